From an optimization exercise on the open Yosys and OpenROAD flow, aimed at small area and a short achievable clock period; shortcuts taken in it are not production practice. RTL that was checked went through simulation tests only; none was proved equivalent to the original. Order is by start time. A run may have started before the one above it ended, and the first run may already hold edits. Some runs may be left out. An edit can pass the tests and still lose a function that they never use. The RTL of runs 3 and 4 was laid out without a check of its function.

==> flow/design.v <==
`timescale 1ns/1ps
`default_nettype none
package fp_pkg;
  localparam int SIGN_W = 1;
  localparam int EXP_W  = 8;
  localparam int MANT_W = 23;
  localparam int WORD_W = SIGN_W + EXP_W + MANT_W;
  localparam logic [EXP_W-1:0] EXP_SUBNORM_HI = 8'd254;
  localparam logic [EXP_W-1:0] EXP_SUBNORM_LO = 8'd253;
  localparam logic [EXP_W-1:0] EXP_RECIP_EXACT   = 8'd254;
  localparam logic [EXP_W-1:0] EXP_RECIP_ROUNDED = 8'd253;
  typedef struct packed {
    logic [SIGN_W-1:0] sign;
    logic [EXP_W-1:0]  exponent;
    logic [MANT_W-1:0] mantissa;
  } float_fields_t;
  typedef union packed {
    logic [WORD_W-1:0] raw;
    float_fields_t     f;
  } float_t;
  localparam int FIX_W         = 64;
  localparam int SEED_IDX_W    = 8;
  localparam int PROD_SHIFT    = 31;
  localparam int CORR_SHIFT    = 32;
  localparam int TARGET_LSB    = 8;
  localparam int RECIP_LATENCY = 4;
  typedef logic [FIX_W-1:0] fix_t;
  typedef struct packed {
    logic   valid;
    float_t word;
    fix_t   x;
    fix_t   prod;
  } newton_state_t;
  function automatic logic [SEED_IDX_W-1:0] seed_upper(input int unsigned idx);
    int unsigned num;
    int unsigned den;
    int unsigned q;
    num = 32'd1 << (2 * SEED_IDX_W + 1);
    den = (32'd1 << SEED_IDX_W) + idx;
    q   = num / den - (32'd1 << SEED_IDX_W);
    if (q > (32'd1 << SEED_IDX_W) - 1) begin
      q = (32'd1 << SEED_IDX_W) - 1;
    end
    seed_upper = q[SEED_IDX_W-1:0];
  endfunction
endpackage
`default_nettype wire
`timescale 1ns/1ps
`default_nettype none
module recip_seed_stage
(
  input  logic          clk,
  input  logic          reset,
  input  logic          in_valid,
  input  fp_pkg::float_t        in_word,
  output fp_pkg::newton_state_t seed_state
);
  logic [fp_pkg::SEED_IDX_W-1:0] seed_rom [2**fp_pkg::SEED_IDX_W];
  logic [fp_pkg::SEED_IDX_W-1:0] seed_idx;
  fp_pkg::fix_t                  target;
  fp_pkg::fix_t                  x0;
  for (genvar i = 0; i < 2**fp_pkg::SEED_IDX_W; i++) begin : g_seed
    assign seed_rom[i] = fp_pkg::seed_upper(i);
  end
  assign seed_idx = in_word.f.mantissa[fp_pkg::MANT_W-1 -: fp_pkg::SEED_IDX_W];
  assign target = {(fp_pkg::FIX_W-fp_pkg::MANT_W-1-fp_pkg::TARGET_LSB)'(0), 1'b1, in_word.f.mantissa,
                   fp_pkg::TARGET_LSB'(0)};
  assign x0 = {(fp_pkg::FIX_W-fp_pkg::SEED_IDX_W-fp_pkg::MANT_W)'(1), seed_rom[seed_idx], fp_pkg::MANT_W'(0)};
  always_ff @(posedge clk) begin
    if (reset) begin
      seed_state.valid <= 1'b0;
    end else begin
      seed_state.valid <= in_valid;
    end
    seed_state.word.raw <= in_word.raw;
    seed_state.x        <= x0;
    seed_state.prod     <= (target * x0) >> fp_pkg::PROD_SHIFT;
  end
endmodule
`default_nettype wire
`timescale 1ns/1ps
`default_nettype none
module recip_newton_stage
(
  input  logic          clk,
  input  logic          reset,
  input  fp_pkg::newton_state_t seed_state,
  output fp_pkg::newton_state_t iter_state
);
  fp_pkg::fix_t   x1;
  logic   mid_valid;
  fp_pkg::float_t mid_word;
  fp_pkg::fix_t   mid_x;
  fp_pkg::fix_t   target;
  assign x1 = (seed_state.x << 1) - ((seed_state.prod * seed_state.x) >> fp_pkg::CORR_SHIFT);
  always_ff @(posedge clk) begin
    if (reset) begin
      mid_valid <= 1'b0;
    end else begin
      mid_valid <= seed_state.valid;
    end
    mid_word.raw <= seed_state.word.raw;
    mid_x        <= x1;
  end
  assign target = {(fp_pkg::FIX_W-fp_pkg::MANT_W-1-fp_pkg::TARGET_LSB)'(0), 1'b1, mid_word.f.mantissa,
                   fp_pkg::TARGET_LSB'(0)};
  always_ff @(posedge clk) begin
    if (reset) begin
      iter_state.valid <= 1'b0;
    end else begin
      iter_state.valid <= mid_valid;
    end
    iter_state.word.raw <= mid_word.raw;
    iter_state.x        <= mid_x;
    iter_state.prod     <= (target * mid_x) >> fp_pkg::PROD_SHIFT;
  end
endmodule
`default_nettype wire
`timescale 1ns/1ps
`default_nettype none
module recip_round_pack_stage
(
  input  logic          clk,
  input  logic          reset,
  input  fp_pkg::newton_state_t iter_state,
  output logic          out_valid,
  output fp_pkg::float_t        out_word
);
  fp_pkg::fix_t          x2;
  fp_pkg::float_fields_t src;
  fp_pkg::float_fields_t res;
  logic          ulp;
  logic          guard;
  logic          round;
  logic          sticky;
  logic          inc;
  logic          mant_zero;
  assign src = iter_state.word.f;
  assign x2  = (iter_state.x << 1) - ((iter_state.prod * iter_state.x) >> fp_pkg::CORR_SHIFT);
  assign ulp    = x2[fp_pkg::TARGET_LSB];
  assign guard  = x2[fp_pkg::TARGET_LSB-1];
  assign round  = x2[fp_pkg::TARGET_LSB-2];
  assign sticky = |x2[fp_pkg::TARGET_LSB-3:0];
  assign inc    = guard & (round | sticky | ulp);
  assign mant_zero = (src.mantissa == '0);
  always_comb begin
    res.sign = src.sign;
    if (src.exponent == fp_pkg::EXP_SUBNORM_HI) begin
      res.exponent = '0;
    end else if (mant_zero) begin
      res.exponent = fp_pkg::EXP_RECIP_EXACT - src.exponent;
    end else begin
      res.exponent = fp_pkg::EXP_RECIP_ROUNDED - src.exponent;
    end
    if (src.exponent == fp_pkg::EXP_SUBNORM_HI) begin
      res.mantissa = x2[fp_pkg::TARGET_LSB+2 +: fp_pkg::MANT_W];
    end else if (src.exponent == fp_pkg::EXP_SUBNORM_LO) begin
      res.mantissa = x2[fp_pkg::TARGET_LSB+1 +: fp_pkg::MANT_W];
    end else if (mant_zero) begin
      res.mantissa = '0;
    end else begin
      res.mantissa = x2[fp_pkg::TARGET_LSB +: fp_pkg::MANT_W] + fp_pkg::MANT_W'(inc);
    end
  end
  always_ff @(posedge clk) begin
    if (reset) begin
      out_valid <= 1'b0;
    end else begin
      out_valid <= iter_state.valid;
    end
    out_word.f <= res;
  end
endmodule
`default_nettype wire
`timescale 1ns/1ps
`default_nettype none
module fp_recip
(
  input  logic   clk,
  input  logic   reset,
  input  logic   in_valid,
  input  fp_pkg::float_t in_word,
  output logic   out_valid,
  output fp_pkg::float_t out_word
);
  fp_pkg::newton_state_t seed_state;
  fp_pkg::newton_state_t iter_state;
  recip_seed_stage u_seed (
    .clk        (clk),
    .reset      (reset),
    .in_valid   (in_valid),
    .in_word    (in_word),
    .seed_state (seed_state)
  );
  recip_newton_stage u_newton (
    .clk        (clk),
    .reset      (reset),
    .seed_state (seed_state),
    .iter_state (iter_state)
  );
  recip_round_pack_stage u_round_pack (
    .clk        (clk),
    .reset      (reset),
    .iter_state (iter_state),
    .out_valid  (out_valid),
    .out_word   (out_word)
  );
endmodule
`default_nettype wire
==> flow/run.sh <==
#!/bin/bash
# synth_recipe.tcl (not shown) runs the flow's synth.tcl, then flattens the netlist and writes it again
# the make line also repeats each setting of config.mk as NAME=value (left out here)
make -C /OpenROAD-flow-scripts/flow DESIGN_CONFIG=/design/flow/config.mk WORK_HOME=/design/flow/orfs CLKGATE_MAP_FILE= SYNTH_SCRIPT=/design/flow/synth_recipe.tcl finish
==> flow/config.mk <==
export PLATFORM = sky130hd
export DESIGN_NAME = fp_recip
export DESIGN_NICKNAME = fp_recip
export VERILOG_FILES = /design/flow/design.v
export SDC_FILE = /design/flow/constraint.sdc
export NUM_CORES = 4
export LEC_CHECK = 0
export CAP_MARGIN = 20
export CORE_MARGIN = 2
export CORE_UTILIZATION = 40
export SLEW_MARGIN = 20
==> flow/constraint.sdc <==
create_clock -name core_clock -period 12.0 [get_ports {clk}]
set_input_delay 2.4000 -clock core_clock [delete_from_list [all_inputs] [get_ports {clk}]]
set_output_delay 2.4000 -clock core_clock [all_outputs]
set_load 0.01 [all_outputs]
==> results of run 1 <==
-- cells by family (layout without fill, tap and decap cells) --
family	count (synthesis)	in the layout
multiplexers	14	14
AO/OA/AOI/OAI	675	675
AND/OR/NAND/NOR	2975	2975
other	0	3
buffers and inverters	2633	2668
XOR/XNOR	185	185
adder cells (fa/ha/maj)	2579	2579
flip-flops	272	272
-- cell usage after synthesis, types with 9 or more instances --
| master | number | share of area (%) |
|---|---|---|
| nand2_1 | 1312 | 5.9 |
| a21oi_1 | 194 | 1.2 |
| o21ai_0 | 118 | 0.71 |
| o21a_1 | 33 | 0.30 |
| ha_1 | 574 | 8.6 |
| a31oi_1 | 33 | 0.25 |
| nor4_1 | 19 | 0.14 |
| a211oi_1 | 16 | 0.14 |
| o221ai_1 | 13 | 0.14 |
| mux2i_1 | 9 | 0.11 |
| clkbuf_1 | 456 | 2.0 |
| and2_1 | 1073 | 8.0 |
| dfxtp_1 | 272 | 6.5 |
| a22oi_1 | 18 | 0.16 |
| fa_1 | 2005 | 48 |
| o21bai_1 | 13 | 0.12 |
| nor2_1 | 211 | 0.95 |
| or2_2 | 20 | 0.15 |
| o22ai_1 | 28 | 0.21 |
| nor3_1 | 65 | 0.39 |
| nor2b_1 | 82 | 0.61 |
| and3_1 | 23 | 0.17 |
| buf_1 | 11 | 0.049 |
| inv_1 | 2155 | 9.7 |
| o211ai_1 | 21 | 0.19 |
| xor2_1 | 52 | 0.54 |
| xnor2_1 | 133 | 1.4 |
| or3_1 | 16 | 0.12 |
| a21boi_0 | 9 | 0.081 |
| nand4_1 | 27 | 0.20 |
| a21o_1 | 63 | 0.57 |
| a221oi_1 | 16 | 0.17 |
| nand2b_1 | 31 | 0.23 |
| nand3_1 | 52 | 0.31 |
-- layout make-up --
class                           count  area, um^2  area share [%]
Clock buffer                       50        1060            1.17
Sequential cell                   272        5490            6.07
Multi-Input combinational cell   6428       68300            75.7
Inverter                         2157        8100            8.96
Antenna cell                        3        7.51         0.00831
Clock inverter                     21         211           0.234
Tap cell                         2788        3490            3.86
Timing Repair Buffer              440        3640            4.03
-- sequential cells by signal (all words and copies together), names as in the netlist --
signal	count
u_newton.mid_x	33
u_newton.mid_word	32
u_round_pack.out_word	32
u_seed.seed_state	74
u_newton.mid_valid	1
u_newton.iter_state	99
u_round_pack.out_valid	1
-- worst max-delay path, delay by kind of cell, from the launching register on --
kind	cells	cell delay [ps]
buffers and inverters	5	670
AND/OR/NAND/NOR	11	2460
AO/OA/AOI/OAI	13	2710
XOR/XNOR	2	330
flip-flops	1	730
adder cells (fa/ha/maj)	10	4480
-- how the worst min path moves through the flow --
stage	from	to	slack [ps]	depth (start not counted)
detailed placement	u_seed.seed_state[128]	u_newton.mid_word[0]	310	0
global route	u_seed.seed_state[134]	u_newton.mid_word[6]	330	0
global placement	u_seed.seed_state[129]	u_newton.mid_word[1]	310	0
CTS	u_seed.seed_state[134]	u_newton.mid_word[6]	320	0
finish	u_seed.seed_state[141]	u_newton.mid_word[13]	320	0
floorplan	u_newton.mid_word[23]	u_newton.iter_state[151]	310	0
-- layer usage --
layer / vias up / share of wire (%) / track usage [%]
met5: - / 0.019 / 0
met4: 6 / 2.6 / 5.40
li1: 27400 / - / -
met1: 32200 / 44 / 32.3
met3: 341 / 6.6 / 3.12
met2: 1998 / 47 / 37.6
-- through the flow --
stage	setup slack (ps)	area, um^2	std cells	hold slack [ps]	utilization, %
floorplan	1350	83600	9333	310	-
global placement	102	89000	12100	310	42.9
CTS	126	90300	12200	323	43.5
finish	549	90300	12200	324	43.5
global route	7.34	90300	12200	328	43.5
detailed placement	155	89000	12100	312	42.9
-- timing repair --
item	in CTS	in global routing
setup buffers	0	0
endpoints found under the setup margin	0	14
resized for setup	0	18
hold buffers	0	0
==> flow_summary.json, run 1 <==
{
  "status": "finished clean",
  "clk_pin_slew_ps": 70,
  "routedWlPerCell_um": 19.6,
  "start_util_pct": 40.3,
  "hpwl_mm": 190,
  "worstPathRequired_ps": 12540,
  "antenna_found_initial": 17,
  "r2r_end": "u_round_pack.out_word[11]",
  "synth_cells": 9333,
  "syn_area_um2": 83600,
  "max_stage_delay_ps": 730,
  "synth_ff_type": "dfxtp_1",
  "rrSetupSlack_ps": 550,
  "final_cell_mix": "2155 x inv_1, 2005 x fa_1, 1312 x nand2_1, 1073 x and2_1, 574 x ha_1",
  "min_period_ps": 11450,
  "final_max_slew_viol_count": 0,
  "end_kind": "flop",
  "finClkSkew_ps": 52.9,
  "synth_enable_flop_cells": 0,
  "tightest_slew_ps": 1210,
  "clock_latency_ps": 640,
  "timing.final.crit_share_pct": 95.4,
  "final_common_cell": "inv_1",
  "drt_iter0_markers": 3980,
  "hold_class": "reg2reg",
  "num_vias": 62000,
  "rows": 167,
  "cts_root_buffer": "clkbuf_16",
  "fmax_ghz": 0.0873,
  "cpMostUsedCell": "fa_1",
  "place.gp.congestion": 0.907,
  "yosysWarnings": 4,
  "die_area_um2": 213000,
  "antenna_left": 0,
  "synth_fa_ha_area_share_pct": 56.6,
  "grt_pass1_vias": 67200,
  "overflow": 0,
  "slew_headroom_pct": 18.8,
  "htree_num_levels": 2,
  "crit_end": "u_round_pack.out_word[11]",
  "post_drt_via_cell_ratio": 5.10,
  "cts_tree": "built",
  "synth_compound_area_share_pct": 5.26,
  "syn2layout_area_growth_pct": 8.02,
  "synth_xor_xnor_area_share_pct": 1.94,
  "ff2ff_path_depth": 41,
  "start_kind": "flop",
  "wl_mm": 238,
  "crit_slowest_cell": "dfxtp_1",
  "synth-simple-area-share_pct": 17.7,
  "die_width_um": 461,
  "grt_pass1_wl_mm": 382,
  "io_pins": 68,
  "core_area_um2": 207000,
  "hold_violations": 0,
  "critPathArrivalTime_ps": 11990,
  "grt_max_degree": 87,
  "cp-startpoint": "u_newton.iter_state[69]",
  "synth_mux_area_share_pct": 0.175,
  "first_pass_iters": 6,
  "rsz0062_at_grt": "no",
  "drc_errors": 0,
  "die_h_um": 461,
  "nFillCells": 20300,
  "setup_viol": 0,
  "gr-usage-all-layers_pct": 23.0,
  "synth_comb_area_leader": "adder cells",
  "syn_area_per_cell_um2": 8.96,
  "port_buffers": 67,
  "numCtsBuffers": 39,
  "ys_seq_elements": 272,
  "async_flop_share_pct": 0,
  "cap_violations": 0,
  "cts.sinks": 272,
  "fin_nets": 12000,
  "ys_types": 87,
  "clk_path_buf_depth": 3,
  "ys_seq_area_share_pct": 6.51,
  "drive_above_1_share_pct": 5.65,
  "fin_tns_setup_ps": 0,
  "r2r_start": "u_newton.iter_state[69]",
  "crit_type": "reg2reg",
  "crit_fanout": 11
}
Power of run 1 is left out: the tool's default activity adds up to more than one toggle a clock period on the data nets, which glitch-free logic cannot reach.
==> inputs of run 2 (changes only) <==
==> flow/design.v (replaced) <==
`timescale 1ns/1ps
`default_nettype none
module fp_recip
(
  input  logic        clk,
  input  logic        reset,
  input  logic        in_valid,
  input  logic [31:0] in_word,
  output logic        out_valid,
  output logic [31:0] out_word
);
  logic [7:0] q_in;
  logic [6:0] s_in;    
  always_comb begin
    q_in = 8'd0;
    s_in = 7'd0;
    case (in_word[22:15])
      8'd0: begin q_in = 8'd255; s_in = 7'd0; end
      8'd1: begin q_in = 8'd254; s_in = 7'd1; end
      8'd2: begin q_in = 8'd252; s_in = 7'd4; end
      8'd3: begin q_in = 8'd250; s_in = 7'd9; end
      8'd4: begin q_in = 8'd248; s_in = 7'd16; end
      8'd5: begin q_in = 8'd246; s_in = 7'd25; end
      8'd6: begin q_in = 8'd244; s_in = 7'd36; end
      8'd7: begin q_in = 8'd242; s_in = 7'd49; end
      8'd8: begin q_in = 8'd240; s_in = 7'd64; end
      8'd9: begin q_in = 8'd238; s_in = 7'd81; end
      8'd10: begin q_in = 8'd236; s_in = 7'd100; end
      8'd11: begin q_in = 8'd234; s_in = 7'd121; end
      8'd12: begin q_in = 8'd233; s_in = 7'd4; end
      8'd13: begin q_in = 8'd231; s_in = 7'd28; end
      8'd14: begin q_in = 8'd229; s_in = 7'd54; end
      8'd15: begin q_in = 8'd227; s_in = 7'd82; end
      8'd16: begin q_in = 8'd225; s_in = 7'd112; end
      8'd17: begin q_in = 8'd224; s_in = 7'd0; end
      8'd18: begin q_in = 8'd222; s_in = 7'd33; end
      8'd19: begin q_in = 8'd220; s_in = 7'd68; end
      8'd20: begin q_in = 8'd218; s_in = 7'd105; end
      8'd21: begin q_in = 8'd217; s_in = 7'd124; end
      8'd22: begin q_in = 8'd215; s_in = 7'd36; end
      8'd23: begin q_in = 8'd213; s_in = 7'd78; end
      8'd24: begin q_in = 8'd212; s_in = 7'd100; end
      8'd25: begin q_in = 8'd210; s_in = 7'd17; end
      8'd26: begin q_in = 8'd208; s_in = 7'd64; end
      8'd27: begin q_in = 8'd207; s_in = 7'd88; end
      8'd28: begin q_in = 8'd205; s_in = 7'd10; end
      8'd29: begin q_in = 8'd203; s_in = 7'd62; end
      8'd30: begin q_in = 8'd202; s_in = 7'd89; end
      8'd31: begin q_in = 8'd200; s_in = 7'd16; end
      8'd32: begin q_in = 8'd199; s_in = 7'd44; end
      8'd33: begin q_in = 8'd197; s_in = 7'd102; end
      8'd34: begin q_in = 8'd195; s_in = 7'd34; end
      8'd35: begin q_in = 8'd194; s_in = 7'd65; end
      8'd36: begin q_in = 8'd192; s_in = 7'd0; end
      8'd37: begin q_in = 8'd191; s_in = 7'd32; end
      8'd38: begin q_in = 8'd189; s_in = 7'd98; end
      8'd39: begin q_in = 8'd188; s_in = 7'd4; end
      8'd40: begin q_in = 8'd186; s_in = 7'd73; end
      8'd41: begin q_in = 8'd185; s_in = 7'd108; end
      8'd42: begin q_in = 8'd183; s_in = 7'd52; end
      8'd43: begin q_in = 8'd182; s_in = 7'd89; end
      8'd44: begin q_in = 8'd180; s_in = 7'd36; end
      8'd45: begin q_in = 8'd179; s_in = 7'd74; end
      8'd46: begin q_in = 8'd178; s_in = 7'd113; end
      8'd47: begin q_in = 8'd176; s_in = 7'd64; end
      8'd48: begin q_in = 8'd175; s_in = 7'd104; end
      8'd49: begin q_in = 8'd173; s_in = 7'd58; end
      8'd50: begin q_in = 8'd172; s_in = 7'd100; end
      8'd51: begin q_in = 8'd170; s_in = 7'd57; end
      8'd52: begin q_in = 8'd169; s_in = 7'd100; end
      8'd53: begin q_in = 8'd168; s_in = 7'd16; end
      8'd54: begin q_in = 8'd166; s_in = 7'd105; end
      8'd55: begin q_in = 8'd165; s_in = 7'd22; end
      8'd56: begin q_in = 8'd164; s_in = 7'd68; end
      8'd57: begin q_in = 8'd162; s_in = 7'd33; end
      8'd58: begin q_in = 8'd161; s_in = 7'd80; end
      8'd59: begin q_in = 8'd160; s_in = 7'd0; end
      8'd60: begin q_in = 8'd158; s_in = 7'd97; end
      8'd61: begin q_in = 8'd157; s_in = 7'd18; end
      8'd62: begin q_in = 8'd156; s_in = 7'd68; end
      8'd63: begin q_in = 8'd154; s_in = 7'd41; end
      8'd64: begin q_in = 8'd153; s_in = 7'd92; end
      8'd65: begin q_in = 8'd152; s_in = 7'd16; end
      8'd66: begin q_in = 8'd151; s_in = 7'd68; end
      8'd67: begin q_in = 8'd149; s_in = 7'd46; end
      8'd68: begin q_in = 8'd148; s_in = 7'd100; end
      8'd69: begin q_in = 8'd147; s_in = 7'd26; end
      8'd70: begin q_in = 8'd146; s_in = 7'd81; end
      8'd71: begin q_in = 8'd144; s_in = 7'd64; end
      8'd72: begin q_in = 8'd143; s_in = 7'd120; end
      8'd73: begin q_in = 8'd142; s_in = 7'd49; end
      8'd74: begin q_in = 8'd141; s_in = 7'd106; end
      8'd75: begin q_in = 8'd139; s_in = 7'd94; end
      8'd76: begin q_in = 8'd138; s_in = 7'd25; end
      8'd77: begin q_in = 8'd137; s_in = 7'd84; end
      8'd78: begin q_in = 8'd136; s_in = 7'd16; end
      8'd79: begin q_in = 8'd135; s_in = 7'd76; end
      8'd80: begin q_in = 8'd134; s_in = 7'd9; end
      8'd81: begin q_in = 8'd132; s_in = 7'd4; end
      8'd82: begin q_in = 8'd131; s_in = 7'd66; end
      8'd83: begin q_in = 8'd130; s_in = 7'd1; end
      8'd84: begin q_in = 8'd129; s_in = 7'd64; end
      8'd85: begin q_in = 8'd128; s_in = 7'd0; end
      8'd86: begin q_in = 8'd127; s_in = 7'd64; end
      8'd87: begin q_in = 8'd126; s_in = 7'd1; end
      8'd88: begin q_in = 8'd125; s_in = 7'd66; end
      8'd89: begin q_in = 8'd123; s_in = 7'd70; end
      8'd90: begin q_in = 8'd122; s_in = 7'd9; end
      8'd91: begin q_in = 8'd121; s_in = 7'd76; end
      8'd92: begin q_in = 8'd120; s_in = 7'd16; end
      8'd93: begin q_in = 8'd119; s_in = 7'd84; end
      8'd94: begin q_in = 8'd118; s_in = 7'd25; end
      8'd95: begin q_in = 8'd117; s_in = 7'd94; end
      8'd96: begin q_in = 8'd116; s_in = 7'd36; end
      8'd97: begin q_in = 8'd115; s_in = 7'd106; end
      8'd98: begin q_in = 8'd114; s_in = 7'd49; end
      8'd99: begin q_in = 8'd113; s_in = 7'd120; end
      8'd100: begin q_in = 8'd112; s_in = 7'd64; end
      8'd101: begin q_in = 8'd111; s_in = 7'd8; end
      8'd102: begin q_in = 8'd110; s_in = 7'd81; end
      8'd103: begin q_in = 8'd109; s_in = 7'd26; end
      8'd104: begin q_in = 8'd108; s_in = 7'd100; end
      8'd105: begin q_in = 8'd107; s_in = 7'd46; end
      8'd106: begin q_in = 8'd106; s_in = 7'd121; end
      8'd107: begin q_in = 8'd105; s_in = 7'd68; end
      8'd108: begin q_in = 8'd104; s_in = 7'd16; end
      8'd109: begin q_in = 8'd103; s_in = 7'd92; end
      8'd110: begin q_in = 8'd102; s_in = 7'd41; end
      8'd111: begin q_in = 8'd101; s_in = 7'd118; end
      8'd112: begin q_in = 8'd100; s_in = 7'd68; end
      8'd113: begin q_in = 8'd99; s_in = 7'd18; end
      8'd114: begin q_in = 8'd98; s_in = 7'd97; end
      8'd115: begin q_in = 8'd97; s_in = 7'd48; end
      8'd116: begin q_in = 8'd96; s_in = 7'd0; end
      8'd117: begin q_in = 8'd95; s_in = 7'd80; end
      8'd118: begin q_in = 8'd94; s_in = 7'd33; end
      8'd119: begin q_in = 8'd93; s_in = 7'd114; end
      8'd120: begin q_in = 8'd92; s_in = 7'd68; end
      8'd121: begin q_in = 8'd91; s_in = 7'd22; end
      8'd122: begin q_in = 8'd90; s_in = 7'd105; end
      8'd123: begin q_in = 8'd89; s_in = 7'd60; end
      8'd124: begin q_in = 8'd88; s_in = 7'd16; end
      8'd125: begin q_in = 8'd88; s_in = 7'd16; end
      8'd126: begin q_in = 8'd87; s_in = 7'd100; end
      8'd127: begin q_in = 8'd86; s_in = 7'd57; end
      8'd128: begin q_in = 8'd85; s_in = 7'd14; end
      8'd129: begin q_in = 8'd84; s_in = 7'd100; end
      8'd130: begin q_in = 8'd83; s_in = 7'd58; end
      8'd131: begin q_in = 8'd82; s_in = 7'd17; end
      8'd132: begin q_in = 8'd81; s_in = 7'd104; end
      8'd133: begin q_in = 8'd80; s_in = 7'd64; end
      8'd134: begin q_in = 8'd80; s_in = 7'd64; end
      8'd135: begin q_in = 8'd79; s_in = 7'd24; end
      8'd136: begin q_in = 8'd78; s_in = 7'd113; end
      8'd137: begin q_in = 8'd77; s_in = 7'd74; end
      8'd138: begin q_in = 8'd76; s_in = 7'd36; end
      8'd139: begin q_in = 8'd75; s_in = 7'd126; end
      8'd140: begin q_in = 8'd74; s_in = 7'd89; end
      8'd141: begin q_in = 8'd74; s_in = 7'd89; end
      8'd142: begin q_in = 8'd73; s_in = 7'd52; end
      8'd143: begin q_in = 8'd72; s_in = 7'd16; end
      8'd144: begin q_in = 8'd71; s_in = 7'd108; end
      8'd145: begin q_in = 8'd70; s_in = 7'd73; end
      8'd146: begin q_in = 8'd70; s_in = 7'd73; end
      8'd147: begin q_in = 8'd69; s_in = 7'd38; end
      8'd148: begin q_in = 8'd68; s_in = 7'd4; end
      8'd149: begin q_in = 8'd67; s_in = 7'd98; end
      8'd150: begin q_in = 8'd66; s_in = 7'd65; end
      8'd151: begin q_in = 8'd66; s_in = 7'd65; end
      8'd152: begin q_in = 8'd65; s_in = 7'd32; end
      8'd153: begin q_in = 8'd64; s_in = 7'd0; end
      8'd154: begin q_in = 8'd63; s_in = 7'd96; end
      8'd155: begin q_in = 8'd62; s_in = 7'd65; end
      8'd156: begin q_in = 8'd62; s_in = 7'd65; end
      8'd157: begin q_in = 8'd61; s_in = 7'd34; end
      8'd158: begin q_in = 8'd60; s_in = 7'd4; end
      8'd159: begin q_in = 8'd59; s_in = 7'd102; end
      8'd160: begin q_in = 8'd59; s_in = 7'd102; end
      8'd161: begin q_in = 8'd58; s_in = 7'd73; end
      8'd162: begin q_in = 8'd57; s_in = 7'd44; end
      8'd163: begin q_in = 8'd56; s_in = 7'd16; end
      8'd164: begin q_in = 8'd56; s_in = 7'd16; end
      8'd165: begin q_in = 8'd55; s_in = 7'd116; end
      8'd166: begin q_in = 8'd54; s_in = 7'd89; end
      8'd167: begin q_in = 8'd53; s_in = 7'd62; end
      8'd168: begin q_in = 8'd53; s_in = 7'd62; end
      8'd169: begin q_in = 8'd52; s_in = 7'd36; end
      8'd170: begin q_in = 8'd51; s_in = 7'd10; end
      8'd171: begin q_in = 8'd50; s_in = 7'd113; end
      8'd172: begin q_in = 8'd50; s_in = 7'd113; end
      8'd173: begin q_in = 8'd49; s_in = 7'd88; end
      8'd174: begin q_in = 8'd48; s_in = 7'd64; end
      8'd175: begin q_in = 8'd48; s_in = 7'd64; end
      8'd176: begin q_in = 8'd47; s_in = 7'd40; end
      8'd177: begin q_in = 8'd46; s_in = 7'd17; end
      8'd178: begin q_in = 8'd46; s_in = 7'd17; end
      8'd179: begin q_in = 8'd45; s_in = 7'd122; end
      8'd180: begin q_in = 8'd44; s_in = 7'd100; end
      8'd181: begin q_in = 8'd43; s_in = 7'd78; end
      8'd182: begin q_in = 8'd43; s_in = 7'd78; end
      8'd183: begin q_in = 8'd42; s_in = 7'd57; end
      8'd184: begin q_in = 8'd41; s_in = 7'd36; end
      8'd185: begin q_in = 8'd41; s_in = 7'd36; end
      8'd186: begin q_in = 8'd40; s_in = 7'd16; end
      8'd187: begin q_in = 8'd39; s_in = 7'd124; end
      8'd188: begin q_in = 8'd39; s_in = 7'd124; end
      8'd189: begin q_in = 8'd38; s_in = 7'd105; end
      8'd190: begin q_in = 8'd37; s_in = 7'd86; end
      8'd191: begin q_in = 8'd37; s_in = 7'd86; end
      8'd192: begin q_in = 8'd36; s_in = 7'd68; end
      8'd193: begin q_in = 8'd35; s_in = 7'd50; end
      8'd194: begin q_in = 8'd35; s_in = 7'd50; end
      8'd195: begin q_in = 8'd34; s_in = 7'd33; end
      8'd196: begin q_in = 8'd33; s_in = 7'd16; end
      8'd197: begin q_in = 8'd33; s_in = 7'd16; end
      8'd198: begin q_in = 8'd32; s_in = 7'd0; end
      8'd199: begin q_in = 8'd32; s_in = 7'd0; end
      8'd200: begin q_in = 8'd31; s_in = 7'd112; end
      8'd201: begin q_in = 8'd30; s_in = 7'd97; end
      8'd202: begin q_in = 8'd30; s_in = 7'd97; end
      8'd203: begin q_in = 8'd29; s_in = 7'd82; end
      8'd204: begin q_in = 8'd28; s_in = 7'd68; end
      8'd205: begin q_in = 8'd28; s_in = 7'd68; end
      8'd206: begin q_in = 8'd27; s_in = 7'd54; end
      8'd207: begin q_in = 8'd27; s_in = 7'd54; end
      8'd208: begin q_in = 8'd26; s_in = 7'd41; end
      8'd209: begin q_in = 8'd25; s_in = 7'd28; end
      8'd210: begin q_in = 8'd25; s_in = 7'd28; end
      8'd211: begin q_in = 8'd24; s_in = 7'd16; end
      8'd212: begin q_in = 8'd24; s_in = 7'd16; end
      8'd213: begin q_in = 8'd23; s_in = 7'd4; end
      8'd214: begin q_in = 8'd22; s_in = 7'd121; end
      8'd215: begin q_in = 8'd22; s_in = 7'd121; end
      8'd216: begin q_in = 8'd21; s_in = 7'd110; end
      8'd217: begin q_in = 8'd21; s_in = 7'd110; end
      8'd218: begin q_in = 8'd20; s_in = 7'd100; end
      8'd219: begin q_in = 8'd19; s_in = 7'd90; end
      8'd220: begin q_in = 8'd19; s_in = 7'd90; end
      8'd221: begin q_in = 8'd18; s_in = 7'd81; end
      8'd222: begin q_in = 8'd18; s_in = 7'd81; end
      8'd223: begin q_in = 8'd17; s_in = 7'd72; end
      8'd224: begin q_in = 8'd17; s_in = 7'd72; end
      8'd225: begin q_in = 8'd16; s_in = 7'd64; end
      8'd226: begin q_in = 8'd15; s_in = 7'd56; end
      8'd227: begin q_in = 8'd15; s_in = 7'd56; end
      8'd228: begin q_in = 8'd14; s_in = 7'd49; end
      8'd229: begin q_in = 8'd14; s_in = 7'd49; end
      8'd230: begin q_in = 8'd13; s_in = 7'd42; end
      8'd231: begin q_in = 8'd13; s_in = 7'd42; end
      8'd232: begin q_in = 8'd12; s_in = 7'd36; end
      8'd233: begin q_in = 8'd12; s_in = 7'd36; end
      8'd234: begin q_in = 8'd11; s_in = 7'd30; end
      8'd235: begin q_in = 8'd10; s_in = 7'd25; end
      8'd236: begin q_in = 8'd10; s_in = 7'd25; end
      8'd237: begin q_in = 8'd9; s_in = 7'd20; end
      8'd238: begin q_in = 8'd9; s_in = 7'd20; end
      8'd239: begin q_in = 8'd8; s_in = 7'd16; end
      8'd240: begin q_in = 8'd8; s_in = 7'd16; end
      8'd241: begin q_in = 8'd7; s_in = 7'd12; end
      8'd242: begin q_in = 8'd7; s_in = 7'd12; end
      8'd243: begin q_in = 8'd6; s_in = 7'd9; end
      8'd244: begin q_in = 8'd6; s_in = 7'd9; end
      8'd245: begin q_in = 8'd5; s_in = 7'd6; end
      8'd246: begin q_in = 8'd5; s_in = 7'd6; end
      8'd247: begin q_in = 8'd4; s_in = 7'd4; end
      8'd248: begin q_in = 8'd4; s_in = 7'd4; end
      8'd249: begin q_in = 8'd3; s_in = 7'd2; end
      8'd250: begin q_in = 8'd3; s_in = 7'd2; end
      8'd251: begin q_in = 8'd2; s_in = 7'd1; end
      8'd252: begin q_in = 8'd2; s_in = 7'd1; end
      8'd253: begin q_in = 8'd1; s_in = 7'd0; end
      8'd254: begin q_in = 8'd1; s_in = 7'd0; end
      8'd255: begin q_in = 8'd0; s_in = 7'd0; end
      default: begin q_in = 8'd0; s_in = 7'd0; end
    endcase
  end
  logic        v1;
  logic        s1;
  logic [7:0]  e1;
  logic [22:0] m1;
  logic [7:0]  q1;
  logic [6:0]  sq1;
  always_ff @(posedge clk) begin
    if (reset) v1 <= 1'b0;
    else       v1 <= in_valid;
    s1  <= in_word[31];
    e1  <= in_word[30:23];
    m1  <= in_word[22:0];
    q1  <= q_in;
    sq1 <= s_in;
  end
  logic [8:0]  Q1;
  logic [8:0]  S1;
  logic [24:0] n0;
  logic [8:0]  dl;
  logic        mz1;
  logic [7:0]  eo1;
  assign Q1  = {1'b1, q1};
  assign S1  = {sq1, 1'b0, q1[0]};
  assign n0  = 25'(m1 * Q1) + {Q1[1:0], 23'd0};
  assign dl  = 9'(m1[8:0] * S1);
  assign mz1 = (m1 == 23'd0);
  assign eo1 = (e1 == 8'd254) ? 8'd0 : (8'd253 - e1 + {7'd0, mz1});
  logic        v2;
  logic        s2;
  logic [7:0]  eo2;
  logic        sub2;    
  logic        sub3;    
  logic [24:0] n02;
  logic [8:0]  dl2;
  logic [7:0]  q2;
  logic [22:0] m2;
  always_ff @(posedge clk) begin
    if (reset) v2 <= 1'b0;
    else       v2 <= v1;
    s2   <= s1;
    eo2  <= eo1;
    sub2 <= (e1 == 8'd253);
    sub3 <= (e1 == 8'd254);
    n02  <= n0;
    dl2  <= dl;
    q2   <= q1;
    m2   <= m1;
  end
  logic [8:0]  Q2;
  logic [23:0] a;
  logic        a24;
  logic [48:0] sq;
  logic [48:0] t;
  logic [16:0] d1;
  logic [15:0] d1c;
  logic [41:0] x1f;
  assign Q2  = {1'b1, q2};
  assign a   = n02[23:0];
  assign a24 = n02[24];
  always_comb begin
    sq = '0;
    for (int i = 0; i < 24; i++) begin
      sq = sq + (49'(a[i]) << (2*i));
      sq = sq + (49'(a & {24{a[i]}} & ~((24'd2 << i) - 24'd1)) << (i + 1));
    end
  end
  assign t   = sq + {a24, 48'd0} - (49'({24{a24}} & a) << 25)
             - 49'({1'b1, m2} * dl2) + 49'h0_FFFF_FFFF;
  assign d1  = t[48:32];
  assign d1c = d1[16] ? 16'd0 : d1[15:0];
  assign x1f = {1'b0, Q2, 32'd0} + 42'({9{a24}} & Q2) * 42'd33554432 + 42'd511 - 42'(n02 * Q2);
  logic        v3;
  logic        s3;
  logic [7:0]  eo3;
  logic        sub2_3;
  logic        sub3_3;
  logic [15:0] d13;
  logic [30:0] x13;    
  always_ff @(posedge clk) begin
    if (reset) v3 <= 1'b0;
    else       v3 <= v2;
    s3     <= s2;
    eo3    <= eo2;
    sub2_3 <= sub2;
    sub3_3 <= sub3;
    d13    <= d1c;
    x13    <= x1f[39:9];
  end
  logic [31:0] x1;
  logic        rnd;
  logic [64:0] y;
  logic [22:0] mo;
  assign x1  = {1'b1, x13};
  assign rnd = ~(sub2_3 | sub3_3);
  assign y   = 65'(d13 * x1) + {1'b0, x1, 32'd0} + 65'h0_FFFF_FFFF + {25'd0, rnd, 39'd0};
  always_comb begin
    if (sub3_3)      mo = y[64:42];
    else if (sub2_3) mo = y[63:41];
    else             mo = {y[62:41], y[40] & (y[39:32] != 8'd0)};
  end
  always_ff @(posedge clk) begin
    if (reset) out_valid <= 1'b0;
    else       out_valid <= v3;
    out_word <= {s3, eo3, mo};
  end
endmodule
`default_nettype wire
==> flow_summary.json, run 2 <==
{
  "synth_cells": 6435,
  "ys_types": 93,
  "grt_max_degree": 82,
  "synthTopCellsByArea": "fa_1 43%, ha_1 13%, inv_1 9.8%",
  "rows": 138,
  "synth_xor_xnor_area_share_pct": 1.69,
  "critPathArrivalTime_ps": 9620,
  "drt_iter0_markers": 2915,
  "final_max_slew_viol_count": 0,
  "first_pass_iters": 6,
  "holdPathStages": 0,
  "synth_mux_area_share_pct": 0.483,
  "post_cts_buffers": 0,
  "cap_violations": 0,
  "num_vias": 42500,
  "largest-register": "out_word",
  "cts_tree": "built",
  "cts.sinks": 216,
  "setup_viol": 0,
  "start_kind": "flop",
  "fin_tns_setup_ps": 0,
  "hpwl_mm": 121,
  "wl_mm": 160,
  "clock_latency_ps": 610,
  "numCtsBuffers": 29,
  "end_kind": "flop",
  "multiInputGateArea_um2": 45600,
  "fin_nets": 8131,
  "core_area_um2": 141000,
  "die_h_um": 381,
  "async_flop_share_pct": 0,
  "hold_class": "reg2reg",
  "timing.final.crit_share_pct": 76.6,
  "final_cell_mix": "1481 x inv_1, 1209 x fa_1, 805 x nand2_1, 584 x ha_1, 557 x and2_1",
  "m1WireLength_mm": 68.7,
  "grt_pass1_wl_mm": 261,
  "grt_pass1_vias": 46100,
  "fin_area_um2": 60200,
  "hold_violations": 0,
  "drc_errors": 0,
  "synth_top_area_share_pct": 42.6,
  "die_width_um": 381,
  "seqCellArea_um2": 4340,
  "antenna_left": 0,
  "syn2layout_area_growth_pct": 5.99,
  "yosys.area.top_type": "fa_1",
  "yosysWarnings": 1,
  "cts_root_buffer": "clkbuf_16",
  "synth_enable_flop_cells": 0,
  "yosys.cell_count.top_type": "inv_1",
  "crit_type": "reg2reg",
  "htree_num_levels": 1,
  "crit_fanout": 20,
  "nFillCells": 14100,
  "place.gp.congestion": 0.925,
  "rsz0062_at_grt": "no",
  "drive_above_1_share_pct": 3.08,
  "start_util_pct": 40.2,
  "ys_top_cells_by_count": "1481 x inv_1, 1209 x fa_1, 805 x nand2_1",
  "synth_fa_ha_area_share_pct": 55.5,
  "status": "finished clean",
  "tightest_slew_ps": 1130,
  "antenna_found_initial": 3,
  "finClkSkew_ps": 39.4,
  "clk_path_buf_depth": 3,
  "post_drt_via_cell_ratio": 5.17,
  "ys_seq_area_share_pct": 7.62,
  "io_pins": 68,
  "ys_seq_elements": 216,
  "postLayoutCoreUtil_pct": 42.6,
  "min_period_ps": 9200,
  "routedWlPerCell_um": 19.4,
  "die_area_um2": 145000,
  "port_buffers": 67,
  "syn_area_um2": 56800,
  "slew_headroom_pct": 24.8,
  "worstPathRequired_ps": 12430,
  "overflow": 0,
  "synth-simple-area-share_pct": 16.0,
  "top_layer": "met4",
  "clk_pin_slew_ps": 60,
  "synth_ff_type": "dfxtp_1",
  "wl_met3_mm": 9.72,
  "hold_buffers": 0,
  "ff2ff_path_depth": 25,
  "fmax_ghz": 0.109,
  "synth_compound_area_share_pct": 6.67,
  "top_regs": "out_word: 32 flops, x13: 31 flops, n02: 24 flops",
  "place_area_um2": 59200,
  "synth_comb_area_leader": "adder cells",
  "largest_register_ffs": 32,
  "final_common_cell": "inv_1",
  "syn_area_per_cell_um2": 8.82,
  "wl_met2_mm": 75.3,
  "cts_resized": 0,
  "gr-usage-all-layers_pct": 22.7
}
[run 2: cell count changes in the layout (fill, tap and decap cells not counted), moves of 22 or more]
cell     previous run  this run
a21o_1             63        33
xor2_1             52        30
fa_1             2005      1209
and2_1           1073       557
dfxtp_1           240       201
buf_4             358        80
inv_1            2155      1481
nor2_1            210       347
nand2_1          1312       805
a21oi_1           194       156
nor2b_1            82        20
xnor2_1           133        78
[run 2: per-layer routing]
metal / vias up / track usage, %
met4: 0 / 7.44
met2: 1465 / 38.2
met1: 21700 / 30.7
met5: - / 0
li1: 19000 / -
met3: 303 / 2.37
[run 2: cell type report]
type	count	share of cell area (%)
multi-input combinational	4416	75.8
inverter	1494	9.32
sequential	216	7.22
tap	1890	3.93
timing repair buffer	146	2.07
clock buffer	38	1.33
clock inverter	15	0.308
antenna	1	0.00416
[run 2: worst max-delay path, stage by stage, from the launching register on]
cell       delay, ps
dfxtp_1          740
clkinv_1         880
nor2_1           500
fa_1             490
inv_1            100
fa_1             400
ha_1             310
fa_1             530
inv_1             50
fa_1             460
fa_1             500
inv_1             50
fa_1             480
inv_1             50
ha_1             290
nand4_1          100
a211oi_1         350
nand3_1          250
a2111oi_2        500
a211oi_1         310
o21ai_2          370
a21oi_1          170
o31ai_2          340
a21oi_2          120
xnor2_2          540
nor3_1           140
[run 2: cell families (layout without fill, tap and decap cells)]
family	count (synthesis)	after routing
AND/OR/NAND/NOR	1922	1922
buffers and inverters	1803	1693
adder cells (fa/ha/maj)	1793	1793
AO/OA/AOI/OAI	571	571
flip-flops	216	216
XOR/XNOR	109	109
multiplexers	21	21
other	0	1
[run 2: final timing paths]
kind | start | endpoint | slack (ps)
max reg2reg | n02[21] | d13[10] | 2800
min reg2reg | s2 | s3 | 330
max | n02[21] | d13[10] | 2800
min | s2 | s3 | 330
[run 2: through the flow]
step	instances	hold WS, ps	worst slack (ps)
2_1_floorplan	6435	310	4900
3_3_place_gp	8162	310	2900
3_5_place_dp	8162	312	2730
4_1_cts	8215	326	2670
5_1_grt	8215	333	2230
6_report	8216	326	2800
Power of run 2 is left out for the same reason.
--- run 3: outline of the changes from run 2 ---
flow/design.v: 383 -> 3129 lines; modules unchanged: 0
  fp_recip: edited, 380 -> 3126 lines, shown in part
==> module fp_recip, changes in run 3, first 26 of 2875 lines <==
@@ -288,14 +288,646 @@
     sq1 <= s_in;
   end
-  logic [8:0]  Q1;
-  logic [8:0]  S1;
+  wire n0s1 = (m1[6] & q1[0]) ^ (m1[5] & q1[1]);
+  wire n0c2 = (m1[6] & q1[0]) & (m1[5] & q1[1]);
+  wire n0s3 = (m1[7] & q1[0]) ^ (m1[6] & q1[1]) ^ (m1[5] & q1[2]);
+  wire n0c4 = ((m1[7] & q1[0]) & (m1[6] & q1[1])) | ((m1[7] & q1[0]) & (m1[5] & q1[2])) | ((m1[6] & q1[1]) & (m1[5] & q1[2]));
+  wire n0s5 = (m1[4] & q1[3]) ^ (m1[3] & q1[4]);
+  wire n0c6 = (m1[4] & q1[3]) & (m1[3] & q1[4]);
+  wire n0s7 = m1[0] ^ (m1[8] & q1[0]) ^ (m1[7] & q1[1]);
+  wire n0c8 = (m1[0] & (m1[8] & q1[0])) | (m1[0] & (m1[7] & q1[1])) | ((m1[8] & q1[0]) & (m1[7] & q1[1]));
+  wire n0s9 = (m1[6] & q1[2]) ^ (m1[5] & q1[3]) ^ (m1[4] & q1[4]);
+  wire n0c10 = ((m1[6] & q1[2]) & (m1[5] & q1[3])) | ((m1[6] & q1[2]) & (m1[4] & q1[4])) | ((m1[5] & q1[3]) & (m1[4] & q1[4]));
+  wire n0s11 = (m1[3] & q1[5]) ^ (m1[2] & q1[6]);
+  wire n0c12 = (m1[3] & q1[5]) & (m1[2] & q1[6]);
+  wire n0s13 = m1[1] ^ (m1[9] & q1[0]) ^ (m1[8] & q1[1]);
+  wire n0c14 = (m1[1] & (m1[9] & q1[0])) | (m1[1] & (m1[8] & q1[1])) | ((m1[9] & q1[0]) & (m1[8] & q1[1]));
+  wire n0s15 = (m1[7] & q1[2]) ^ (m1[6] & q1[3]) ^ (m1[5] & q1[4]);
+  wire n0c16 = ((m1[7] & q1[2]) & (m1[6] & q1[3])) | ((m1[7] & q1[2]) & (m1[5] & q1[4])) | ((m1[6] & q1[3]) & (m1[5] & q1[4]));
+  wire n0s17 = (m1[4] & q1[5]) ^ (m1[3] & q1[6]) ^ (m1[2] & q1[7]);
+  wire n0c18 = ((m1[4] & q1[5]) & (m1[3] & q1[6])) | ((m1[4] & q1[5]) & (m1[2] & q1[7])) | ((m1[3] & q1[6]) & (m1[2] & q1[7]));
+  wire n0s19 = m1[2] ^ (m1[10] & q1[0]) ^ (m1[9] & q1[1]);
+  wire n0c20 = (m1[2] & (m1[10] & q1[0])) | (m1[2] & (m1[9] & q1[1])) | ((m1[10] & q1[0]) & (m1[9] & q1[1]));
+  wire n0s21 = (m1[8] & q1[2]) ^ (m1[7] & q1[3]) ^ (m1[6] & q1[4]);
==> flow_summary.json, run 3 <==
{
  "drc_errors": 0,
  "die_width_um": 376,
  "syn_area_per_cell_um2": 8.92,
  "core_area_um2": 137000,
  "cts.sinks": 276,
  "cp-startpoint": "b2[18]",
  "max_stage_delay_ps": 1040,
  "min_period_ps": 6840,
  "final_cell_mix": "1367 x inv_1, 1203 x fa_1, 681 x and2_1, 672 x nand2_1, 329 x ha_1",
  "crit_slowest_cell": "dfxtp_1",
  "synth_top_area_share_pct": 43.5,
  "start_kind": "flop",
  "syn2layout_area_growth_pct": 6.80,
  "synth_ff_type": "dfxtp_1",
  "finClkSkew_ps": 36.5,
  "min_from": "eo3[1]",
  "synth_cells": 6203,
  "setup_viol": 0,
  "wl_mm": 153,
  "yosys.cell_count.top_type": "inv_1",
  "ys_seq_elements": 276,
  "r2r_start": "b2[18]",
  "crit_fanout": 20,
  "syn_area_um2": 55300,
  "cts_root_buffer": "clkbuf_16",
  "tightest_slew_ps": 1110,
  "die_area_um2": 141000,
  "antenna_found_initial": 2,
  "hpwl_mm": 114,
  "post_drt_via_cell_ratio": 5.17,
  "largest-register": "md2S",
  "fin_tns_setup_ps": 0,
  "post_cts_buffers": 0,
  "ys_types": 73,
  "yosys.area.top_type": "fa_1",
  "slew_headroom_pct": 25.8,
  "diodes": 0,
  "worstPathRequired_ps": 12500,
  "clk_pin_slew_ps": 60,
  "synthTopCellsByArea": "fa_1 44%, dfxtp_1 10%, inv_1 9.3%",
  "crit_type": "reg2reg",
  "grt_pass1_wl_mm": 249,
  "path_cells": "inv_1, nor2_1, fa_1, fa_1, inv_1, fa_1, inv_1, fa_1, fa_1, ha_1, a21o_1, a21oi_1, nand4b_1, o21ai_0, o21bai_1, a31oi_1, a21oi_1, o21ai_0, xor2_1",
  "clk_path_buf_depth": 3,
  "cpMostUsedCell": "fa_1",
  "rows": 136,
  "timing.final.crit_share_pct": 57.0,
  "drt_iter0_markers": 2687,
  "hold_violations": 0,
  "largest_register_ffs": 32,
  "synth_enable_flop_cells": 0,
  "async_flop_share_pct": 0,
  "ys_seq_area_share_pct": 9.99,
  "gr-usage-all-layers_pct": 22.3,
  "hold_buffers": 0,
  "cap_violations": 0,
  "drive_above_1_share_pct": 3.06,
  "fin_nets": 7680,
  "overflow": 0,
  "final_max_slew_viol_count": 0,
  "clock_latency_ps": 600,
  "grt_pass1_vias": 44300,
  "port_buffers": 67,
  "start_util_pct": 40.3,
  "fmax_ghz": 0.146,
  "ys_top_cells_by_count": "1367 x inv_1, 1203 x fa_1, 681 x and2_1",
  "htree_num_levels": 2,
  "end_kind": "flop",
  "num_vias": 41000,
  "numCtsBuffers": 36,
  "first_pass_iters": 6,
  "antenna_left": 0,
  "yosysWarnings": 1,
  "cts_resized": 0,
  "hold_class": "reg2reg",
  "grt_max_degree": 73,
  "place.gp.congestion": 0.923,
  "final_common_cell": "inv_1",
  "io_pins": 68,
  "rsz0062_at_grt": "no",
  "critPathArrivalTime_ps": 7350,
  "cts_tree": "built",
  "status": "finished clean",
  "die_h_um": 376,
  "routedWlPerCell_um": 19.3
}
-- run 3: logic make-up (layout without fill, tap and decap cells) --
family	Yosys count	in the layout	share of synthesized area (%)
AO/OA/AOI/OAI	634	634	7.29
XOR/XNOR	167	167	2.67
adder cells (fa/ha/maj)	1532	1532	51.0
buffers and inverters	1659	1590	11.3
flip-flops	276	276	9.99
multiplexers	26	26	0.676
other	2	6	0.0136
AND/OR/NAND/NOR	1907	1907	17.1
-- run 3: routing by layer --
metal | GRT usage (%) | wire length, um
met1 | 30.4 | 66700
met2 | 37.2 | 72700
met3 | 2.69 | 9360
met4 | 6.38 | 4350
met5 | 0 | 13
-- run 3: final timing paths --
kind | end | cells past startpoint | slack, ps
min | eo4[1] | 0 | 320
max | d13[11] | 19 | 5160
max reg2reg | d13[11] | 19 | 5160
min reg2reg | eo4[1] | 0 | 320
-- run 3: area by class of cell --
cell class	count	area, um^2
Clock buffer	41	950
Clock inverter	22	287
Fill cell	13500	78200
Inverter	1372	5150
Multi-Input combinational cell	4272	43600
Sequential cell	276	5540
Tap cell	1794	2240
Timing Repair Buffer	155	1310
-- run 3: stage by stage --
step	util, %	cell area (um^2)	instances	worst slack, ps	hold slack (ps)
2_1_floorplan	-	55300	6207	6110	310
3_3_place_gp	42.1	57800	7869	5440	310
3_5_place_dp	42.1	57800	7869	5270	312
4_1_cts	43.0	59100	7932	5210	325
5_1_grt	43.0	59100	7932	4830	329
6_report	43.0	59100	7932	5160	325
-- run 3: worst max-delay path: cells and delay by family, from the launching register on --
family / cells / cell delay, ps
and+or+nand+nor: 2 / 480
DFF: 1 / 1040
buffers and inverters: 3 / 470
AOI/OAI and AO/OA: 7 / 1740
adders and majority gates: 6 / 2900
xor gates and xnor gates: 1 / 160
Power of run 3 is left out for the same reason.
==> inputs of run 4 (changes only) <==
--- a/flow/config.mk
+++ b/flow/config.mk
@@ -8,4 +8,5 @@
 export CAP_MARGIN = 20
 export CORE_MARGIN = 2
-export CORE_UTILIZATION = 40
+export CORE_UTILIZATION = 60
+export SETUP_SLACK_MARGIN = 5
 export SLEW_MARGIN = 20
==> flow_summary.json, run 4 <==
{
  "die_width_um": 308,
  "critPathArrivalTime_ps": 4330,
  "cts_tree": "built",
  "grt_pass1_vias": 43600,
  "ys_seq_elements": 276,
  "wl_mm": 150,
  "cts.sinks": 276,
  "slew_headroom_pct": 26.1,
  "yosysWarnings": 1,
  "crit_fanout": 4,
  "drive_above_1_share_pct": 3.12,
  "nFillCells": 7889,
  "synth_top_area_share_pct": 43.5,
  "hold_violations": 0,
  "fmax_ghz": 0.149,
  "timing.final.crit_share_pct": 56.1,
  "post_cts_buffers": 0,
  "yosys.area.top_type": "fa_1",
  "die_h_um": 308,
  "antenna_left": 0,
  "port_buffers": 67,
  "synth_enable_flop_cells": 0,
  "place.gp.congestion": 0.967,
  "final_common_cell": "inv_1",
  "syn_area_per_cell_um2": 8.92,
  "status": "finished clean",
  "io_pins": 68,
  "placed_cells": 7268,
  "clk_path_buf_depth": 3,
  "finClkSkew_ps": 41.6,
  "min_period_ps": 6730,
  "end_kind": "output pin",
  "largest-register": "md2S",
  "clk_pin_slew_ps": 60,
  "setup_viol": 0,
  "numCtsBuffers": 35,
  "start_util_pct": 60.4,
  "hold_class": "reg2reg",
  "routedWlPerCell_um": 20.5,
  "crit_type": "reg2out",
  "cap_violations": 0,
  "htree_num_levels": 2,
  "hpwl_mm": 112,
  "die_area_um2": 94600,
  "clock_latency_ps": 580,
  "ys_seq_area_share_pct": 9.99,
  "tightest_slew_ps": 1110,
  "syn_area_um2": 55300,
  "ys_top_cells_by_count": "1367 x inv_1, 1203 x fa_1, 681 x and2_1",
  "final_cell_mix": "1367 x inv_1, 1202 x fa_1, 681 x and2_1, 672 x nand2_1, 329 x ha_1",
  "overflow": 0,
  "num_vias": 41000,
  "async_flop_share_pct": 0,
  "drc_errors": 0,
  "synthTopCellsByArea": "fa_1 44%, dfxtp_1 10%, inv_1 9.3%",
  "drt_iter0_markers": 2903,
  "finalNonFillerCells": 7332,
  "rsz0062_at_grt": "no",
  "post_drt_via_cell_ratio": 5.60,
  "fin_nets": 7686,
  "first_pass_iters": 7,
  "gr-usage-all-layers_pct": 32.9,
  "final_max_slew_viol_count": 0,
  "cts_root_buffer": "clkbuf_16",
  "synth_cells": 6203,
  "core_area_um2": 91500,
  "fin_tns_setup_ps": 0,
  "ys_types": 73,
  "rows": 111,
  "start_kind": "flop",
  "hold_slack_ps": 325,
  "grt_max_degree": 94,
  "grt_pass1_wl_mm": 242,
  "yosys.cell_count.top_type": "inv_1",
  "largest_register_ffs": 32,
  "antenna_found_initial": 1,
  "syn2layout_area_growth_pct": 5.56,
  "synth_ff_type": "dfxtp_1",
  "worstPathRequired_ps": 9600
}
[run 4: cell counts after synthesis]
Identical to the previous run, type by type.
[run 4: layout make-up]
class,instances,area (um^2),share of cell area (%)
diodes,1,2.50,0.00429
clock inverters,24,322,0.551
inverters,1372,5150,8.82
clock buffers,39,942,1.61
flip-flops and latches,276,5530,9.47
well taps,1186,1480,2.54
multi-input cells,4272,43600,74.7
repair buffers,162,1370,2.34
[run 4: cells by family (layout without fill, tap and decap cells)]
family | after synthesis | after routing | share of synthesized area, %
compound gates | 634 | 634 | 7.29
xor+xnor | 167 | 167 | 2.67
fa+ha+maj | 1532 | 1532 | 51.0
buf+inv | 1659 | 1597 | 11.3
flops | 276 | 276 | 9.99
mux | 26 | 26 | 0.676
other cells | 2 | 7 | 0.0136
simple gates | 1907 | 1907 | 17.1
[run 4: metrics by stage]
| stage | util [%] | cell area [um^2] | setup WS, ps |
|---|---|---|---|
| global placement | 62.4 | 57100 | 5440 |
| global route | 63.8 | 58400 | 5090 |
| floorplan | - | 55300 | 6110 |
| detailed placement | 62.4 | 57100 | 5380 |
| finish | 63.8 | 58400 | 5270 |
| CTS | 63.8 | 58400 | 5140 |
[run 4: path summary, 6_finish.rpt]
| check | startpoint | to | slack (ps) | cells after the start |
|---|---|---|---|---|
| max reg2reg | b2[23] | d13[11] | 5460 | 17 |
| max | yS4[0] | out_word[10] | 5270 | 12 |
| min reg2reg | eo2[6] | eo3[6] | 320 | 0 |
| min | eo2[6] | eo3[6] | 320 | 0 |
[run 4: repair_timing]
action / in CTS / in global routing
gates resized for setup: 0 / 3
hold buffers: 0 / 0
endpoints found under the setup margin: 0 / 12
[run 4: worst max-delay path: stages, from the launching register on]
cell and delay [ps]:
dfxtp_1 320, fa_1 480, fa_1 430, a21o_1 210, nand4_1 130, and3_1 230, o211ai_1 160, a21boi_1 330
a21oi_1 130, xor2_1 260, nor3_1 80, a221oi_1 390, clkdlybuf4s50_1 620
[run 4: layer usage]
metal  routed length (um)  vias to the layer above  track usage, %
met5                    0                        -               0
met3                10400                      325            4.12
li1                     -                    18400               -
met2                72100                     1699            55.4
met4                 6050                        0            11.9
met1                61600                    20600            43.9
Power of run 4 is left out for the same reason.
--- run 5: outline of the changes from run 4 ---
flow/design.v: 3129 -> 3164 lines; modules unchanged: 0
  fp_recip: edited, 3126 -> 3140 lines, shown in part
  fp_recip_fa: new, 11 lines
  fp_recip_ha: new, 10 lines
==> module fp_recip as of run 5, first 43 of 3140 lines <==
module fp_recip
(
  input  logic        clk,
  input  logic        reset,
  input  logic        in_valid,
  input  logic [31:0] in_word,
  output logic        out_valid,
  output logic [31:0] out_word
);
  logic [7:0] q_in;
  logic [6:0] s_in;    
  always_comb begin
    q_in = 8'd0;
    s_in = 7'd0;
    case (in_word[22:15])
      8'd0: begin q_in = 8'd255; s_in = 7'd0; end
      8'd1: begin q_in = 8'd254; s_in = 7'd1; end
      8'd2: begin q_in = 8'd252; s_in = 7'd4; end
      8'd3: begin q_in = 8'd250; s_in = 7'd9; end
      8'd4: begin q_in = 8'd248; s_in = 7'd16; end
      8'd5: begin q_in = 8'd246; s_in = 7'd25; end
      8'd6: begin q_in = 8'd244; s_in = 7'd36; end
      8'd7: begin q_in = 8'd242; s_in = 7'd49; end
      8'd8: begin q_in = 8'd240; s_in = 7'd64; end
      8'd9: begin q_in = 8'd238; s_in = 7'd81; end
      8'd10: begin q_in = 8'd236; s_in = 7'd100; end
      8'd11: begin q_in = 8'd234; s_in = 7'd121; end
      8'd12: begin q_in = 8'd233; s_in = 7'd4; end
      8'd13: begin q_in = 8'd231; s_in = 7'd28; end
      8'd14: begin q_in = 8'd229; s_in = 7'd54; end
      8'd15: begin q_in = 8'd227; s_in = 7'd82; end
      8'd16: begin q_in = 8'd225; s_in = 7'd112; end
      8'd17: begin q_in = 8'd224; s_in = 7'd0; end
      8'd18: begin q_in = 8'd222; s_in = 7'd33; end
      8'd19: begin q_in = 8'd220; s_in = 7'd68; end
      8'd20: begin q_in = 8'd218; s_in = 7'd105; end
      8'd21: begin q_in = 8'd217; s_in = 7'd124; end
      8'd22: begin q_in = 8'd215; s_in = 7'd36; end
      8'd23: begin q_in = 8'd213; s_in = 7'd78; end
      8'd24: begin q_in = 8'd212; s_in = 7'd100; end
      8'd25: begin q_in = 8'd210; s_in = 7'd17; end
      8'd26: begin q_in = 8'd208; s_in = 7'd64; end
      8'd27: begin q_in = 8'd207; s_in = 7'd88; end
==> module fp_recip_fa as of run 5 <==
module fp_recip_fa
(
  input  logic a,
  input  logic b,
  input  logic c,
  output logic s,
  output logic co
);
  assign s  = a ^ b ^ c;
  assign co = (a & b) | (a & c) | (b & c);
endmodule
==> module fp_recip_ha as of run 5 <==
module fp_recip_ha
(
  input  logic a,
  input  logic b,
  output logic s,
  output logic co
);
  assign s  = a ^ b;
  assign co = a & b;
endmodule
--- a/flow/config.mk
+++ b/flow/config.mk
@@ -11,2 +11,3 @@
 export SETUP_SLACK_MARGIN = 5
 export SLEW_MARGIN = 20
+export SYNTH_HIERARCHICAL = 1
==> flow_summary.json, run 5 <==
{
  "diodes": 0,
  "num_vias": 39300,
  "max_stage_delay_ps": 670,
  "post_drt_via_cell_ratio": 5.99,
  "grt_pass1_vias": 42400,
  "first_pass_iters": 7,
  "ys_types": 93,
  "drive_above_1_share_pct": 3.99,
  "r2r_start": "b2[12]",
  "ys_top_cells_by_count": "1324 x nand2_1, 1243 x fa_1, 654 x inv_1",
  "placed_cells": 6495,
  "start_kind": "flop",
  "cts_root_buffer": "clkbuf_16",
  "ff2ff_path_depth": 19,
  "synthTopCellsByArea": "fa_1 48%, dfxtp_1 11%, nand2_1 9.6%",
  "grt_pass1_wl_mm": 240,
  "syn_area_um2": 51800,
  "io_pins": 68,
  "status": "finished clean",
  "yosys.cell_count.top_type": "nand2_1",
  "cp-startpoint": "b2[12]",
  "critPathArrivalTime_ps": 7060,
  "synth_top_area_share_pct": 48.0,
  "drt_iter0_markers": 3626,
  "fin_tns_setup_ps": 0,
  "post_cts_buffers": 0,
  "gr-usage-all-layers_pct": 34.9,
  "cts_tree": "built",
  "die_h_um": 298,
  "rsz0062_at_grt": "no",
  "crit_fanout": 17,
  "rows": 107,
  "hpwl_mm": 112,
  "clk_pin_slew_ps": 60,
  "timing.final.crit_share_pct": 55.1,
  "fmax_ghz": 0.151,
  "ys_seq_area_share_pct": 10.7,
  "cpMostUsedCell": "fa_1",
  "die_area_um2": 88700,
  "final_max_slew_viol_count": 0,
  "finClkSkew_ps": 29.6,
  "die_width_um": 298,
  "fin_nets": 6982,
  "fin_area_um2": 54700,
  "setup_viol": 0,
  "port_buffers": 67,
  "core_area_um2": 85400,
  "path_cells": "buf_4, clkinv_1, fa_1, fa_1, fa_1, fa_1, fa_1, fa_1, inv_1, ha_1, nand3_1, nor4_1, nand2_1, a2111oi_2, a2111oi_4, nor2_2, a211o_1, a21oi_1, xnor2_1",
  "numCtsBuffers": 38,
  "drc_errors": 0,
  "yosys.area.top_type": "fa_1",
  "worstPathRequired_ps": 12450,
  "postLayoutCoreUtil_pct": 64.0,
  "r2r_end": "d13[12]",
  "synth_enable_flop_cells": 0,
  "htree_num_levels": 2,
  "syn_area_per_cell_um2": 9.35,
  "routedWlPerCell_um": 23.0,
  "rrSetupSlack_ps": 5390,
  "final_cell_mix": "1324 x nand2_1, 1242 x fa_1, 654 x inv_1, 313 x ha_1, 272 x dfxtp_1",
  "syn2layout_area_growth_pct": 5.54,
  "largest-register": "md2S",
  "largest_register_ffs": 32,
  "slew_headroom_pct": 19.0,
  "synth_cells": 5540,
  "tightest_slew_ps": 1210,
  "antenna_left": 0,
  "ys_seq_elements": 276,
  "crit_slowest_cell": "fa_1",
  "start_util_pct": 60.6,
  "clk_path_buf_depth": 3,
  "end_kind": "flop",
  "overflow": 0,
  "cts.sinks": 276,
  "clock_latency_ps": 590,
  "yosysWarnings": 7,
  "final_common_cell": "nand2_1",
  "hold_class": "reg2reg",
  "nFillCells": 7349,
  "grt_max_degree": 90,
  "place_area_um2": 53300,
  "crit_type": "reg2reg",
  "async_flop_share_pct": 0,
  "finalNonFillerCells": 6561,
  "crit_end": "d13[12]",
  "hold_violations": 0,
  "wl_mm": 151,
  "place.gp.congestion": 0.981,
  "min_period_ps": 6610,
  "cap_violations": 0,
  "antenna_found_initial": 2,
  "synth_ff_type": "dfxtp_1"
}
run 5: critical path: cells and delay by family (launching register included):
family / cells / cell delay [ps]
compound gates: 4 / 960
xor+xnor: 1 / 130
fa+ha+maj: 7 / 3360
buf+inv: 3 / 750
flops: 1 / 300
simple gates: 4 / 930
run 5: cell type report:
cell class                      instances  area, um^2  share of cell area, %
Multi-Input combinational cell       4252       42500                   77.8
Clock inverter                         21         292                  0.533
Sequential cell                       276        5530                   10.1
Inverter                              660        2480                   4.53
Tap cell                             1144        1430                   2.62
Clock buffer                           45        1030                   1.88
Timing Repair Buffer                  163        1380                   2.52
run 5: cell families (layout without fill, tap and decap cells):
kind of cell,Yosys count,in the layout,synth area share (%)
DFF,276,276,10.7
xor gates and xnor gates,122,122,2.12
adders and majority gates,1556,1556,55.6
other,2,8,0.0145
AOI/OAI and AO/OA,671,671,8.61
muxes,22,22,0.582
buffers and inverters,1018,889,7.43
and+or+nand+nor,1873,1873,15.0
run 5: layer usage:
metal / global-route usage, % / up-vias / wire length (um)
li1: - / 16900 / -
met1: 48.0 / 20100 / 61600
met2: 57.2 / 1913 / 71400
met3: 6.13 / 316 / 13000
met4: 10.6 / 4 / 4830
met5: 0 / - / 34
run 5: worst min-delay path by stage:
stage              to  slack, ps  startpoint  depth (start not counted)
2_1_floorplan  eo3[0]        310      eo2[0]                          0
3_3_place_gp       s2        310          s1                          0
3_5_place_dp       s4        310          s3                          0
4_1_cts        sub3_3        330        sub3                          0
5_1_grt        eo4[7]        330      eo3[7]                          0
6_report       eo4[6]        320      eo3[6]                          0
run 5: stage by stage:
stage	setup WS, ps	hold slack (ps)
after floorplan	6200	310
after global placement	5370	310
after detailed placement	5150	312
after CTS	5140	326
after global routing	5130	329
final	5390	324
run 5: repair_timing:
| item | in CTS | in global routing |
|---|---|---|
| gates resized for setup | 0 | 1 |
| endpoints found under the setup margin | 0 | 29 |
| hold buffers | 0 | 0 |
run 5: modules after synthesis, one instance, submodules excluded:
module | copies in the design | cells inside
fp_recip | 1 | 4281
fp_recip_fa | 1239 | 1
fp_recip_ha | 20 | 1
Power of run 5 is left out for the same reason.
## Run 6: large edit since run 5, in outline
flow/design.v: 3164 -> 2538 lines; modules unchanged: 2
  fp_recip: edited, 3140 -> 2514 lines, shown in part
==> module fp_recip, changes in run 6, first 37 of 3241 lines <==
@@ -944,4 +944,47 @@
   assign n0  = n0_S + n0_C;
   assign mz1 = (m1 == 23'd0);
+  logic [12:0] sqo_in;
+  logic [12:0] sqt_in;
+  logic [4:0]  qo_in;
+  logic [4:0]  qt_in;
+  logic [4:0]  qn_in;
+  logic [9:0]  qx;
+  assign sqo_in[0] = n0[0];
+  assign sqt_in[0] = n0[1] & ~n0[0];
+  assign sqo_in[1] = n0[2] ^ n0[1];
+  assign sqt_in[1] = (n0[3] & ~n0[2] & ~n0[1]) | (~n0[3] & n0[2] & n0[1]);
+  assign sqo_in[2] = n0[4] ^ n0[3];
+  assign sqt_in[2] = (n0[5] & ~n0[4] & ~n0[3]) | (~n0[5] & n0[4] & n0[3]);
+  assign sqo_in[3] = n0[6] ^ n0[5];
+  assign sqt_in[3] = (n0[7] & ~n0[6] & ~n0[5]) | (~n0[7] & n0[6] & n0[5]);
+  assign sqo_in[4] = n0[8] ^ n0[7];
+  assign sqt_in[4] = (n0[9] & ~n0[8] & ~n0[7]) | (~n0[9] & n0[8] & n0[7]);
+  assign sqo_in[5] = n0[10] ^ n0[9];
+  assign sqt_in[5] = (n0[11] & ~n0[10] & ~n0[9]) | (~n0[11] & n0[10] & n0[9]);
+  assign sqo_in[6] = n0[12] ^ n0[11];
+  assign sqt_in[6] = (n0[13] & ~n0[12] & ~n0[11]) | (~n0[13] & n0[12] & n0[11]);
+  assign sqo_in[7] = n0[14] ^ n0[13];
+  assign sqt_in[7] = (n0[15] & ~n0[14] & ~n0[13]) | (~n0[15] & n0[14] & n0[13]);
+  assign sqo_in[8] = n0[16] ^ n0[15];
+  assign sqt_in[8] = (n0[17] & ~n0[16] & ~n0[15]) | (~n0[17] & n0[16] & n0[15]);
+  assign sqo_in[9] = n0[18] ^ n0[17];
+  assign sqt_in[9] = (n0[19] & ~n0[18] & ~n0[17]) | (~n0[19] & n0[18] & n0[17]);
+  assign sqo_in[10] = n0[20] ^ n0[19];
+  assign sqt_in[10] = (n0[21] & ~n0[20] & ~n0[19]) | (~n0[21] & n0[20] & n0[19]);
+  assign sqo_in[11] = n0[22] ^ n0[21];
+  assign sqt_in[11] = (n0[23] & ~n0[22] & ~n0[21]) | (~n0[23] & n0[22] & n0[21]);
+  assign sqo_in[12] = n0[24] ^ n0[23];
+  assign sqt_in[12] = (n0[24] & ~n0[24] & ~n0[23]) | (~n0[24] & n0[24] & n0[23]);
+  assign qx = {1'b0, 1'b1, q1};    
+  for (genvar k = 0; k < 5; k++) begin : g_qenc
==> flow_summary.json, run 6 <==
{
  "status": "finished clean",
  "antenna_found_initial": 3,
  "grt_pass1_vias": 40500,
  "largest-register": "md2S",
  "syn_area_per_cell_um2": 9.40,
  "yosys.area.top_type": "fa_1",
  "cts_tree": "built",
  "fmax_ghz": 0.150,
  "die_h_um": 292,
  "grt_max_degree": 91,
  "clock_latency_ps": 610,
  "port_buffers": 67,
  "nFillCells": 6892,
  "ys_types": 78,
  "overflow": 0,
  "routedWlPerCell_um": 24.3,
  "fin_nets": 6247,
  "ys_seq_elements": 324,
  "hold_class": "reg2reg",
  "end_kind": "output pin",
  "worstPathRequired_ps": 9600,
  "multiInputGateArea_um2": 40300,
  "synth_cells": 5290,
  "ys_seq_area_share_pct": 13.0,
  "synth_enable_flop_cells": 0,
  "rsz0062_at_grt": "no",
  "min_period_ps": 6680,
  "grt_pass1_wl_mm": 236,
  "start_kind": "flop",
  "antenna_left": 0,
  "final_cell_mix": "842 x fa_1, 589 x xnor2_1, 546 x nand2_1, 482 x a22oi_1, 324 x inv_1",
  "gr-usage-all-layers_pct": 35.2,
  "setup_viol": 0,
  "num_vias": 39400,
  "die_width_um": 292,
  "synth_top_area_share_pct": 33.9,
  "hold_violations": 0,
  "timing.final.crit_share_pct": 55.7,
  "htree_num_levels": 2,
  "drc_errors": 0,
  "slew_headroom_pct": 23.8,
  "core_area_um2": 82100,
  "critPathArrivalTime_ps": 4280,
  "cts_root_buffer": "clkbuf_16",
  "hold_buffers": 0,
  "syn_area_um2": 49700,
  "largest_register_ffs": 32,
  "final_common_cell": "fa_1",
  "synthTopCellsByArea": "fa_1 34%, dfxtp_1 13%, xnor2_1 10%",
  "seqCellArea_um2": 6510,
  "finClkSkew_ps": 42.3,
  "start_util_pct": 60.6,
  "hpwl_mm": 107,
  "yosysWarnings": 7,
  "clk_pin_slew_ps": 60,
  "yosys.cell_count.top_type": "fa_1",
  "post_cts_buffers": 0,
  "clk_path_buf_depth": 3,
  "numCtsBuffers": 41,
  "die_area_um2": 85200,
  "first_pass_iters": 9,
  "io_pins": 68,
  "crit_type": "reg2out",
  "top_regs": "md2S: 32 flops, md2C: 31 flops, x13: 31 flops",
  "async_flop_share_pct": 0,
  "place.gp.congestion": 0.983,
  "ys_top_cells_by_count": "842 x fa_1, 593 x xnor2_1, 546 x nand2_1",
  "synth_ff_type": "dfxtp_1",
  "syn2layout_area_growth_pct": 5.14,
  "rows": 105,
  "cap_violations": 0,
  "drive_above_1_share_pct": 4.81,
  "drt_iter0_markers": 3840,
  "crit_fanout": 4,
  "tightest_slew_ps": 1140,
  "post_drt_via_cell_ratio": 6.41,
  "fin_tns_setup_ps": 0,
  "cts.sinks": 324,
  "final_max_slew_viol_count": 0,
  "wl_mm": 149
}
run 6: cell types whose count changed after synthesis, moves of 24 or more:
cell / previous run / this run
a21oi_1: 193 / 217
buf_1: 44 / 70
a22oi_1: 4 / 482
xor2_1: 46 / 70
o21ai_0: 138 / 179
xnor2_1: 74 / 593
inv_1: 654 / 324
dfxtp_1: 276 / 324
fa_1: 1243 / 842
nand2_1: 1324 / 546
and2_1: 64 / 25
clkbuf_1: 305 / 398
run 6: metal layers:
metal	vias to the layer above	track usage, %	routed length [um]
met1	19800	48.7	61900
met4	2	12.0	5280
met2	2031	56.5	68900
met3	335	5.75	13100
met5	-	0	13
li1	17300	-	-
run 6: area by class of cell:
class / instances / area share [%]
Clock inverter: 18 / 0.469
Tap cell: 1070 / 2.56
Timing Repair Buffer: 181 / 2.89
Clock buffer: 54 / 2.21
Antenna cell: 1 / 0.00479
Inverter: 330 / 2.37
Sequential cell: 324 / 12.4
Multi-Input combinational cell: 4170 / 77.1
run 6: path summary, 6_finish.rpt:
check | startpoint | endpoint | slack [ps] | depth (start not counted)
worst max-delay path | yS4[1] | out_word[16] | 5320 | 12
worst min-delay path | eo2[7] | eo3[7] | 320 | 0
worst max register to register | q1[0] | sqt2[9] | 5580 | 20
worst min register to register | eo2[7] | eo3[7] | 320 | 0
run 6: through the flow:
stage | instance area [um^2] | hold slack (ps) | setup slack [ps] | utilization, % | std cells
after global routing | 52300 | 329 | 5040 | 63.7 | 6147
after CTS | 52300 | 325 | 5310 | 63.7 | 6147
final | 52300 | 324 | 5320 | 63.7 | 6148
after detailed placement | 50900 | 312 | 5630 | 62.0 | 6075
after floorplan | 49800 | 310 | 6290 | - | 5296
after global placement | 50900 | 311 | 5650 | 62.0 | 6075
run 6: timing repair:
| item | CTS | global route |
|---|---|---|
| resized for setup | 0 | 1 |
| endpoints found under the setup margin | 0 | 2 |
| endpoints found under the hold margin | 0 | 0 |
run 6: logic make-up (layout without fill, tap and decap cells):
| logic type | after synthesis | after routing | synth area share (%) |
|---|---|---|---|
| AOI/OAI and AO/OA | 1205 | 1205 | 16.4 |
| xor gates and xnor gates | 663 | 663 | 11.7 |
| adders and majority gates | 1164 | 1164 | 42.0 |
| buffers and inverters | 802 | 583 | 6.07 |
| DFF | 324 | 324 | 13.0 |
| muxes | 38 | 38 | 0.994 |
| other | 2 | 9 | 0.0151 |
| and+or+nand+nor | 1092 | 1092 | 9.78 |
run 6: modules after synthesis, one instance, submodules excluded:
module       times used  cells inside  flops+latches  cell area [um^2]
fp_recip_ha          74             1              0              12.5
fp_recip_fa         838             1              0              20.0
fp_recip              1          4378            324             32000
run 6: worst max-delay path: stages, from the launching register on:
cell	delay, ps
dfxtp_1	330
ha_1	290
nor2b_1	140
o31a_1	290
o211ai_1	300
a21oi_1	110
a2111oi_0	670
o21ai_0	180
a21o_1	220
xor2_1	300
mux2i_1	110
o21ai_0	190
clkdlybuf4s50_1	560
Power of run 6 is left out for the same reason.
==> inputs of run 7 (changes only) <==
==> flow/flow/run.sh (new file) <==
#!/bin/bash
export SETUP_SLACK_MARGIN=6
bash standard.sh > standard.log 2>&1
status=$?
exit $status
==> flow/standard.sh (new file) <==
#!/bin/bash
# synth_recipe.tcl (not shown) runs the flow's synth.tcl, then flattens the netlist and writes it again
# the make line also repeats each setting of config.mk as NAME=value (left out here)
make -C /OpenROAD-flow-scripts/flow DESIGN_CONFIG=/design/flow/config.mk WORK_HOME=/design/flow/orfs CLKGATE_MAP_FILE= SYNTH_SCRIPT=/design/flow/synth_recipe.tcl "${@:-finish}"
--- a/flow/config.mk
+++ b/flow/config.mk
@@ -9,5 +9,4 @@
 export CORE_MARGIN = 2
 export CORE_UTILIZATION = 60
-export SETUP_SLACK_MARGIN = 5
 export SLEW_MARGIN = 20
 export SYNTH_HIERARCHICAL = 1
removed: flow/run.sh
==> flow_summary.json, run 7 <==
{
  "status": "finished clean",
  "synth_cells": 5290,
  "synth_ff_type": "dfxtp_1",
  "fin_tns_setup_ps": 0,
  "cts.sinks": 324,
  "crit_fanout": 4,
  "clk_path_buf_depth": 3,
  "hold_buffers": 0,
  "syn_area_um2": 49700,
  "pre_cts_ws_ps": 5630,
  "die_width_um": 292,
  "drive_above_1_share_pct": 6.75,
  "grt_pass1_vias": 40600,
  "cap_violations": 0,
  "fmax_ghz": 0.169,
  "yosys.area.top_type": "fa_1",
  "numCtsBuffers": 41,
  "final_max_slew_viol_count": 0,
  "die_area_um2": 85200,
  "ys_types": 78,
  "clock_latency_ps": 610,
  "fin_nets": 6269,
  "yosys.cell_count.top_type": "fa_1",
  "cts_root_buffer": "clkbuf_16",
  "core_area_um2": 82100,
  "post_drt_via_cell_ratio": 6.43,
  "synth_enable_flop_cells": 0,
  "yosysWarnings": 7,
  "crit_type": "reg2out",
  "syn2layout_area_growth_pct": 6.48,
  "rsz0062_at_grt": "yes",
  "synthTopCellsByArea": "fa_1 34%, dfxtp_1 13%, xnor2_1 10%",
  "largest_register_ffs": 32,
  "setup_slack_ps": 6080,
  "hold_class": "reg2reg",
  "num_vias": 39700,
  "htree_num_levels": 2,
  "multiInputGateArea_um2": 40500,
  "critPathArrivalTime_ps": 3520,
  "overflow": 0,
  "io_pins": 68,
  "rows": 105,
  "die_h_um": 292,
  "antenna_found_initial": 3,
  "ys_top_cells_by_count": "842 x fa_1, 593 x xnor2_1, 546 x nand2_1",
  "grt_pass1_wl_mm": 236,
  "min_period_ps": 5920,
  "start_kind": "flop",
  "first_pass_iters": 6,
  "slew_headroom_pct": 23.4,
  "timing.final.crit_share_pct": 49.3,
  "synth_top_area_share_pct": 33.9,
  "drt_iter0_markers": 3940,
  "diodes": 0,
  "place.gp.congestion": 0.983,
  "final_cell_mix": "838 x fa_1, 583 x xnor2_1, 545 x nand2_1, 482 x a22oi_1, 321 x inv_1",
  "tightest_slew_ps": 1150,
  "cts_tree": "built",
  "finClkSkew_ps": 44.1,
  "setup_viol": 0,
  "ff2ff_path_depth": 18,
  "syn_area_per_cell_um2": 9.40,
  "nFillCells": 6842,
  "holdPathStages": 0,
  "clk_pin_slew_ps": 60,
  "async_flop_share_pct": 0,
  "seqCellArea_um2": 6560,
  "drc_errors": 0,
  "largest-register": "md2S",
  "grt_max_degree": 91,
  "gr-usage-all-layers_pct": 35.3,
  "final_common_cell": "fa_1",
  "start_util_pct": 60.6,
  "port_buffers": 67,
  "top_regs": "md2S: 32 flops, md2C: 31 flops, x13: 31 flops",
  "routedWlPerCell_um": 24.5,
  "wl_mm": 151,
  "hpwl_mm": 107,
  "antenna_left": 0,
  "end_kind": "output pin",
  "hold_violations": 0,
  "worstPathRequired_ps": 9600,
  "ys_seq_elements": 324,
  "ys_seq_area_share_pct": 13.0
}
==> run 7: cell counts after synthesis <==
Identical to the previous run, type by type.
==> run 7: final timing paths <==
| check | startpoint | end | slack, ps |
|---|---|---|---|
| max | yS4[1] | out_word[14] | 6080 |
| min | eo2[7] | eo3[7] | 320 |
| max reg2reg | n02[5] | yt3[6] | 6230 |
| min reg2reg | eo2[7] | eo3[7] | 320 |
==> run 7: repair_timing <==
action                     CTS  global route
gates resized for setup     56           118
pin swaps                   10            23
cloned                       0             2
setup buffers               12             8
setup endpoints to repair   80            80
==> run 7: cells by family (layout without fill, tap and decap cells) <==
family | count (synthesis) | count (layout) | share of synthesized area (%)
AOI/OAI and AO/OA | 1205 | 1205 | 16.4
xor gates and xnor gates | 663 | 663 | 11.7
adders and majority gates | 1164 | 1164 | 42.0
buffers and inverters | 802 | 605 | 6.07
DFF | 324 | 324 | 13.0
muxes | 38 | 38 | 0.994
other | 2 | 8 | 0.0151
and+or+nand+nor | 1092 | 1092 | 9.78
==> run 7: per-module statistics from Yosys, one instance, submodules excluded <==
module | times used | cells inside | area, um^2
fp_recip | 1 | 4378 | 32000
fp_recip_fa | 838 | 1 | 20.0
fp_recip_ha | 74 | 1 | 12.5
==> run 7: through the flow <==
| step | util, % | hold WS, ps | cells | area (um^2) |
|---|---|---|---|---|
| 5_1_grt | 64.5 | 329 | 6169 | 53000 |
| 6_report | 64.5 | 324 | 6169 | 53000 |
| 3_3_place_gp | 62.0 | 311 | 6075 | 50900 |
| 3_5_place_dp | 62.0 | 312 | 6075 | 50900 |
| 2_1_floorplan | - | 310 | 5296 | 49800 |
| 4_1_cts | 63.9 | 325 | 6159 | 52500 |
==> run 7: area by class of cell <==
cell class | instances | share of cell area, %
repair buffers | 203 | 3.53
multi-input cells | 4170 | 76.6
well taps | 1070 | 2.53
clock inverters | 18 | 0.463
clock buffers | 54 | 2.18
inverters | 330 | 2.35
flip-flops and latches | 324 | 12.4
==> run 7: metal layers <==
layer	routed length [um]	GRT usage (%)	vias up
li1	-	-	17400
met1	62200	48.9	19800
met2	69600	56.8	2127
met3	13600	5.50	360
met4	5480	11.9	2
met5	13	0	-
==> run 7: critical path: stages, from the launching register on <==
cell and delay (ps):
dfxtp_1 330, ha_1 290, nor2b_1 150, o31a_1 300, o211ai_1 250, a21oi_1 130
a2111oi_2 390, buf_4 180, buf_4 100, buf_4 100, xnor2_1 180, mux2i_1 110
o21ai_0 140, dlygate4sd2_1 310
Power of run 7 is left out for the same reason.
==> inputs of run 8 (changes only) <==
--- a/flow/design.v
+++ b/flow/design.v
@@ -2477,16 +2477,16 @@
   wire [64:0] y_S = {1'b0, yc326, ys326, ys325, ys324, ys323, ys322, ys321, ys320, ys319, ys318, ys317, ys316, ys315, ys314, ys313, ys312, ys311, ys310, ys309, ys308, ys307, ys306, ys305, ys304, ys303, ys302, ys301, ys300, ys299, ys298, ys297, ys296, ys295, ys294, ys293, ys292, ys291, ys290, ys289, ys288, ys287, ys286, ys285, ys284, ys283, ys282, ys281, ys280, ys279, ys278, ys277, ys276, ys275, ys274, ys273, ys272, ys271, ys270, ys269, ys268, ys267, ys266, ys265, ys264};
   wire [64:0] y_C = {1'b0, 1'b0, yc325, yc324, yc323, yc322, yc321, yc320, yc319, yc318, yc317, yc316, yc315, yc314, yc313, yc312, yc311, yc310, yc309, yc308, yc307, yc306, yc305, yc304, yc303, yc302, yc301, yc300, yc299, yc298, yc297, yc296, yc295, yc294, yc293, yc292, yc291, yc290, yc289, yc288, yc287, yc286, yc285, yc284, yc283, yc282, yc281, yc280, yc279, yc278, yc277, yc276, yc275, yc274, yc273, yc272, yc271, yc270, yc269, yc268, yc267, yc266, yc265, yc264, (((yo3[0] & x13[0])) ^ yn3[0])};
-  logic [42:0] ylo;
-  logic [9:0]  yl;
-  assign ylo = {1'b0, y_S[41:0]} + {1'b0, y_C[41:0]};
-  assign yl  = ylo[41:32];
+  logic [53:0] ylo;
+  logic [20:0] yl;
+  assign ylo = {1'b0, y_S[52:0]} + {1'b0, y_C[52:0]};
+  assign yl  = ylo[52:32];
   logic        s4;
   logic [7:0]  eo4;
   logic        sub2_4;
   logic        sub3_4;
-  logic [22:0] yS4;
-  logic [22:0] yC4;
+  logic [11:0] yS4;
+  logic [11:0] yC4;
   logic        ycy4;
-  logic [9:0]  yl4;
+  logic [20:0] yl4;
   always_ff @(posedge clk) begin
     if (reset) out_valid <= 1'b0;
@@ -2496,20 +2496,18 @@
     sub2_4 <= sub2_3;
     sub3_4 <= sub3_3;
-    yS4    <= y_S[64:42];
-    yC4    <= y_C[64:42];
-    ycy4   <= ylo[42];
+    yS4    <= y_S[64:53];
+    yC4    <= y_C[64:53];
+    ycy4   <= ylo[53];
     yl4    <= yl;
   end
-  logic [22:0] yh;     
+  logic [11:0] yh;     
+  logic [32:0] y;
   logic [22:0] mo;
-  logic        y9_4;
-  logic        ylsb4;
-  assign y9_4  = yl4[9];
-  assign ylsb4 = yl4[8] & (yl4[7:0] != 8'd0);
-  assign yh = yS4 + yC4 + {22'd0, ycy4};
+  assign yh = yS4 + yC4 + {11'd0, ycy4};
+  assign y  = {yh, yl4};
   always_comb begin
-    if (sub3_4)      mo = yh;
-    else if (sub2_4) mo = {yh[21:0], y9_4};
-    else             mo = {yh[20:0], y9_4, ylsb4};
+    if (sub3_4)      mo = y[32:10];
+    else if (sub2_4) mo = y[31:9];
+    else             mo = {y[30:9], y[8] & (y[7:0] != 8'd0)};
   end
   assign out_word = {s4, eo4, mo};
==> flow_summary.json, run 8 <==
{
  "hold_violations": 0,
  "ys_seq_area_share_pct": 12.6,
  "grt_pass1_wl_mm": 243,
  "yosysWarnings": 7,
  "setup_viol": 0,
  "largest-register": "md2S",
  "drive_above_1_share_pct": 6.71,
  "die_width_um": 292,
  "postLayoutCoreUtil_pct": 64.5,
  "drc_errors": 0,
  "num_vias": 40300,
  "yosys.cell_count.top_type": "fa_1",
  "die_area_um2": 85200,
  "htree_num_levels": 2,
  "final_cell_mix": "842 x fa_1, 584 x xnor2_1, 564 x nand2_1, 483 x a22oi_1, 332 x inv_1",
  "synth_ff_type": "dfxtp_1",
  "overflow": 0,
  "finClkSkew_ps": 19.5,
  "clk_pin_slew_ps": 60,
  "syn_area_um2": 49800,
  "routedWlPerCell_um": 25.2,
  "antenna_left": 0,
  "synthTopCellsByArea": "fa_1 34%, dfxtp_1 13%, xnor2_1 10%",
  "die_h_um": 292,
  "syn_area_per_cell_um2": 9.33,
  "first_pass_iters": 6,
  "async_flop_share_pct": 0,
  "cts_root_buffer": "clkbuf_16",
  "numCtsBuffers": 40,
  "timing.final.crit_share_pct": 48.8,
  "syn2layout_area_growth_pct": 6.43,
  "fin_nets": 6298,
  "antenna_found_initial": 2,
  "io_pins": 68,
  "grt_max_degree": 70,
  "rsz0062_at_grt": "yes",
  "yosys.area.top_type": "fa_1",
  "end_kind": "flop",
  "grt_pass1_vias": 41200,
  "tightest_slew_ps": 1160,
  "core_area_um2": 82100,
  "top_regs": "md2S: 32 flops, md2C: 31 flops, x13: 31 flops",
  "synth_enable_flop_cells": 0,
  "synth_top_area_share_pct": 33.9,
  "ys_types": 90,
  "wl_mm": 156,
  "largest_register_ffs": 32,
  "hpwl_mm": 110,
  "min_period_ps": 5860,
  "crit_type": "reg2reg",
  "drt_iter0_markers": 4457,
  "status": "finished clean",
  "clock_latency_ps": 580,
  "diodes": 0,
  "gr-usage-all-layers_pct": 36.6,
  "port_buffers": 67,
  "synth_cells": 5333,
  "ys_seq_elements": 313,
  "fmax_ghz": 0.171,
  "ys_top_cells_by_count": "842 x fa_1, 590 x xnor2_1, 564 x nand2_1",
  "hold_slack_ps": 325,
  "cap_violations": 0,
  "slew_headroom_pct": 22.7,
  "start_util_pct": 60.6,
  "post_drt_via_cell_ratio": 6.50,
  "final_max_slew_viol_count": 0,
  "start_kind": "flop",
  "critPathArrivalTime_ps": 6350,
  "place.gp.congestion": 0.957,
  "clk_path_buf_depth": 3,
  "rows": 105,
  "cts.sinks": 313,
  "worstPathRequired_ps": 12490,
  "cts_tree": "built",
  "fin_tns_setup_ps": 0,
  "final_common_cell": "fa_1",
  "crit_fanout": 32,
  "hold_class": "reg2reg"
}
[run 8: area by class of cell]
cell class	count	area, um^2
repair buffers	189	1890
well taps	1070	1340
flip-flops and latches	313	6400
clock buffers	49	1120
inverters	340	1280
fillers	6927	29200
clock inverters	24	262
multi-input cells	4215	40700
[run 8: kinds of logic (layout without fill, tap and decap cells)]
logic type / after synthesis / after routing / synth area share [%]
compound gates: 1247 / 1247 / 17.0
xor+xnor: 662 / 662 / 11.7
fa+ha+maj: 1164 / 1164 / 42.0
buf+inv: 811 / 602 / 6.14
flops: 313 / 313 / 12.6
mux: 35 / 35 / 0.885
other cells: 2 / 8 / 0.0151
simple gates: 1099 / 1099 / 9.71
[run 8: repair_timing]
action,in CTS,in global routing
gates resized for setup,59,96
setup buffers,4,16
cloned,0,3
hold buffers,0,0
pin swaps,1,12
setup endpoints to repair,56,45
[run 8: path summary, 6_finish.rpt]
check                            start      end  slack, ps  cells past startpoint
worst max-delay path            yo3[3]  yl4[18]       6140                     18
worst min-delay path            eo3[1]   eo4[1]        330                      0
worst max register to register  yo3[3]  yl4[18]       6140                     18
worst min register to register  eo3[1]   eo4[1]        330                      0
[run 8: critical path: stages, from the launching register on]
cell	delay [ps]
dfxtp_4	660
a22oi_1	210
xnor2_1	180
ha_1	320
fa_1	520
fa_1	390
fa_1	510
fa_1	440
ha_1	350
a21oi_2	200
o21ai_0	180
a31oi_4	250
nand2_1	110
o31ai_4	330
o21ai_4	110
a31o_1	270
a221o_1	400
a21oi_2	180
xnor2_1	140
[run 8: per-module statistics from Yosys, one instance, submodules excluded]
| module | cells | cell area (um^2) |
|---|---|---|
| fp_recip_fa | 1 | 20.0 |
| fp_recip | 4421 | 32000 |
| fp_recip_ha | 1 | 12.5 |
[run 8: routing by layer]
| metal | share of wire [%] | GRT usage (%) | up-vias |
|---|---|---|---|
| met5 | 0.0058 | 0 | - |
| li1 | - | - | 17500 |
| met2 | 43 | 54.7 | 2243 |
| met3 | 11 | 7.86 | 360 |
| met1 | 42 | 52.7 | 20300 |
| met4 | 3.8 | 13.3 | 2 |
[run 8: through the flow]
stage	setup slack (ps)	area [um^2]	std cells
3_5_place_dp	5630	50800	6104
2_1_floorplan	6260	49800	5339
4_1_cts	5890	52400	6181
3_3_place_gp	5620	50800	6104
5_1_grt	5960	53000	6200
6_report	6140	53000	6200
Power of run 8 is left out for the same reason.
==> inputs of run 9 (changes only) <==
==> flow/flow/run.sh (replaced) <==
#!/bin/bash
export SETUP_SLACK_MARGIN=6.5
bash standard.sh > standard.log 2>&1
status=$?
exit $status
==> flow_summary.json, run 9 <==
{
  "status": "finished clean",
  "crit_type": "reg2reg",
  "hold_class": "reg2reg",
  "synth_ff_type": "dfxtp_1",
  "grt_max_degree": 87,
  "die_area_um2": 85200,
  "numCtsBuffers": 38,
  "synth_enable_flop_cells": 0,
  "holdPathStages": 0,
  "ff2ff_path_depth": 20,
  "synthTopCellsByArea": "fa_1 34%, dfxtp_1 13%, xnor2_1 10%",
  "syn_area_um2": 49800,
  "wl_mm": 164,
  "end_kind": "flop",
  "finClkSkew_ps": 17.9,
  "rsz0062_at_grt": "yes",
  "final_common_cell": "fa_1",
  "cts_tree": "built",
  "synth_cells": 5333,
  "slew_headroom_pct": 28.5,
  "cap_violations": 0,
  "setup_viol": 0,
  "post_drt_via_cell_ratio": 6.59,
  "hold_violations": 0,
  "critPathArrivalTime_ps": 6170,
  "ys_seq_elements": 313,
  "min_period_ps": 5710,
  "yosys.cell_count.top_type": "fa_1",
  "first_pass_iters": 8,
  "syn2layout_area_growth_pct": 11.3,
  "min_from": "eo3[2]",
  "final_cell_mix": "798 x fa_1, 572 x xnor2_1, 558 x nand2_1, 465 x a22oi_1, 323 x inv_1",
  "postLayoutCoreUtil_pct": 67.4,
  "multiInputGateArea_um2": 41700,
  "start_util_pct": 60.6,
  "timing.final.crit_share_pct": 47.6,
  "cts_root_buffer": "clkbuf_16",
  "ys_types": 90,
  "core_area_um2": 82100,
  "htree_num_levels": 2,
  "die_width_um": 292,
  "drive_above_1_share_pct": 11.9,
  "die_h_um": 292,
  "rows": 105,
  "drc_errors": 0,
  "ys_seq_area_share_pct": 12.6,
  "synth_top_area_share_pct": 33.9,
  "crit_fanout": 17,
  "final_max_slew_viol_count": 0,
  "grt_pass1_vias": 41400,
  "overflow": 0,
  "clk_path_buf_depth": 3,
  "antenna_left": 0,
  "worstPathRequired_ps": 12460,
  "syn_area_per_cell_um2": 9.33,
  "start_kind": "flop",
  "hold_path_end": "eo4[2]",
  "clock_latency_ps": 590,
  "largest-register": "md2S",
  "r2r_start": "yt3[3]",
  "io_pins": 68,
  "seqCellArea_um2": 6520,
  "clk_pin_slew_ps": 60,
  "drt_iter0_markers": 5436,
  "antenna_found_initial": 1,
  "r2r_end": "yl4[17]",
  "fmax_ghz": 0.175,
  "fin_nets": 6379,
  "ys_top_cells_by_count": "842 x fa_1, 590 x xnor2_1, 564 x nand2_1",
  "hold_buffers": 0,
  "nFillCells": 6610,
  "cts.sinks": 313,
  "rrSetupSlack_ps": 6290,
  "hpwl_mm": 110,
  "routedWlPerCell_um": 26.1,
  "num_vias": 41400,
  "port_buffers": 67,
  "yosys.area.top_type": "fa_1",
  "largest_register_ffs": 32,
  "grt_pass1_wl_mm": 249,
  "gr-usage-all-layers_pct": 37.7,
  "fin_tns_setup_ps": 0,
  "async_flop_share_pct": 0,
  "yosysWarnings": 7,
  "place.gp.congestion": 1.00,
  "tightest_slew_ps": 1070,
  "top_regs": "md2S: 32 flops, md2C: 31 flops, x13: 31 flops"
}
-- run 9: cell counts after synthesis --
Identical to the previous run, type by type.
-- run 9: metal layers --
| metal | GRT usage, % | share of wire (%) |
|---|---|---|
| met1 | 52.7 | 40 |
| met2 | 56.3 | 44 |
| met3 | 9.48 | 12 |
| met4 | 14.8 | 4.5 |
| met5 | 0 | 0 |
-- run 9: worst max path at each step --
stage | from | endpoint | slack (ps)
CTS | yS4[0] | out_word[22] | 6370
detailed placement | x13[22] | yl4[20] | 5500
global placement | x13[21] | yl4[20] | 5570
global route | yo3[0] | yl4[17] | 6190
finish | yt3[3] | yl4[17] | 6290
floorplan | x13[30] | yl4[20] | 6500
-- run 9: cell families (layout without fill, tap and decap cells) --
group           Yosys count  after routing  share of synthesized area, %
compound gates         1247           1247                          17.0
xor+xnor                662            662                          11.7
fa+ha+maj              1164           1164                          42.0
buf+inv                 811            680                          6.14
flops                   313            313                          12.6
mux                      35             35                         0.885
other cells               2              9                        0.0151
simple gates           1099           1099                          9.71
-- run 9: layout make-up --
| type | count | area share (%) |
|---|---|---|
| inverters | 340 | 2.35 |
| clock buffers | 44 | 1.79 |
| repair buffers | 272 | 5.62 |
| diodes | 1 | 0.00452 |
| flip-flops and latches | 313 | 11.8 |
| well taps | 1070 | 2.42 |
| clock inverters | 24 | 0.712 |
| multi-input cells | 4215 | 75.3 |
-- run 9: worst max-delay path: stages, from the launching register on --
cell      delay (ps)
dfxtp_4          560
buf_8            260
a22oi_1          130
xnor2_1          170
ha_1             350
fa_1             510
fa_2             350
fa_1             470
fa_1             570
ha_4             230
a211oi_2         240
nor3_1           110
a211oi_2         190
nor2_2            90
o31ai_4          180
buf_6            150
o21ai_4           80
a31o_1           220
a221o_1          410
buf_4            160
xor2_1           130
-- run 9: through the flow --
step	cells	setup WS, ps	area [um^2]	hold WS (ps)
CTS	6213	6370	53800	326
global route	6278	6190	55400	329
finish	6279	6290	55400	325
detailed placement	6094	5500	50700	312
global placement	6094	5570	50700	310
floorplan	5339	6500	49800	310
-- run 9: per-module statistics from Yosys (local to each module, per instance) --
module | area, um^2 | cells inside | copies in the design | flip-flops and latches
fp_recip | 32000 | 4421 | 1 | 313
fp_recip_fa | 20.0 | 1 | 838 | 0
fp_recip_ha | 12.5 | 1 | 74 | 0
-- run 9: repair_timing --
item,4_1_cts,5_1_grt
setup endpoints to repair,111,98
pin swaps,34,73
resized for setup,297,218
setup buffers,44,55
cloned,7,10
Power of run 9 is left out for the same reason.
--- run 10: outline of the changes from run 9 ---
flow/design.v: 2536 -> 2422 lines; modules unchanged: 2
  fp_recip: edited, 2512 -> 2398 lines, shown in part
==> module fp_recip, changes in run 10, first 47 of 1087 lines <==
@@ -273,4 +273,19 @@
     endcase
   end
+  logic [4:0]  qo_in;
+  logic [4:0]  qt_in;
+  logic [4:0]  qn_in;
+  logic [9:0]  qx;
+  assign qx = {1'b0, 1'b1, q_in};    
+  for (genvar k = 0; k < 5; k++) begin : g_qenc
+    if (k == 0) begin : g0
+      assign qo_in[0] = qx[0];
+      assign qt_in[0] = qx[1] & ~qx[0];
+    end else begin : gk
+      assign qo_in[k] = qx[2*k] ^ qx[2*k-1];
+      assign qt_in[k] = (qx[2*k+1] & ~qx[2*k] & ~qx[2*k-1]) | (~qx[2*k+1] & qx[2*k] & qx[2*k-1]);
+    end
+    assign qn_in[k] = ~qx[2*k+1];
+  end
   logic        v1;
   logic        s1;
@@ -279,4 +294,7 @@
   logic [7:0]  q1;
   logic [6:0]  sq1;
+  logic [4:0]  qo1;
+  logic [4:0]  qt1;
+  logic [4:0]  qn1;
   always_ff @(posedge clk) begin
     if (reset) v1 <= 1'b0;
@@ -287,656 +305,539 @@
     q1  <= q_in;
     sq1 <= s_in;
+    qo1 <= qo_in;
+    qt1 <= qt_in;
+    qn1 <= qn_in;
   end
-  wire n0s1 = ~(m1[6] & q1[0]) ^ ~(m1[5] & q1[1]);
-  wire n0c1 = ~(m1[6] & q1[0]) | ~(m1[5] & q1[1]);
+  wire n0s1, n0c1;
+  fp_recip_ha u_n01 (.a(~qn1[3]), .b((((qo1[0] & m1[6]) | (qt1[0] & m1[5])) ^ ~qn1[0])), .s(n0s1), .co(n0c1));
   wire n0s2, n0c2;
-  fp_recip_fa u_n02 (.a(~(m1[7] & q1[0])), .b(~(m1[6] & q1[1])), .c(~(m1[5] & q1[2])), .s(n0s2), .co(n0c2));
-  wire n0s3 = ~(m1[4] & q1[3]) ^ ~(m1[3] & q1[4]);
-  wire n0c3 = ~(m1[4] & q1[3]) | ~(m1[3] & q1[4]);
+  fp_recip_ha u_n02 (.a((((qo1[0] & m1[7]) | (qt1[0] & m1[6])) ^ ~qn1[0])), .b((((qo1[1] & m1[5]) | (qt1[1] & m1[4])) ^ ~qn1[1])), .s(n0s2), .co(n0c2));
+  wire n0s3, n0c3;
+  fp_recip_fa u_n03 (.a(~qn1[4]), .b((((qo1[0] & m1[8]) | (qt1[0] & m1[7])) ^ ~qn1[0])), .c((((qo1[1] & m1[6]) | (qt1[1] & m1[5])) ^ ~qn1[1])), .s(n0s3), .co(n0c3));
   wire n0s4, n0c4;
==> flow/flow/run.sh (replaced) <==
#!/bin/bash
export SETUP_SLACK_MARGIN=5.5
bash standard.sh > standard.log 2>&1
status=$?
exit $status
==> flow_summary.json, run 10 <==
{
  "yosys.cell_count.top_type": "fa_1",
  "post_drt_via_cell_ratio": 6.54,
  "critPathArrivalTime_ps": 6880,
  "finClkSkew_ps": 30.8,
  "gr-usage-all-layers_pct": 35.8,
  "largest-register": "md2S",
  "place.gp.congestion": 0.977,
  "min_period_ps": 6370,
  "yosys.area.top_type": "fa_1",
  "wl_mm": 152,
  "cts.sinks": 324,
  "fin_nets": 6203,
  "syn_area_um2": 50000,
  "cpMostUsedCell": "fa_1",
  "clock_latency_ps": 600,
  "tightest_slew_ps": 1170,
  "met1_usage_pct": 49.9,
  "timing.final.crit_share_pct": 53.1,
  "numCtsBuffers": 40,
  "setup_viol": 0,
  "htree_num_levels": 2,
  "crit_type": "reg2reg",
  "ys_seq_area_share_pct": 13.0,
  "synth_ff_type": "dfxtp_1",
  "synthTopCellsByArea": "fa_1 31%, dfxtp_1 13%, xnor2_1 12%",
  "num_vias": 40300,
  "async_flop_share_pct": 0,
  "path_cells": "buf_4, a22oi_1, xnor2_1, fa_1, fa_1, fa_1, fa_1, fa_1, ha_1, and4_1, and3_1, nand4_1, a311oi_4, o21ai_0, o21ai_1, a221oi_1, xnor2_1",
  "core_area_um2": 82400,
  "fin_tns_setup_ps": 0,
  "final_max_slew_viol_count": 0,
  "grt_pass1_vias": 41700,
  "hold_class": "reg2reg",
  "ys_top_cells_by_count": "768 x fa_1, 671 x xnor2_1, 557 x a22oi_1",
  "die_area_um2": 85700,
  "port_buffers": 67,
  "die_width_um": 293,
  "yosysWarnings": 7,
  "ys_seq_elements": 324,
  "use_met2_pct": 55.7,
  "synth_top_area_share_pct": 30.7,
  "gr-usage-met3_pct": 6.43,
  "hold_buffers": 0,
  "die_h_um": 293,
  "rows": 105,
  "final_common_cell": "fa_1",
  "io_pins": 68,
  "status": "finished clean",
  "start_util_pct": 60.7,
  "cts_tree": "built",
  "end_kind": "flop",
  "diodes": 0,
  "grt_pass1_wl_mm": 241,
  "synth_enable_flop_cells": 0,
  "place_area_um2": 51000,
  "first_pass_iters": 6,
  "drive_above_1_share_pct": 5.01,
  "largest_register_ffs": 32,
  "worstPathRequired_ps": 12510,
  "hpwl_mm": 109,
  "cts_root_buffer": "clkbuf_16",
  "clk_path_buf_depth": 3,
  "drt_iter0_markers": 4353,
  "grt_max_degree": 72,
  "fin_area_um2": 52500,
  "antenna_left": 0,
  "fmax_ghz": 0.157,
  "synth_cells": 5336,
  "start_kind": "flop",
  "crit_slowest_cell": "a311oi_4",
  "final_cell_mix": "768 x fa_1, 667 x xnor2_1, 557 x a22oi_1, 452 x nand2_1, 340 x ha_1",
  "clk_pin_slew_ps": 60,
  "cap_violations": 0,
  "crit_fanout": 32,
  "ys_types": 96,
  "hold_violations": 0,
  "hold_slack_ps": 319,
  "overflow": 0,
  "max_stage_delay_ps": 550,
  "drc_errors": 0,
  "top_regs": "md2S: 32 flops, md2C: 31 flops, x13: 31 flops",
  "syn2layout_area_growth_pct": 4.90,
  "slew_headroom_pct": 22.1,
  "antenna_found_initial": 0,
  "rsz0062_at_grt": "yes",
  "grt_most_used_layer": "met2",
  "routedWlPerCell_um": 24.7,
  "syn_area_per_cell_um2": 9.37
}
## run 10: cell types whose count changed after synthesis, moves of 31 or more
cell	previous run	this run
a21o_1	71	110
xnor2_1	590	671
fa_1	842	768
nor2_1	204	173
inv_1	334	274
nand2_1	564	452
a22oi_1	485	557
## run 10: final timing paths
path                            slack [ps]  cells after the start  endpoint    from
worst min register to register         320                      0     q2[4]   q1[4]
worst max register to register        5630                     17   yl4[15]  yt3[1]
worst max-delay path                  5630                     17   yl4[15]  yt3[1]
worst min-delay path                   320                      0     q2[4]   q1[4]
## run 10: Yosys stat by module (local to each module, per instance)
module	flip-flops and latches	times used	cell area, um^2	cells inside
fp_recip_ha	0	95	12.5	1
fp_recip	324	1	33500	4476
fp_recip_fa	0	765	20.0	1
## run 10: repair_timing
item / 4_1_cts / 5_1_grt
setup buffers: 0 / 1
setup endpoints to repair: 3 / 27
gates cloned: 0 / 0
pin swaps: 0 / 2
resized for setup: 9 / 19
## run 10: cell type report
cell class / instances / area, um^2
multi-input cells: 4253 / 40700
fillers: 7077 / 29900
flip-flops and latches: 324 / 6530
repair buffers: 162 / 1380
well taps: 1070 / 1340
clock buffers: 51 / 1120
inverters: 279 / 1050
clock inverters: 21 / 319
## run 10: critical path, delay by kind of cell (launching register included)
family / cells / cell delay [ps]
simple gates: 3 / 800
xor+xnor: 2 / 470
buf+inv: 1 / 450
compound gates: 5 / 1600
flops: 1 / 340
fa+ha+maj: 6 / 2590
## run 10: layer usage
| metal | part of all wire, % | wire length [um] |
|---|---|---|
| met5 | 0 | 0 |
| met4 | 3.9 | 5910 |
| met3 | 8.7 | 13200 |
| met2 | 45 | 68200 |
| met1 | 43 | 65000 |
## run 10: stage by stage
| stage | instances | util [%] | setup WS [ps] |
|---|---|---|---|
| 2_1_floorplan | 5343 | - | 6440 |
| 4_1_cts | 6159 | 63.6 | 5500 |
| 6_report | 6160 | 63.7 | 5630 |
| 3_3_place_gp | 6087 | 61.9 | 5200 |
| 5_1_grt | 6160 | 63.7 | 5470 |
| 3_5_place_dp | 6087 | 61.9 | 5200 |
## run 10: logic make-up after synthesis
family,share of synthesized area (%)
AND/OR/NAND/NOR,9.09
multiplexers,0.898
flip-flops,13.0
AO/OA/AOI/OAI,18.9
buffers and inverters,5.80
adder cells (fa/ha/maj),39.2
other,0.0150
XOR/XNOR,13.1
Power of run 10 is left out for the same reason.
==> inputs of run 11 (changes only) <==
==> flow/flow/run.sh (replaced) <==
#!/bin/bash
export SETUP_SLACK_MARGIN=6
bash standard.sh > standard.log 2>&1
status=$?
exit $status
==> flow_summary.json, run 11 <==
{
  "die_area_um2": 85700,
  "yosys.area.top_type": "fa_1",
  "antenna_found_initial": 1,
  "final_common_cell": "fa_1",
  "yosysWarnings": 7,
  "cap_violations": 0,
  "final_cell_mix": "768 x fa_1, 664 x xnor2_1, 557 x a22oi_1, 452 x nand2_1, 340 x ha_1",
  "yosys.cell_count.top_type": "fa_1",
  "wl_mm": 153,
  "syn_area_per_cell_um2": 9.37,
  "ys_seq_elements": 324,
  "drt_iter0_markers": 4213,
  "routedWlPerCell_um": 24.7,
  "critPathArrivalTime_ps": 6330,
  "fin_tns_setup_ps": 0,
  "hold_violations": 0,
  "start_util_pct": 60.7,
  "r2r_start": "yt3[1]",
  "htree_num_levels": 2,
  "ys_top_cells_by_count": "768 x fa_1, 671 x xnor2_1, 557 x a22oi_1",
  "largest-register": "md2S",
  "port_buffers": 67,
  "ys_types": 96,
  "worstPathRequired_ps": 12460,
  "io_pins": 68,
  "fin_area_um2": 52800,
  "tightest_slew_ps": 1150,
  "min_period_ps": 5870,
  "place_area_um2": 51000,
  "fin_nets": 6217,
  "cts_tree": "built",
  "drive_above_1_share_pct": 6.19,
  "timing.final.crit_share_pct": 48.9,
  "top_regs": "md2S: 32 flops, md2C: 31 flops, x13: 31 flops",
  "largest_register_ffs": 32,
  "grt_max_degree": 72,
  "cts_root_buffer": "clkbuf_16",
  "grt_pass1_vias": 41800,
  "setup_viol": 0,
  "gr-usage-all-layers_pct": 35.8,
  "numCtsBuffers": 40,
  "end_kind": "flop",
  "finClkSkew_ps": 31.2,
  "grt_pass1_wl_mm": 241,
  "rows": 105,
  "hpwl_mm": 109,
  "min_from": "q1[4]",
  "drc_errors": 0,
  "hold_class": "reg2reg",
  "synth_enable_flop_cells": 0,
  "die_width_um": 293,
  "synth_ff_type": "dfxtp_1",
  "clock_latency_ps": 600,
  "synth_cells": 5336,
  "cts.sinks": 324,
  "num_vias": 40400,
  "clk_pin_slew_ps": 60,
  "start_kind": "flop",
  "final_max_slew_viol_count": 0,
  "syn_area_um2": 50000,
  "clk_path_buf_depth": 3,
  "ys_seq_area_share_pct": 13.0,
  "die_h_um": 293,
  "syn2layout_area_growth_pct": 5.59,
  "core_area_um2": 82400,
  "synthTopCellsByArea": "fa_1 31%, dfxtp_1 13%, xnor2_1 12%",
  "crit_type": "reg2reg",
  "slew_headroom_pct": 23.1,
  "post_drt_via_cell_ratio": 6.55,
  "fmax_ghz": 0.170,
  "place.gp.congestion": 0.977,
  "overflow": 0,
  "crit_fanout": 32,
  "status": "finished clean",
  "first_pass_iters": 9,
  "rsz0062_at_grt": "yes",
  "synth_top_area_share_pct": 30.7,
  "cp-startpoint": "yt3[1]",
  "antenna_left": 0,
  "async_flop_share_pct": 0
}
## run 11: changes by cell type in the layout (fill, tap and decap cells not counted), moves of 3 or more
cell             previous run  this run
o21ai_2                     0         4
buf_12                      0         3
dfxtp_4                     0         8
buf_8                       0         3
xnor2_1                   667       664
xnor2_2                     4         7
a21oi_1                   225       222
dfxtp_1                   291       264
buf_6                       1        11
o21ai_0                   166       161
clkdlybuf4s50_1            61        57
buf_4                      95        92
dfxtp_2                    33        52
## run 11: area by class of cell
type	count	area (um^2)
Multi-Input combinational cell	4253	40800
Fill cell	7056	29600
Sequential cell	324	6580
Timing Repair Buffer	175	1560
Tap cell	1070	1340
Clock buffer	51	1120
Inverter	279	1050
Clock inverter	21	319
Timing Repair inverter	1	7.51
Antenna cell	1	2.50
## run 11: worst paths after layout
kind	slack (ps)	depth (start not counted)	endpoint
max	6130	18	yl4[17]
min	320	0	q2[4]
max reg2reg	6130	18	yl4[17]
min reg2reg	320	0	q2[4]
## run 11: worst max-delay path: stages, from the launching register on
cell	delay, ps
dfxtp_1	350
buf_6	340
a22oi_1	170
xnor2_1	240
fa_1	470
fa_1	490
fa_1	390
fa_1	510
fa_1	420
ha_1	320
and4_1	230
and3_1	300
nand4_1	290
a311oi_4	280
buf_4	210
o211ai_1	140
nand2_1	240
mux2i_1	210
o211ai_1	120
## run 11: cells by family after synthesis
group,synth area share (%)
AOI/OAI and AO/OA,18.9
adders and majority gates,39.2
and+or+nand+nor,9.09
buffers and inverters,5.80
xor gates and xnor gates,13.1
DFF,13.0
muxes,0.898
other,0.0150
## run 11: Yosys stat by module (local to each module, per instance)
module	cells	copies in the design	area (um^2)	flops+latches
fp_recip	4476	1	33500	324
fp_recip_ha	1	95	12.5	0
fp_recip_fa	1	765	20.0	0
## run 11: metal layers
layer	share of wire [%]	vias to the layer above	track usage, %
met5	0	-	0
met4	3.8	0	13.2
met3	8.6	396	6.50
met2	45	2117	55.8
met1	43	20200	49.9
li1	-	17800	-
## run 11: per-stage QoR
step	setup slack [ps]	util, %	hold slack, ps	std cells
after detailed placement	5200	61.9	312	6087
after CTS	5950	63.8	322	6161
final	6130	64.1	318	6175
after global placement	5200	61.9	310	6087
after floorplan	6440	-	310	5343
after global routing	5930	64.1	327	6174
## run 11: what timing repair did
action,CTS,global route
endpoints found under the setup margin,49,87
hold buffers,0,0
setup buffers,2,12
gates cloned,0,1
pin swaps,2,8
resized for setup,52,78
Power of run 11 is left out for the same reason.

-- port drivers added, routing unchanged --
In the flow no input, the clock included, has a driving cell. The finished layouts below were timed again as built, in two steps.
Step 1 (the two cells are an assumption about what drives the block):
set clk [get_ports {clk}]
set_driving_cell -lib_cell sky130_fd_sc_hd__clkbuf_16 $clk
set_driving_cell -lib_cell sky130_fd_sc_hd__buf_2 [delete_from_list [all_inputs] $clk]
Step 2 adds t to the input delays and takes it off the output delays; t is the mean of the earliest and latest rising clock arrival at the registers after step 1. Input paths then give back, and output paths get back, about the clock's delay inside the block.
Three values: ideal ports, drivers, drivers and shift; two values: the first two.
run	t, ns	setup WS [ns]	hold slack, ns	latest minus earliest clock arrival (ns)	worst slew at a driven data input, ns
run 1	0.684	0.549 / 0.549 / 0.165	0.324 / 0.324 / 0.324	0.054 / 0.054	0.10
run 2	0.662	2.805 / 2.805 / 2.805	0.326 / 0.326 / 0.326	0.042 / 0.042	0.06
run 3	0.653	5.155 / 5.155 / 5.155	0.325 / 0.325 / 0.325	0.037 / 0.036	0.08
run 4	0.629	5.267 / 5.197 / 5.461	0.325 / 0.325 / 0.325	0.041 / 0.041	0.07
run 5	0.642	5.387 / 5.342 / 5.387	0.324 / 0.324 / 0.324	0.032 / 0.032	0.04
run 6	0.655	5.316 / 5.245 / 5.576	0.324 / 0.324 / 0.324	0.042 / 0.043	0.04
run 7	0.658	6.079 / 6.008 / 6.015	0.324 / 0.324 / 0.324	0.044 / 0.044	0.04
run 8	0.638	6.141 / 6.136 / 5.784	0.325 / 0.325 / 0.325	0.022 / 0.022	0.04
run 9	0.641	6.292 / 6.292 / 5.959	0.325 / 0.325 / 0.325	0.018 / 0.018	0.05
run 10	0.657	5.627 / 5.627 / 5.310	0.319 / 0.319 / 0.319	0.032 / 0.032	0.04
run 11	0.654	6.126 / 6.126 / 5.798	0.318 / 0.318 / 0.318	0.032 / 0.032	0.04
After both steps setup and hold are still met in every run listed. The setup slack of run 1, which loses most, moves by 0.000 ns with the drivers and by -0.384 ns with both steps.
